Source: an optimization exercise on an open RTL-to-GDS flow (aim: small area and a short achievable clock period). Production flows keep margins and buffers that such runs may drop.
Only simulation tests tie the RTL to the original design; equivalence was not proved.
Order is by start time. A run may have started before the one above it ended, and the first run may already hold edits.
The series may have gaps, and a smaller design here may also do less where the tests do not look.
No activity file was given, so power comes from the tool's default toggle rates.

File: flow/design.v
module flash_cmd_trace #(
    parameter int DEPTH_LOG2 = 6,
    parameter int TS_WIDTH   = 24
) (
    input  logic        clk,
    input  logic        rst_n,
    input  logic [7:0]  mon_cmd,
    input  logic        mon_stb,
    input  logic [1:0]  wb_addr,
    output logic [31:0] wb_rdata,
    input  logic [31:0] wb_wdata,
    input  logic        wb_we,
    input  logic        wb_cyc,
    output logic        wb_ack
);
    localparam int DEPTH = 1 << DEPTH_LOG2;
    logic [TS_WIDTH-1:0]   ts;
    logic [23:0]           ts_ext;
    logic [31:0]           mem [DEPTH];
    logic [DEPTH_LOG2-1:0] wr_ptr;
    logic [DEPTH_LOG2-1:0] rd_ptr;
    logic [DEPTH_LOG2:0]   level;
    logic [7:0]            drop_cnt;
    logic                  ovf;
    logic                  enable;
    logic                  empty;
    logic                  full;
    logic                  ctrl_wr;
    logic                  clr;
    logic                  pop;
    logic                  eligible;
    logic                  push;
    logic                  drop;
    logic                  filt_ok;
    logic [31:0]           filt_rd;
    logic [31:0]           status;
    logic [31:0]           rd_val;
    assign ts_ext = 24'(ts);
    assign empty  = (level == '0);
    assign full   = level[DEPTH_LOG2];
    assign ctrl_wr  = wb_ack & wb_we & (wb_addr == 2'd0);
    assign clr      = ctrl_wr & wb_wdata[1];
    assign pop      = wb_ack & ~wb_we & (wb_addr == 2'd1) & ~empty;
    assign eligible = mon_stb & enable & ~clr & filt_ok;
    assign push     = eligible & (~full | pop);
    assign drop     = eligible & full & ~pop;
    logic       filt_en;
    logic [7:0] filt_mask;
    logic [7:0] filt_match;
    logic       unused_wdata;
    assign filt_ok      = ~filt_en | ((mon_cmd & filt_mask) == (filt_match & filt_mask));
    assign filt_rd      = {15'b0, filt_en, filt_mask, filt_match};
    assign unused_wdata = ^wb_wdata[31:17];
    always_ff @(posedge clk or negedge rst_n) begin
        if (!rst_n) begin
            filt_en    <= 1'b0;
            filt_mask  <= 8'h00;
            filt_match <= 8'h00;
        end else if (wb_ack && wb_we && wb_addr == 2'd2) begin
            filt_en    <= wb_wdata[16];
            filt_mask  <= wb_wdata[15:8];
            filt_match <= wb_wdata[7:0];
        end
    end
    always_ff @(posedge clk) begin
        if (push) begin
            mem[wr_ptr] <= {mon_cmd, ts_ext};
        end
    end
    always_ff @(posedge clk or negedge rst_n) begin
        if (!rst_n) begin
            ts       <= '0;
            wr_ptr   <= '0;
            rd_ptr   <= '0;
            level    <= '0;
            drop_cnt <= 8'h00;
            ovf      <= 1'b0;
            enable   <= 1'b1;
            wb_ack   <= 1'b0;
        end else begin
            wb_ack <= wb_cyc & ~wb_ack;
            ts     <= clr ? '0 : ts + 1'b1;
            if (ctrl_wr) begin
                enable <= wb_wdata[0];
            end
            if (clr) begin
                wr_ptr   <= '0;
                rd_ptr   <= '0;
                level    <= '0;
                drop_cnt <= 8'h00;
                ovf      <= 1'b0;
            end else begin
                if (push) begin
                    wr_ptr <= wr_ptr + 1'b1;
                end
                if (pop) begin
                    rd_ptr <= rd_ptr + 1'b1;
                end
                if (push && !pop) begin
                    level <= level + 1'b1;
                end else if (pop && !push) begin
                    level <= level - 1'b1;
                end
                if (drop) begin
                    ovf <= 1'b1;
                    if (drop_cnt != 8'hFF) begin
                        drop_cnt <= drop_cnt + 1'b1;
                    end
                end
            end
        end
    end
    assign status = {empty, full, ovf, enable, 4'b0, drop_cnt, 16'(level)};
    always_comb begin
        rd_val = 32'h0;
        case (wb_addr)
            2'd0:    rd_val = status;
            2'd1:    rd_val = empty ? 32'h0 : mem[rd_ptr];
            2'd2:    rd_val = filt_rd;
            default: rd_val = 32'h0;
        endcase
    end
    assign wb_rdata = (wb_ack && !wb_we) ? rd_val : 32'h0;
endmodule
File: flow/run.sh
#!/bin/bash
# synth_recipe.tcl (not shown) runs the flow's synth.tcl, then flattens the netlist and writes it again
# the make line also repeats each setting of config.mk as NAME=value (left out here)
make -C /OpenROAD-flow-scripts/flow DESIGN_CONFIG=/design/flow/config.mk WORK_HOME=/design/flow/orfs CLKGATE_MAP_FILE= SYNTH_SCRIPT=/design/flow/synth_recipe.tcl finish
File: flow/config.mk
export PLATFORM = sky130hd
export DESIGN_NAME = flash_cmd_trace
export DESIGN_NICKNAME = flash_cmd_trace
export VERILOG_FILES = /design/flow/design.v
export SDC_FILE = /design/flow/constraint.sdc
export NUM_CORES = 4
export LEC_CHECK = 0
export CAP_MARGIN = 20
export CORE_MARGIN = 2
export CORE_UTILIZATION = 50
export SLEW_MARGIN = 20
File: flow/constraint.sdc
create_clock -name core_clock -period 6.0 [get_ports {clk}]
set_input_delay 1.2000 -clock core_clock [delete_from_list [all_inputs] [get_ports {clk}]]
set_output_delay 1.2000 -clock core_clock [all_outputs]
set_load 0.01 [all_outputs]
==> results of run 1 <==
-- layer usage --
layer | vias up | part of all wire
met2 | 2075 | 0.46
li1 | 16620 | -
met4 | 8 | 0.030
met5 | - | 0.00022
met1 | 22630 | 0.41
met3 | 348 | 0.099
-- final cells by class --
class / count / area [µm²] / share of cell area
flip-flops and latches: 2119 / 63330 / 0.6753
multi-input cells: 1435 / 18270 / 0.1948
clock buffers: 270 / 5583 / 0.05953
repair buffers: 324 / 2923 / 0.03117
well taps: 2175 / 2721 / 0.02902
clock inverters: 111 / 898.4 / 0.009580
inverters: 9 / 36.28 / 0.0003869
diodes: 9 / 22.52 / 0.0002402
-- layout by cell type, fill, tap and decap left out, types with 28 or more instances in the layout --
master / instances
edfxtp_1: 2048
buf_12: 28
clkinv_1: 51
o21ai_0: 36
clkdlybuf4s50_1: 55
buf_4: 231
mux4_2: 486
dfrtp_1: 41
nand3_1: 37
nor2_1: 65
clkbuf_16: 212
mux2_2: 29
o221ai_1: 30
mux2i_1: 217
a21oi_1: 55
o22ai_1: 39
nand2_1: 77
nor3_2: 32
clkbuf_1: 52
clkinv_2: 37
-- worst register-to-register path, cell delays in order, from the launching register on --
cell and delay, ps:
dfrtp_1 550, xor2_1 250, a22o_1 280, o41a_1 510, nor2_1 350, nand2_1 290, ha_1 380, nor2b_1 150
o21ai_0 220, a21oi_1 140, or3b_2 500, a311o_1 370
-- path summary, 6_finish.rpt --
kind	cells after the start	to	startpoint	slack, ps
min	1	filt_mask[5]	rst_n	370
max in group asynchronous	2	rd_ptr[4]	rst_n	4660
min in group core_clock	2	ovf	ovf	500
min reg2reg	2	ovf	ovf	500
max	10	wb_rdata[26]	rd_ptr[0]	70
max reg2reg	11	level[6]	filt_match[7]	1870
-- repair_timing --
item                                    in CTS  in global routing
cloned                                       0                  0
endpoints found under the setup margin      11                  8
hold buffers                                 0                  0
pin swaps                                    1                  1
gates resized for setup                      8                  9
setup buffers                               12                  1
-- state kept, by name, indices dropped and copies added, names as in the netlist, 6 cells and up --
register    cells
drop_cnt        8
mem          2048
level           7
filt_mask       8
wr_ptr          6
rd_ptr          6
ts             24
filt_match      8
-- logic make-up (layout without fill, tap and decap cells) --
group	Yosys count	count (layout)
AOI/OAI and AO/OA	312	312
xor gates and xnor gates	34	34
adders and majority gates	11	11
buffers and inverters	229	714
DFF	2119	2119
muxes	735	735
other	0	9
and+or+nand+nor	343	343
-- power by group --
group          switching, mW  internal, mW
Clock                   5.44          7.05
Combinational           5.99          4.12
Sequential             0.368          17.2
Total                   11.8          28.4
==> flow_summary_export.csv, run 1 <==
group,metric,value,unit
detailed_routing,dr_total_vias,41690,
worst_setup_path,crit_path_cell_trace,"buf_4, buf_12, buf_12, mux4_2, mux2i_1, a221oi_1, a22oi_1, o21ai_1, buf_4, clkdlybuf4s50_1",
yosys,synthCells,3783,
yosys,synth-seq-cells,2119,
placed_design,postPlaceCellArea,87060,µm²
yosys,synth_cell_types,64,
sta,fin_worst_skew,29.76,ps
detailed_routing,drc_errors,0,
worst_setup_path,crit_type,"register to output pin",
yosys,synth-adder-area-share,0.001767,
yosys,yosysTopAreaCellShare,0.7487,
die,io_pins,80,
finish,postLayoutCellArea,93770,µm²
sta,tightest_slew,1067,ps
worst_setup_path,startpoint_type,"register",
detailed_routing,antenna_left,0,
global_routing,grt_antenna_before_repair,18,
sta,maxClockFrequency,168.7,MHz
sta,fin_setup_tns,0,ps
placed_design,place_hpwl,130200,µm
yosys,synth_xor_area_frac,0.003625,
pwr,power,40.20,mW
die,start_util,0.5041,
die,rows,148,
worst_setup_path,endpoint_kind,"output pin",
yosys,synth-simple-area-share,0.02049,
clock_network,cts_buffer_depth,3,
clock_network,cts_tree,"done",
sta,fin_ws,73.65,ps
worst_setup_path,crit_buf_inv,5,
clock_network,cts_made_buffers,206,
yosys,synth_fp_nets,3841,
yosys,synth_area_leader_cell,"edfxtp_1",
yosys,synth.most_common_cell,"edfxtp_1",
global_routing,grt_pass1_wl,320200,µm
global_routing,grt_pass1_vias,40700,
die,die_h,409.3,µm
yosys,syn_avg_cell_area,21.71,µm²
detailed_routing,drt-total-wl,230100,µm
global_routing,met3_usage,0.06175,
pwr,cellLeakagePower,29.50,nW
detailed_routing,firstDrtPassIters,6,
placed_design,place.gp.congestion,0.8970,
worst_setup_path,slowest_stage,"dfrtp_4",
global_routing,grt_overflow_total,0,
yosys,netlist_top_cells_area,"edfxtp_1, mux4_2, mux2i_1",
placed_design,dp.cells,6049,
finish,finalNetCount,4153,
sta,post-route-period-util,0.9877,
global_routing,globalRoute.busiestLayer,"met2",
pwr,ir_drop,451.0,µV
clock_network,clk_pin_slew,60,ps
sta,setup_viol,0,
sta,finalHoldViolCount,0,
finish,instances_no_fill,6452,
finish,layout-drive-gt1-share,0.2784,
worst_setup_path,max_stage_delay,600,ps
yosys,synth_comb_area_leader,"multiplexers",
global_routing,grt.met1_usage,0.4039,
detailed_routing,via_per_inst,6.461,
finish,final_util,0.5755,
worst_hold_path,hp-class,"input port to async pin",
yosys,async_flop_share,0.03351,
worst_setup_path,path_max_fanout,42,
clock_network,htree_levels,4,
yosys,ys_warn_count,1,
sta,fin_crit,5926,ps
yosys,ys_seq_area_frac,0.7703,
die,coreArea,163000,µm²
sta,slew_violations,0,
sta,rsz0062_at_grt,"false",
sta,hold_ws,371.4,ps
finish,n_fill_cell,12080,
yosys,synth_compound_area_frac,0.02634,
die,die_w,409.3,µm
finish,area_growth,14.16,%
clock_network,clkLatencyLatePin,840,ps
detailed_routing,drt-initial-drc-count,5721,
global_routing,track_usage,0.2759,
worst_setup_path,crit_family,"buffers and inverters",
yosys,synth_area,82140,µm²
yosys,synth-edff-count,2048,
worst_setup_path,cp.required,4800,ps
clock_network,clock-sinks,2119,
yosys,synthTopCellsByCount,"edfxtp_1, mux4_2, mux2i_1",
global_routing,grt_max_degree,69,
run_status,status,"timing/DRC/antenna clean",
placed_design,dp_slack,-172.3,ps
placed_design,io_buffers,64,
sta,slew_headroom,0.2808,
die,die-area,167500,µm²
pwr,powerDensity,428.7,nW/µm²
yosys,synth_ff_type,"edfxtp_1",
clock_network,clockRootBuffer,"clkbuf_16",
detailed_routing,avgRoutedWirePerCell,35.67,µm
yosys,synthMuxAreaShare,0.1640,
run,cap_violations,0,
worst_setup_path,cp.arrival,4730,ps
global_routing,grt_util_met2,0.4202,
==> inputs of run 2 (changes only) <==
--- a/flow/design.v
+++ b/flow/design.v
@@ -14,9 +14,10 @@
     output logic        wb_ack
 );
     localparam int DEPTH = 1 << DEPTH_LOG2;
+    localparam int ADEPTH = DEPTH - 1;
     logic [TS_WIDTH-1:0]   ts;
-    logic [23:0]           ts_ext;
-    logic [31:0]           mem [DEPTH];
+    logic [31:0]           arr [ADEPTH];
+    logic [31:0]           head;
     logic [DEPTH_LOG2-1:0] wr_ptr;
     logic [DEPTH_LOG2-1:0] rd_ptr;
     logic [DEPTH_LOG2:0]   level;
@@ -25,6 +26,7 @@
     logic                  enable;
     logic                  empty;
     logic                  full;
+    logic                  one;
     logic                  ctrl_wr;
     logic                  clr;
     logic                  pop;
@@ -32,25 +34,29 @@
     logic                  push;
     logic                  drop;
     logic                  filt_ok;
+    logic                  head_new;
+    logic                  arr_wr;
+    logic [31:0]           entry;
     logic [31:0]           filt_rd;
     logic [31:0]           status;
     logic [31:0]           rd_val;
-    assign ts_ext = 24'(ts);
-    assign empty  = (level == '0);
-    assign full   = level[DEPTH_LOG2];
+    assign entry = {mon_cmd, 24'(ts)};
+    assign empty = (level == '0);
+    assign full  = level[DEPTH_LOG2];
+    assign one   = (level == 7'd1);
     assign ctrl_wr  = wb_ack & wb_we & (wb_addr == 2'd0);
     assign clr      = ctrl_wr & wb_wdata[1];
     assign pop      = wb_ack & ~wb_we & (wb_addr == 2'd1) & ~empty;
     assign eligible = mon_stb & enable & ~clr & filt_ok;
     assign push     = eligible & (~full | pop);
     assign drop     = eligible & full & ~pop;
+    assign head_new = push & (empty | (one & pop));
+    assign arr_wr   = push & ~empty & ~(one & pop);
     logic       filt_en;
     logic [7:0] filt_mask;
     logic [7:0] filt_match;
-    logic       unused_wdata;
-    assign filt_ok      = ~filt_en | ((mon_cmd & filt_mask) == (filt_match & filt_mask));
-    assign filt_rd      = {15'b0, filt_en, filt_mask, filt_match};
-    assign unused_wdata = ^wb_wdata[31:17];
+    assign filt_ok = ~filt_en | ((mon_cmd & filt_mask) == (filt_match & filt_mask));
+    assign filt_rd = {15'b0, filt_en, filt_mask, filt_match};
     always_ff @(posedge clk or negedge rst_n) begin
         if (!rst_n) begin
             filt_en    <= 1'b0;
@@ -63,10 +69,21 @@
         end
     end
     always_ff @(posedge clk) begin
-        if (push) begin
-            mem[wr_ptr] <= {mon_cmd, ts_ext};
+        if (arr_wr) begin
+            arr[wr_ptr] <= entry;
         end
     end
+    always_ff @(posedge clk) begin
+        if (head_new) begin
+            head <= entry;
+        end else if (pop) begin
+            head <= arr[rd_ptr];
+        end
+    end
+    logic [DEPTH_LOG2-1:0] wr_ptr_nx;
+    logic [DEPTH_LOG2-1:0] rd_ptr_nx;
+    assign wr_ptr_nx = (wr_ptr == DEPTH_LOG2'(ADEPTH - 1)) ? '0 : wr_ptr + 1'b1;
+    assign rd_ptr_nx = (rd_ptr == DEPTH_LOG2'(ADEPTH - 1)) ? '0 : rd_ptr + 1'b1;
     always_ff @(posedge clk or negedge rst_n) begin
         if (!rst_n) begin
             ts       <= '0;
@@ -90,11 +107,11 @@
                 drop_cnt <= 8'h00;
                 ovf      <= 1'b0;
             end else begin
-                if (push) begin
-                    wr_ptr <= wr_ptr + 1'b1;
+                if (arr_wr) begin
+                    wr_ptr <= wr_ptr_nx;
                 end
-                if (pop) begin
-                    rd_ptr <= rd_ptr + 1'b1;
+                if (pop && !one) begin
+                    rd_ptr <= rd_ptr_nx;
                 end
                 if (push && !pop) begin
                     level <= level + 1'b1;
@@ -115,7 +132,7 @@
         rd_val = 32'h0;
         case (wb_addr)
             2'd0:    rd_val = status;
-            2'd1:    rd_val = empty ? 32'h0 : mem[rd_ptr];
+            2'd1:    rd_val = empty ? 32'h0 : head;
             2'd2:    rd_val = filt_rd;
             default: rd_val = 32'h0;
         endcase
==> run 2 against run 1 <==
  * Still clean
  * Count of clock-buffer cells in the layout fell by 6
  * Sequential share of layout area shrank 0.18 points
  * Total power fell by 0.34%
  * Final cell count up 2.0%
  * Register-to-register slack worse by 170 ps
  * Synthesized cell count increased by 5.3%
  * Utilization grew 0.087 points
  * Die area rose by 0.24%
  * Combinational power down 9%
  * Fmax increased by 16%
  * First-iteration DRC count up 8.9%
  * Non-clock buffer count shrank 65
==> flow_summary_export.csv, run 2 <==
group,metric,value,unit
run_status,status,"timing/DRC/antenna clean",
detailed_routing,firstDrtPassIters,5,
worst_setup_path,rr_endpoint,"head[2]",
placed_design,place_hpwl,133000,µm
finish,finalNetCount,4285,
yosys,ys_seq_area_frac,0.7685,
clock_network,ctsHoldBuffers,0,
run,cap_violations,0,
global_routing,grt_util_met2,0.4064,
yosys,synth_ff_type,"edfxtp_1",
worst_setup_path,cp.required,4800,ps
yosys,synthTopCellsByCount,"edfxtp_1, mux4_2, mux2i_1",
clock_network,cts_made_buffers,210,
die,start_util,0.5047,
placed_design,place.gp.congestion,0.9143,
sta,fin_crit,5120,ps
global_routing,met3_usage,0.04961,
finish,final_cell_mix,"edfxtp_1, mux4_2, clkbuf_16",
detailed_routing,antenna_left,0,
die,coreArea,163100,µm²
worst_setup_path,crit_type,"input port to output pin",
worst_setup_path,r2r_start,"rd_ptr[0]",
die,die-area,167900,µm²
yosys,synth_area_leader_cell,"edfxtp_1",
yosys,synth-edff-count,2048,
finish,area_growth,14.19,%
yosys,yosysTopAreaCellShare,0.7469,
yosys,synth_area,82340,µm²
worst_setup_path,path_max_fanout,15,
sta,post-route-period-util,0.8533,
detailed_routing,via_per_inst,6.437,
detailed_routing,drc_errors,0,
pwr,powerDensity,426.1,nW/µm²
die,io_pins,80,
sta,fin_setup_tns,0,ps
die,die_h,409.8,µm
global_routing,grt_antenna_before_repair,8,
yosys,netlist_top_cells_area,"edfxtp_1, mux4_2, dfrtp_1",
global_routing,track_usage,0.2731,
finish,layout-drive-gt1-share,0.2506,
yosys,synth_cell_types,66,
worst_setup_path,endpoint,"wb_rdata[27]",
worst_setup_path,crit_start,"wb_addr[0]",
worst_setup_path,startpoint_type,"input port",
sta,maxClockFrequency,195.3,MHz
sta,slew_violations,0,
finish,largest_reg_flops,2016,
clock_network,clock-sinks,2119,
sta,slew_headroom,0.1988,
global_routing,grt_pass1_vias,41170,
finish,final_common_cell,"edfxtp_1",
sta,finalHoldViolCount,0,
detailed_routing,drt-initial-drc-count,6229,
global_routing,grt_pass1_wl,320600,µm
sta,rsz0062_at_grt,"false",
pwr,ir_drop,430.9,µV
clock_network,htree_levels,4,
clock_network,cts_tree,"done",
finish,top_register,"arr",
sta,tightest_slew,1202,ps
finish,reg.largest.list,"arr x2016, head x32, ts x24",
detailed_routing,drt-total-wl,227300,µm
clock_network,cts_resized,0,
worst_hold_path,hp-class,"input port to async pin",
global_routing,grt.met1_usage,0.4147,
yosys,syn_avg_cell_area,20.66,µm²
placed_design,io_buffers,64,
global_routing,grt_max_degree,81,
yosys,synth.most_common_cell,"edfxtp_1",
sta,fin_worst_skew,57.10,ps
global_routing,globalRoute.busiestLayer,"met1",
yosys,synth-seq-cells,2119,
worst_setup_path,endpoint_kind,"output pin",
detailed_routing,dr_total_vias,42350,
pwr,power,40.07,mW
clock_network,clk_pin_slew,60,ps
global_routing,grt_overflow_total,0,
clock_network,clkLatencyLatePin,860,ps
pwr,cellLeakagePower,29.39,nW
yosys,ys_warn_count,1,
worst_setup_path,cp.arrival,3920,ps
sta,setup_viol,0,
clock_network,cts_buffer_depth,3,
yosys,async_flop_share,0.03351,
clock_network,post_cts_buffers,0,
clock_network,clockRootBuffer,"clkbuf_16",
detailed_routing,avgRoutedWirePerCell,34.55,µm
worst_setup_path,ff2ff_path_depth,6,
yosys,synth_fp_nets,4041,
die,rows,148,
yosys,synthCells,3985,
worst_setup_path,reg2reg_slack,1700,ps
die,die_w,409.8,µm
==> run 2: final cells by class <==
cell class | count | area [µm²]
fillers | 11860 | 69120
clock buffers | 264 | 5539
inverters | 14 | 55.05
flip-flops and latches | 2119 | 63330
repair buffers | 259 | 2550
clock inverters | 121 | 1270
diodes | 2 | 5.005
multi-input cells | 1625 | 18560
well taps | 2175 | 2721
==> run 2: how the worst min path moves through the flow <==
stage | from | end | slack [ps]
2_1_floorplan | ovf | ovf | 450
3_3_place_gp | ovf | ovf | 480
3_5_place_dp | ovf | ovf | 530
4_1_cts | rst_n | drop_cnt[6] | 140
5_1_grt | rst_n | drop_cnt[4] | 170
6_report | rst_n | filt_match[2] | 200
==> run 2: logic make-up (layout without fill, tap and decap cells) <==
kind of cell             count (synthesis)  count (layout)  synth area share
other                                    0               2                 0
XOR/XNOR                                29              29          0.003085
adder cells (fa/ha/maj)                  9               9          0.001368
multiplexers                           656             656            0.1515
AO/OA/AOI/OAI                          463             463           0.03683
flip-flops                            2119            2119            0.7685
AND/OR/NAND/NOR                        468             468           0.02647
buffers and inverters                  241             658           0.01231
==> run 2: per-layer routing <==
layer  vias to the layer above  routed length [µm]
li1                      17130                   -
met5                         -                   0
met3                       306               21700
met1                     22650               94900
met4                         0                7273
met2                      2254              103500
==> run 2: power by group <==
| group | internal [mW] | switching [mW] | total [mW] |
|---|---|---|---|
| logic | 3.65 | 5.53 | 9.17 |
| registers | 17.4 | 0.516 | 17.9 |
| clock network | 7.34 | 5.66 | 13.0 |
==> run 2: worst max-delay path: stages <==
cell and delay, ps:
clkdlybuf4s50_1 800, nand4bb_1 260, a21oi_2 600, buf_4 340, and2_1 150, clkdlybuf4s50_1 540
==> run 2: through the flow <==
| step | util | cells | worst slack, ps | instance area, µm² | hold slack [ps] |
|---|---|---|---|---|---|
| finish | 0.5763 | 6579 | 880.4 | 94020 | 197.7 |
| global route | 0.5763 | 6578 | 710.8 | 94020 | 168.8 |
| floorplan | - | 3985 | 1066 | 82340 | 454.9 |
| detailed placement | 0.5345 | 6191 | 719.0 | 87190 | 525.0 |
| CTS | 0.5762 | 6576 | 876.7 | 94000 | 137.4 |
| global placement | 0.5344 | 6190 | 750.2 | 87180 | 482.4 |
==> inputs of run 3 (changes only) <==
==> flow/design.v (replaced) <==
module flash_cmd_trace #(
    parameter int DEPTH_LOG2 = 6,
    parameter int TS_WIDTH   = 24
) (
    input  logic        clk,
    input  logic        rst_n,
    input  logic [7:0]  mon_cmd,
    input  logic        mon_stb,
    input  logic [1:0]  wb_addr,
    output logic [31:0] wb_rdata,
    input  logic [31:0] wb_wdata,
    input  logic        wb_we,
    input  logic        wb_cyc,
    output logic        wb_ack
);
    localparam int DEPTH = 1 << DEPTH_LOG2;
    localparam int ADEPTH = DEPTH - 1;
    logic [TS_WIDTH-1:0]   ts;
    logic [31:0]           arr [ADEPTH];
    logic [31:0]           head;
    logic [7:0]            wr_hi, wr_lo;
    logic [7:0]            rd_hi, rd_lo;
    logic [DEPTH_LOG2:0]   level;
    logic [7:0]            drop_cnt;
    logic                  ovf;
    logic                  enable;
    logic                  empty;
    logic                  full;
    logic                  one;
    logic                  two;
    logic                  ctrl_wr;
    logic                  clr;
    logic                  pop;
    logic                  eligible;
    logic                  push;
    logic                  drop;
    logic                  inc;
    logic                  dec;
    logic                  filt_ok;
    logic                  arr_wr;
    logic [31:0]           entry;
    logic [31:0]           filt_rd;
    logic [31:0]           status;
    assign entry = {mon_cmd, 24'(ts)};
    assign ctrl_wr  = wb_ack & wb_we & (wb_addr == 2'd0);
    assign clr      = ctrl_wr & wb_wdata[1];
    assign pop      = wb_ack & ~wb_we & (wb_addr == 2'd1) & ~empty;
    assign eligible = mon_stb & enable & ~clr & filt_ok;
    assign push     = eligible & (~full | pop);
    assign drop     = eligible & full & ~pop;
    assign inc      = push & ~pop;
    assign dec      = pop & ~push;
    assign arr_wr   = push & ~empty & ~(one & pop);
    logic       filt_en;
    logic [7:0] filt_mask;
    logic [7:0] filt_match;
    assign filt_ok = ~filt_en | ((mon_cmd & filt_mask) == (filt_match & filt_mask));
    assign filt_rd = {15'b0, filt_en, filt_mask, filt_match};
    always_ff @(posedge clk or negedge rst_n) begin
        if (!rst_n) begin
            filt_en    <= 1'b0;
            filt_mask  <= 8'h00;
            filt_match <= 8'h00;
        end else if (wb_ack && wb_we && wb_addr == 2'd2) begin
            filt_en    <= wb_wdata[16];
            filt_mask  <= wb_wdata[15:8];
            filt_match <= wb_wdata[7:0];
        end
    end
    logic [31:0] stg;
    logic        stg_v;
    logic        byp;
    always_ff @(posedge clk) begin
        stg <= entry;
    end
    always_ff @(posedge clk or negedge rst_n) begin
        if (!rst_n) begin
            stg_v <= 1'b0;
        end else begin
            stg_v <= arr_wr;
        end
    end
    always_ff @(posedge clk) begin
        for (int i = 0; i < ADEPTH; i++) begin
            if (stg_v && wr_hi[i / 8] && wr_lo[i % 8]) begin
                arr[i] <= stg;
            end
        end
    end
    assign byp = stg_v & two;
    logic [ADEPTH-1:0] rd_sel;
    logic [31:0]       arr_rd;
    always_comb begin
        for (int i = 0; i < ADEPTH; i++) begin
            rd_sel[i] = rd_hi[i / 8] & rd_lo[i % 8] & ~byp;
        end
    end
    for (genvar b = 0; b < 32; b++) begin : g_rdm
        logic [ADEPTH/3-1:0] grp_n;
        for (genvar g = 0; g < ADEPTH / 3; g++) begin : g_grp
            flash_cmd_trace_aoi222 u_aoi (
                .a0(arr[3*g][b]),   .s0(rd_sel[3*g]),
                .a1(arr[3*g+1][b]), .s1(rd_sel[3*g+1]),
                .a2(arr[3*g+2][b]), .s2(rd_sel[3*g+2]),
                .y(grp_n[g])
            );
        end
        assign arr_rd[b] = ~&grp_n | (stg[b] & byp);
    end
    always_ff @(posedge clk) begin
        if (pop || empty) begin
            head <= (empty || one) ? entry : arr_rd;
        end
    end
    logic [DEPTH_LOG2:0] lvl_up, lvl_dn;
    logic up_c, dn_c;
    always_comb begin
        up_c = 1'b1;
        dn_c = 1'b1;
        for (int b = 0; b <= DEPTH_LOG2; b++) begin
            lvl_up[b] = level[b] ^ up_c;
            lvl_dn[b] = level[b] ^ dn_c;
            up_c = up_c & level[b];
            dn_c = dn_c & ~level[b];
        end
    end
    logic wr_wrap, rd_wrap;
    assign wr_wrap = wr_hi[7] & wr_lo[6];
    assign rd_wrap = rd_hi[7] & rd_lo[6];
    always_ff @(posedge clk or negedge rst_n) begin
        if (!rst_n) begin
            ts       <= '0;
            wr_hi    <= 8'h01;
            wr_lo    <= 8'h01;
            rd_hi    <= 8'h01;
            rd_lo    <= 8'h01;
            level    <= '0;
            empty    <= 1'b1;
            one      <= 1'b0;
            two      <= 1'b0;
            full     <= 1'b0;
            drop_cnt <= 8'h00;
            ovf      <= 1'b0;
            enable   <= 1'b1;
            wb_ack   <= 1'b0;
        end else begin
            wb_ack <= wb_cyc & ~wb_ack;
            ts     <= clr ? '0 : ts + 1'b1;
            if (ctrl_wr) begin
                enable <= wb_wdata[0];
            end
            if (clr) begin
                wr_hi    <= 8'h01;
            wr_lo    <= 8'h01;
                rd_hi    <= 8'h01;
            rd_lo    <= 8'h01;
                level    <= '0;
                empty    <= 1'b1;
                one      <= 1'b0;
                two      <= 1'b0;
                full     <= 1'b0;
                drop_cnt <= 8'h00;
                ovf      <= 1'b0;
            end else begin
                if (stg_v) begin
                    wr_lo <= wr_wrap ? 8'h01 : {wr_lo[6:0], wr_lo[7]};
                    if (wr_wrap || wr_lo[7]) begin
                        wr_hi <= wr_wrap ? 8'h01 : {wr_hi[6:0], wr_hi[7]};
                    end
                end
                if (pop && !one) begin
                    rd_lo <= rd_wrap ? 8'h01 : {rd_lo[6:0], rd_lo[7]};
                    if (rd_wrap || rd_lo[7]) begin
                        rd_hi <= rd_wrap ? 8'h01 : {rd_hi[6:0], rd_hi[7]};
                    end
                end
                if (inc) begin
                    level <= lvl_up;
                    empty <= 1'b0;
                    one   <= empty;
                    two   <= one;
                    full  <= (level == 7'd63);
                end else if (dec) begin
                    level <= lvl_dn;
                    empty <= one;
                    one   <= two;
                    two   <= (level == 7'd3);
                    full  <= 1'b0;
                end
                if (drop) begin
                    ovf <= 1'b1;
                    if (drop_cnt != 8'hFF) begin
                        drop_cnt <= drop_cnt + 1'b1;
                    end
                end
            end
        end
    end
    assign status = {empty, full, ovf, enable, 4'b0, drop_cnt, 16'(level)};
    logic [3:0] ackc;
    logic [3:0] acknec;
    logic       empty_nx;
    assign empty_nx = clr | (dec ? one : (empty & ~inc));
    always_ff @(posedge clk or negedge rst_n) begin
        if (!rst_n) begin
            ackc   <= 4'b0;
            acknec <= 4'b0;
        end else begin
            for (int k = 0; k < 4; k++) begin
                ackc[k]   <= wb_cyc & ~ackc[k];
                acknec[k] <= wb_cyc & ~ackc[k] & ~empty_nx;
            end
        end
    end
    logic [31:0] sq, hq, fq;
    always_comb begin
        for (int i = 0; i < 32; i++) begin
            sq[i] = status[i] & ackc[i / 8];
            hq[i] = head[i] & acknec[i / 8];
            fq[i] = filt_rd[i] & ackc[i / 8];
        end
    end
    for (genvar i = 0; i < 32; i++) begin : g_rd
        if (i >= 24 && i <= 27) begin : g_h
            flash_cmd_trace_rd_h u_rd (.we(wb_we), .a(wb_addr), .h(hq[i]), .y(wb_rdata[i]));
        end else if (i >= 17) begin : g_sh
            flash_cmd_trace_rd_sh u_rd (.we(wb_we), .a(wb_addr), .s(sq[i]), .h(hq[i]), .y(wb_rdata[i]));
        end else if (i >= 7 && i <= 15) begin : g_hf
            flash_cmd_trace_rd_hf u_rd (.we(wb_we), .a(wb_addr), .h(hq[i]), .f(fq[i]), .y(wb_rdata[i]));
        end else begin : g_shf
            flash_cmd_trace_rd_shf u_rd (.we(wb_we), .a(wb_addr), .s(sq[i]), .h(hq[i]), .f(fq[i]),
                                         .y(wb_rdata[i]));
        end
    end
endmodule
module flash_cmd_trace_rd_h (
    input  logic       we,
    input  logic [1:0] a,
    input  logic       h,
    output logic       y
);
    assign y = ~we & ~a[1] & a[0] & h;
endmodule
module flash_cmd_trace_rd_sh (
    input  logic       we,
    input  logic [1:0] a,
    input  logic       s,
    input  logic       h,
    output logic       y
);
    assign y = ~we & ~a[1] & (a[0] ? h : s);
endmodule
module flash_cmd_trace_rd_hf (
    input  logic       we,
    input  logic [1:0] a,
    input  logic       h,
    input  logic       f,
    output logic       y
);
    assign y = ~we & (a[0] ^ a[1]) & (a[0] ? h : f);
endmodule
module flash_cmd_trace_rd_shf (
    input  logic       we,
    input  logic [1:0] a,
    input  logic       s,
    input  logic       h,
    input  logic       f,
    output logic       y
);
    assign y = ~we & ~(a[0] & a[1]) & (a[0] ? h : (a[1] ? f : s));
endmodule
module flash_cmd_trace_aoi222 (
    input  logic a0,
    input  logic s0,
    input  logic a1,
    input  logic s1,
    input  logic a2,
    input  logic s2,
    output logic y
);
    assign y = ~((a0 & s0) | (a1 & s1) | (a2 & s2));
endmodule
--- a/flow/config.mk
+++ b/flow/config.mk
@@ -8,4 +8,8 @@
 export CAP_MARGIN = 20
 export CORE_MARGIN = 2
 export CORE_UTILIZATION = 50
+export CTS_CLUSTER_DIAMETER = 70
+export CTS_CLUSTER_SIZE = 24
+export SETUP_SLACK_MARGIN = 3.0
 export SLEW_MARGIN = 20
+export SYNTH_HIERARCHICAL = 1
==> run 3 against run 2 <==
  * Clock power down about 30%
  * Combinational power decreased by 75%
  * Sequential power increased by 3%
  * Synthesized cell count decreased by 4.0%
  * Fmax rose by 54%
  * Final cell count down 2.4%
  * Final area down 4.8%
  * Count of clock-buffer cells in the layout down 129
  * Area after synthesis down 6.0%
  * Hold slack improved by 250 ps
  * Register-to-register slack better by 980 ps
  * Critical path type is now register to register
  * Critical endpoint is now head[1]
  * Highest routed layer is now met5
==> flow_summary_export.csv, run 3 <==
group,metric,value,unit
placed_design,dp.cells,6025,
sta,fin_setup_tns,0,ps
sta,tightest_slew,1146,ps
global_routing,grt_overflow_total,0,
pwr,powerDensity,333.0,nW/µm²
yosys,ys_seq_area_frac,0.8363,
run,cap_violations,0,
yosys,synth_ff_type,"edfxtp_1",
clock_network,clock-sinks,2184,
die,io_pins,80,
die,die-area,158000,µm²
yosys,netlist_top_cells_area,"edfxtp_1, a222oi_1, dfrtp_1",
global_routing,grt_antenna_before_repair,8,
detailed_routing,via_per_inst,7.012,
detailed_routing,drc_errors,0,
yosys,synth_area_leader_cell,"edfxtp_1",
die,coreArea,153900,µm²
global_routing,grt_max_degree,65,
sta,slew_headroom,0.2358,
sta,maxClockFrequency,301.5,MHz
clock_network,cts_tree,"done",
worst_setup_path,cp.required,6480,ps
detailed_routing,firstDrtPassIters,11,
placed_design,io_buffers,64,
finish,largest_reg_flops,2016,
yosys,synth-edff-count,2048,
run_status,status,"timing/DRC/antenna clean",
placed_design,place.gp.congestion,0.8673,
placed_design,dp_slack,1314,ps
yosys,ys_warn_count,9,
yosys,synth.most_common_cell,"edfxtp_1",
worst_setup_path,endpoint_kind,"register",
worst_setup_path,crit_type,"register to register",
detailed_routing,antenna_left,0,
yosys,async_flop_share,0.04762,
global_routing,track_usage,0.2906,
finish,layout-drive-gt1-share,0.2059,
yosys,synthCells,3825,
pwr,cellLeakagePower,28.84,nW
finish,final_cell_mix,"edfxtp_1, a222oi_1, buf_4",
placed_design,place_hpwl,121900,µm
yosys,synth_cell_types,57,
finish,top_register,"arr",
sta,fin_worst_skew,44.60,ps
worst_setup_path,crit_family,"simple AND/OR/NAND/NOR gates",
yosys,synth-seq-cells,2184,
sta,setup_viol,0,
clock_network,clockRootBuffer,"clkbuf_16",
yosys,syn_avg_cell_area,20.24,µm²
clock_network,clk_pin_slew,90,ps
worst_hold_path,hp-class,"input port to async pin",
detailed_routing,drt-total-wl,235000,µm
sta,finalHoldViolCount,0,
yosys,yosysTopAreaCellShare,0.7943,
finish,final_common_cell,"edfxtp_1",
clock_network,clkLatencyLatePin,790,ps
clock_network,cts_made_buffers,117,
sta,fin_ws,2683,ps
yosys,synthTopCellsByCount,"edfxtp_1, a222oi_1, nand4_1",
sta,post-route-period-util,0.5529,
detailed_routing,dr_total_vias,45000,
worst_setup_path,max_stage_delay,540,ps
global_routing,grt_pass1_wl,323200,µm
pwr,ir_drop,307.7,µV
finish,reg.largest.list,"arr x2016, head x32, stg x32",
worst_setup_path,crit_path_frequent_cell,"buf_4",
clock_network,cts_buffer_depth,3,
die,rows,144,
worst_setup_path,slowest_stage,"nand4_1",
detailed_routing,avgRoutedWirePerCell,36.61,µm
sta,rsz0062_at_grt,"true",
worst_setup_path,cp.arrival,3800,ps
clock_network,htree_levels,3,
sta,hold_ws,446.0,ps
global_routing,grt_pass1_vias,41780,
sta,slew_violations,0,
worst_setup_path,startpoint_type,"register",
sta,fin_crit,3317,ps
worst_setup_path,crit_path_cell_trace,"nand2_8, buf_6, buf_16, and3_4, buf_12, buf_4, a222oi_1, nand4_1, nor4_2, buf_4, a31oi_1",
finish,instances_no_fill,6418,
yosys,synth_fp_nets,3874,
finish,area_growth,15.63,%
detailed_routing,drt-initial-drc-count,9267,
finish,finalNetCount,4337,
die,die_w,397.5,µm
worst_setup_path,path_max_fanout,10,
worst_setup_path,crit_buf_inv,5,
die,start_util,0.5032,
yosys,synth_area,77430,µm²
die,die_h,397.5,µm
[run 3: changes by cell type in the layout (fill, tap and decap cells not counted), moves of 48 or more]
cell / delta
a21oi_1: -83
a222oi_1: +672
a22oi_1: -74
and3_2: +69
and3_4: +48
buf_6: +48
clkbuf_16: -83
mux2i_1: -156
mux4_2: -469
nand2_1: -59
nand4_1: +120
nor2_4: -62
o21ai_0: -63
[run 3: cell type report]
type / count / area (µm²)
clock buffer: 135 / 3089
timing repair buffer: 381 / 4459
inverter: 9 / 33.78
tap: 2044 / 2557
clock inverter: 66 / 732.0
sequential: 2184 / 64820
fill: 11290 / 64340
multi-input combinational: 1595 / 13830
antenna: 4 / 10.01
[run 3: power by group]
part           switching [mW]  leakage (nW)  total [mW]  internal, mW
Sequential              0.468          20.1        18.4          17.9
Clock                    4.99          1.86        9.11          4.11
Combinational            1.81          6.84        2.31         0.498
Total                    7.27          28.8        29.8          22.5
[run 3: kinds of logic after synthesis]
logic type | after synthesis | share of synthesized area
muxes | 30 | 0.004153
DFF | 2184 | 0.8363
and+or+nand+nor | 676 | 0.05022
adders and majority gates | 2 | 0.0003231
xor gates and xnor gates | 29 | 0.003280
AOI/OAI and AO/OA | 851 | 0.1032
buffers and inverters | 53 | 0.002585
[run 3: Yosys stat by module (local to each module, per instance)]
module	copies in the design	flip-flops and latches
flash_cmd_trace	1	2184
flash_cmd_trace_rd_sh	11	0
flash_cmd_trace_rd_hf	9	0
flash_cmd_trace_aoi222	672	0
flash_cmd_trace_rd_h	4	0
flash_cmd_trace_rd_shf	8	0
[run 3: final timing paths]
check	startpoint	to	slack, ps	depth (start not counted)
setup / recovery	two	head[1]	2680	11
hold / removal	rst_n	wb_ack	450	1
setup reg to reg	two	head[1]	2680	11
hold reg to reg	ts[23]	stg[23]	450	0
max in group asynchronous	rst_n	stg_v	4220	2
min in group core_clock	ts[23]	stg[23]	450	0
[run 3: per-layer routing]
metal	up-vias	share of wire	GRT usage
met5	-	0.00013	0
met1	23360	0.38	0.4237
met4	4	0.040	0.1052
met2	2952	0.45	0.4355
met3	402	0.13	0.06131
li1	18290	-	-
[run 3: what timing repair did]
action	in CTS	in global routing
cloned	36	11
gates resized for setup	524	82
pin swaps	126	93
setup buffers	105	34
hold buffers	0	0
endpoints found under the setup margin	195	73
[run 3: metrics by stage]
stage / utilization / total power, mW / area [µm²]
final: 0.5819 / 29.82 / 89530
after CTS: 0.5762 / 29.76 / 88660
after floorplan: - / 19.49 / 77430
after detailed placement: 0.5306 / 20.76 / 81640
after global routing: 0.5818 / 30.51 / 89520
after global placement: 0.5306 / 20.67 / 81640
==> inputs of run 4 (changes only) <==
--- a/flow/design.v
+++ b/flow/design.v
@@ -76,8 +76,10 @@
     always_ff @(posedge clk or negedge rst_n) begin
         if (!rst_n) begin
             stg_v <= 1'b0;
+            byp   <= 1'b0;
         end else begin
             stg_v <= arr_wr;
+            byp   <= arr_wr & (one | (two & pop));
         end
     end
     always_ff @(posedge clk) begin
@@ -87,7 +89,6 @@
             end
         end
     end
-    assign byp = stg_v & two;
     logic [ADEPTH-1:0] rd_sel;
     logic [31:0]       arr_rd;
     always_comb begin
==> run 4 against run 3 <==
  * Worst setup slack better by 62 ps
  * Final cell count did not move
  * Via count shrank 1.6%
  * Sequential power barely moved
  * Clock power increased by 9.7%
  * Synthesized cell count increased by 0.50%
  * Sequential share of layout area increased by 0.071 points
  * Wire length decreased by 3.4%
  * Highest routed layer unchanged
==> flow_summary_export.csv, run 4 <==
group,metric,value,unit
clock_network,ctsHoldBuffers,0,
worst_setup_path,cp.required,4800,ps
sta,rsz0062_at_grt,"true",
detailed_routing,via_per_inst,6.902,
yosys,synth-seq-cells,2185,
sta,maxClockFrequency,307.2,MHz
finish,postLayoutCellArea,89470,µm²
yosys,synthCells,3844,
finish,reg.largest.list,"arr x2016, head x32, stg x32",
detailed_routing,drc_errors,0,
die,io_pins,80,
global_routing,grt_pass1_vias,41770,
sta,slew_headroom,0.2173,
yosys,yosysTopAreaCellShare,0.7933,
clock_network,cts_made_buffers,131,
global_routing,track_usage,0.2813,
yosys,ys_warn_count,9,
detailed_routing,avgRoutedWirePerCell,35.38,µm
run,cap_violations,0,
finish,final_cell_mix,"edfxtp_1, a222oi_1, buf_4",
placed_design,io_buffers,64,
yosys,synth.most_common_cell,"edfxtp_1",
worst_setup_path,crit_type,"input port to output pin",
pwr,combPwrFrac,0.078,
die,die_h,397.8,µm
sta,fin_crit,3255,ps
yosys,syn_avg_cell_area,20.17,µm²
clock_network,htree_levels,4,
clock_network,clock-sinks,2185,
pwr,powerDensity,348.3,nW/µm²
finish,finalNetCount,4327,
sta,fin_worst_skew,30.25,ps
yosys,synth_cell_types,57,
pwr,p_switching,7.598,mW
die,start_util,0.5032,
yosys,synth_ff_type,"edfxtp_1",
finish,largest_reg_flops,2016,
pwr,cellLeakagePower,28.77,nW
yosys,ys_seq_area_frac,0.8356,
sta,setup_viol,0,
worst_setup_path,cp.arrival,2060,ps
worst_setup_path,endpoint_kind,"output pin",
die,coreArea,154000,µm²
worst_setup_path,crit_start,"wb_addr[0]",
die,die-area,158200,µm²
pwr,swShare,0.2438,
clock_network,clockRootBuffer,"clkbuf_16",
detailed_routing,antenna_left,0,
placed_design,place.gp.congestion,0.8918,
detailed_routing,dr_total_vias,44300,
placed_design,postPlaceCellArea,81810,µm²
run_status,status,"timing/DRC/antenna clean",
sta,finalHoldViolCount,0,
sta,slew_violations,0,
yosys,synth_area,77520,µm²
clock_network,clkLatencyLatePin,800,ps
sta,post-route-period-util,0.5426,
global_routing,grt_pass1_wl,314800,µm
placed_design,place_hpwl,121300,µm
worst_setup_path,r2r_start,"byp",
finish,multi_input_area,13710,µm²
pwr,internal_power,23.57,mW
worst_setup_path,path_max_fanout,6,
detailed_routing,firstDrtPassIters,12,
sta,fin_setup_tns,0,ps
clock_network,clk_pin_slew,90,ps
pwr,ir_drop,371.5,µV
worst_hold_path,hp-class,"input port to async pin",
die,die_w,397.8,µm
yosys,synth_area_leader_cell,"edfxtp_1",
sta,tightest_slew,1174,ps
yosys,synth-edff-count,2048,
detailed_routing,drt-initial-drc-count,7820,
global_routing,grt_overflow_total,0,
finish,layout-drive-gt1-share,0.1930,
worst_setup_path,reg2reg_slack,2760,ps
clock_network,cts_buffer_depth,3,
finish,final_common_cell,"edfxtp_1",
yosys,netlist_top_cells_area,"edfxtp_1, a222oi_1, dfrtp_1",
finish,top_register,"arr",
pwr,p_clk_frac,0.321,
yosys,async_flop_share,0.04805,
finish,seqCellArea,64840,µm²
finish,n_fill_cell,11350,
pwr,pwr-share-seq,0.601,
yosys,synthTopCellsByCount,"edfxtp_1, a222oi_1, and2_1",
finish,area_growth,15.42,%
global_routing,grt_antenna_before_repair,5,
worst_setup_path,rr_endpoint,"head[3]",
die,rows,144,
yosys,synth_fp_nets,3893,
global_routing,grt_max_degree,81,
clock_network,cts_tree,"done",
worst_setup_path,ff2ff_path_depth,10,
detailed_routing,drt-total-wl,227100,µm
worst_setup_path,startpoint_type,"input port",
## run 4: cell count changes after synthesis, moves of 10 or more
cell / previous run / this run
nor2b_1: 13 / 24
and3_1: 133 / 69
nand2_1: 72 / 82
a22o_1: 23 / 10
nand3_1: 59 / 70
and2_1: 72 / 135
## run 4: worst max path at each step
stage                       end  cells after the start
floorplan           drop_cnt[5]                      6
global placement       head[14]                      7
detailed placement     head[14]                      7
CTS                 wb_rdata[5]                      6
global route        wb_rdata[6]                      6
finish              wb_rdata[4]                      6
## run 4: stage by stage
step,util,power [mW],instances,hold WS (ps),setup slack [ps]
after floorplan,-,19.86,3844,386.1,2741
after global placement,0.5309,21.11,6055,407.5,1684
after detailed placement,0.5311,21.22,6056,411.9,1660
after CTS,0.5755,31.14,6378,333.9,2691
after global routing,0.5808,31.97,6417,376.6,2691
final,0.5808,31.16,6418,368.7,2745
## run 4: Yosys stat by module (local to each module, per instance)
module                  cell area (µm²)  copies in the design  flops+latches  cells
flash_cmd_trace                   70120                     1           2185   3087
flash_cmd_trace_rd_sh             20.02                    11              0      2
flash_cmd_trace_rd_hf             20.02                     9              0      3
flash_cmd_trace_aoi222            10.01                   672              0      1
flash_cmd_trace_rd_h              12.51                     4              0      1
flash_cmd_trace_rd_shf            27.53                     8              0      4
## run 4: cell families (layout without fill, tap and decap cells)
| family | after synthesis | in the layout | share of synthesized area |
|---|---|---|---|
| flip-flops | 2185 | 2185 | 0.8356 |
| AO/OA/AOI/OAI | 832 | 832 | 0.1008 |
| AND/OR/NAND/NOR | 716 | 720 | 0.05299 |
| buffers and inverters | 44 | 568 | 0.002131 |
| multiplexers | 33 | 33 | 0.004552 |
| XOR/XNOR | 32 | 32 | 0.003615 |
| adder cells (fa/ha/maj) | 2 | 2 | 0.0003228 |
| other | 0 | 2 | 0 |
## run 4: per-layer routing
metal	vias up	GRT usage	share of wire
met5	-	0	0.00012
li1	18270	-	-
met3	304	0.05723	0.11
met1	23040	0.4146	0.40
met2	2689	0.4225	0.45
met4	4	0.09199	0.035
## run 4: critical path, stage by stage
cell and delay (ps):
buf_16 130, buf_4 170, nor2b_4 110, a211oi_2 50
a211oi_2 210, buf_2 180
## run 4: cell type report
cell class / instances / share of cell area
multi-input cells: 1619 / 0.1532
clock buffers: 149 / 0.03904
inverters: 5 / 0.0002098
well taps: 2044 / 0.02858
repair buffers: 336 / 0.04356
diodes: 2 / 0.00005594
clock inverters: 78 / 0.01067
flip-flops and latches: 2185 / 0.7247
## run 4: what timing repair did
action | CTS | global route
pin swaps | 171 | 89
resized for setup | 453 | 98
gates cloned | 27 | 8
setup endpoints to repair | 127 | 72
setup buffers | 68 | 30
## run 4: power by group through the flow
stage	Sequential (mW)	Combinational [mW]	Clock (mW)
after floorplan	19.2	0.694	0
after global placement	19.0	2.08	0
after detailed placement	19.0	2.18	0
after CTS	18.7	2.38	10.1
after global routing	18.8	2.58	10.6
final	18.7	2.43	9.99
==> inputs of run 5 (changes only) <==
--- a/flow/config.mk
+++ b/flow/config.mk
@@ -10,6 +10,6 @@
 export CORE_UTILIZATION = 50
 export CTS_CLUSTER_DIAMETER = 70
 export CTS_CLUSTER_SIZE = 24
-export SETUP_SLACK_MARGIN = 3.0
+export SETUP_SLACK_MARGIN = 2.75
 export SLEW_MARGIN = 20
 export SYNTH_HIERARCHICAL = 1
==> run 5 against run 4 <==
  * Sequential share of layout area increased by 2.3 points
  * Combinational power decreased by 7%
  * Highest routed layer unchanged
  * Final area decreased by 3.0%
  * Still clean on timing, DRC and antenna
  * Fmax decreased by 2.6%
  * First-iteration DRC count increased by 4.9%
  * Area after synthesis unchanged
  * Clock skew decreased by 1.1 ps
==> flow_summary_export.csv, run 5 <==
group,metric,value,unit
detailed_routing,drc_errors,0,
pwr,ir_drop,265.5,µV
global_routing,grt_overflow_total,0,
finish,reg.largest.list,"arr x2016, head x32, stg x32",
die,die-area,158200,µm²
detailed_routing,firstDrtPassIters,14,
yosys,synthCells,3844,
sta,fin_crit,3342,ps
die,start_util,0.5032,
pwr,power,30.31,mW
sta,post-route-period-util,0.5571,
yosys,synth-edff-count,2048,
sta,setup_viol,0,
yosys,syn_avg_cell_area,20.17,µm²
detailed_routing,dr_total_vias,43330,
finish,top_register,"arr",
detailed_routing,antenna_left,0,
worst_setup_path,path_max_fanout,13,
sta,fin_ws,2658,ps
global_routing,grt_max_degree,81,
sta,fin_setup_tns,0,ps
finish,final_common_cell,"edfxtp_1",
worst_setup_path,startpoint_type,"input port",
placed_design,io_buffers,64,
placed_design,place.gp.congestion,0.9025,
global_routing,track_usage,0.2741,
die,coreArea,154000,µm²
detailed_routing,avgRoutedWirePerCell,34.90,µm
finish,multi_input_area,13210,µm²
detailed_routing,drt-total-wl,220300,µm
sta,finalHoldViolCount,0,
yosys,synthMuxAreaShare,0.004552,
die,die_h,397.8,µm
clock_network,cts_tree,"done",
clock_network,cts_buffer_depth,3,
worst_setup_path,endpoint_kind,"output pin",
die,die_w,397.8,µm
clock_network,htree_levels,3,
worst_setup_path,cp.arrival,2140,ps
run_status,status,"timing/DRC/antenna clean",
finish,finalNetCount,4222,
yosys,synth_area_leader_cell,"edfxtp_1",
global_routing,grt_antenna_before_repair,9,
clock_network,clkLatencyLatePin,770,ps
yosys,ys_warn_count,9,
die,io_pins,80,
worst_hold_path,hp-class,"register to register",
clock_network,clk_pin_slew,80,ps
pwr,cellLeakagePower,27.71,nW
clock_network,clockRootBuffer,"clkbuf_16",
yosys,synth-seq-cells,2185,
global_routing,grt_pass1_vias,40740,
yosys,synth_comb_area_leader,"compound AO/OA/AOI/OAI gates",
sta,fin_worst_skew,29.14,ps
finish,final_cell_mix,"edfxtp_1, a222oi_1, buf_4",
yosys,yosysTopAreaCellShare,0.7933,
detailed_routing,drt-initial-drc-count,8204,
sta,maxClockFrequency,299.2,MHz
clock_network,clock-sinks,2185,
yosys,synthTopCellsByCount,"edfxtp_1, a222oi_1, and2_1",
yosys,netlist_top_cells_area,"edfxtp_1, a222oi_1, dfrtp_1",
yosys,synth-adder-area-share,0.0003228,
sta,rsz0062_at_grt,"true",
clock_network,cts_made_buffers,120,
yosys,synth_xor_area_frac,0.003615,
yosys,synth_ff_type,"edfxtp_1",
placed_design,dp_slack,1582,ps
clock_network,ctsHoldBuffers,0,
yosys,synth_fp_nets,3893,
finish,seqCellArea,64830,µm²
yosys,ys_seq_area_frac,0.8356,
sta,slew_headroom,0.2374,
yosys,synth.most_common_cell,"edfxtp_1",
finish,largest_reg_flops,2016,
yosys,synth_area,77520,µm²
die,rows,144,
finish,layout-drive-gt1-share,0.1532,
finish,n_fill_cell,11580,
detailed_routing,via_per_inst,6.864,
finish,area_growth,11.91,%
yosys,async_flop_share,0.04805,
yosys,synth_cell_types,57,
yosys,synth-simple-area-share,0.05299,
worst_setup_path,cp.required,4800,ps
yosys,synth_compound_area_frac,0.1008,
worst_setup_path,crit_type,"input port to output pin",
placed_design,place_hpwl,121800,µm
global_routing,grt_pass1_wl,306200,µm
sta,tightest_slew,1144,ps
pwr,powerDensity,349.3,nW/µm²
run,cap_violations,0,
sta,slew_violations,0,
-- run 5: where the power goes --
group	internal [mW]	total, mW	switching (mW)
Combinational	0.450	2.27	1.82
Clock	4.27	9.30	5.03
Sequential	18.1	18.7	0.603
-- run 5: final timing paths --
check	slack [ps]	end	startpoint	depth (start not counted)
max in group asynchronous	4280	byp	rst_n	2
max	2660	wb_rdata[5]	wb_addr[0]	6
min reg2reg	440	stg[23]	ts[23]	0
max reg2reg	2670	head[6]	byp	9
min in group asynchronous	530	filt_mask[5]	rst_n	1
min	440	stg[23]	ts[23]	0
-- run 5: layout make-up --
class / count / share of cell area
sequential: 2185 / 0.7473
clock buffer: 138 / 0.03659
antenna: 7 / 0.0002019
multi-input combinational: 1616 / 0.1523
clock inverter: 73 / 0.009187
inverter: 5 / 0.0002163
timing repair buffer: 245 / 0.02475
tap: 2044 / 0.02948
-- run 5: what timing repair did --
item                       in CTS  in global routing
setup endpoints to repair      91                 58
gates resized for setup       213                 85
pin swaps                      39                 33
setup buffers                  17                 13
cloned                          4                  1
-- run 5: routing by layer --
layer  part of all wire  GRT usage  routed length (µm)  up-vias
met5           0.000036          0                   8        -
met4              0.030    0.08496                6555        2
met1               0.40     0.4052               88970    22640
met3               0.11    0.05850               24310      261
li1                   -          -                   -    18000
met2               0.46     0.4105              100500     2428
-- run 5: per-module statistics from Yosys (local to each module, per instance) --
module | cells | times used
flash_cmd_trace_rd_shf | 4 | 8
flash_cmd_trace_rd_sh | 2 | 11
flash_cmd_trace_rd_h | 1 | 4
flash_cmd_trace_aoi222 | 1 | 672
flash_cmd_trace_rd_hf | 3 | 9
flash_cmd_trace | 3087 | 1
-- run 5: stage by stage --
step                      instance area [µm²]  hold WS [ps]  utilization  std cells
after floorplan                         77520         386.1            -       3844
after global placement                  81810         405.0       0.5311       6060
after detailed placement                81830         415.5       0.5312       6060
after CTS                               86370         436.1       0.5607       6292
after global routing                    86740         451.6       0.5631       6307
final                                   86750         438.3       0.5632       6313
-- run 5: logic make-up (layout without fill, tap and decap cells) --
kind of cell	Yosys count	count (layout)
AOI/OAI and AO/OA	832	832
xor gates and xnor gates	32	32
adders and majority gates	2	2
buffers and inverters	44	461
DFF	2185	2185
muxes	33	33
other	0	7
and+or+nand+nor	716	717
-- run 5: worst max-delay path, cell delays in order --
cell and delay, ps:
buf_16 140, buf_8 130, buf_4 150, nand2b_1 150, a211oi_2 200, buf_2 170
==> inputs of run 6 (changes only) <==
--- a/flow/design.v
+++ b/flow/design.v
@@ -106,7 +106,16 @@
                 .y(grp_n[g])
             );
         end
-        assign arr_rd[b] = ~&grp_n | (stg[b] & byp);
+        logic [6:0] part;
+        logic [3:0] part_n;
+        for (genvar k = 0; k < 7; k++) begin : g_p
+            flash_cmd_trace_nand3 u_nand (.a(grp_n[3*k]), .b(grp_n[3*k+1]), .c(grp_n[3*k+2]), .y(part[k]));
+        end
+        for (genvar k = 0; k < 3; k++) begin : g_q
+            flash_cmd_trace_nor2 u_nor (.a(part[2*k]), .b(part[2*k+1]), .y(part_n[k]));
+        end
+        flash_cmd_trace_nor2 u_nor_last (.a(part[6]), .b(stg[b] & byp), .y(part_n[3]));
+        assign arr_rd[b] = ~&part_n;
     end
     always_ff @(posedge clk) begin
         if (pop || empty) begin
@@ -198,16 +207,16 @@
         end
     end
     assign status = {empty, full, ovf, enable, 4'b0, drop_cnt, 16'(level)};
-    logic [3:0] ackc;
-    logic [3:0] acknec;
+    logic [7:0] ackc;
+    logic [7:0] acknec;
     logic       empty_nx;
     assign empty_nx = clr | (dec ? one : (empty & ~inc));
     always_ff @(posedge clk or negedge rst_n) begin
         if (!rst_n) begin
-            ackc   <= 4'b0;
-            acknec <= 4'b0;
+            ackc   <= 8'b0;
+            acknec <= 8'b0;
         end else begin
-            for (int k = 0; k < 4; k++) begin
+            for (int k = 0; k < 8; k++) begin
                 ackc[k]   <= wb_cyc & ~ackc[k];
                 acknec[k] <= wb_cyc & ~ackc[k] & ~empty_nx;
             end
@@ -216,9 +225,9 @@
     logic [31:0] sq, hq, fq;
     always_comb begin
         for (int i = 0; i < 32; i++) begin
-            sq[i] = status[i] & ackc[i / 8];
-            hq[i] = head[i] & acknec[i / 8];
-            fq[i] = filt_rd[i] & ackc[i / 8];
+            sq[i] = status[i] & ackc[i / 4];
+            hq[i] = head[i] & acknec[i / 4];
+            fq[i] = filt_rd[i] & ackc[(i + 2) % 32 / 4];
         end
     end
     for (genvar i = 0; i < 32; i++) begin : g_rd
@@ -281,3 +290,18 @@
 );
     assign y = ~((a0 & s0) | (a1 & s1) | (a2 & s2));
 endmodule
+module flash_cmd_trace_nand3 (
+    input  logic a,
+    input  logic b,
+    input  logic c,
+    output logic y
+);
+    assign y = ~(a & b & c);
+endmodule
+module flash_cmd_trace_nor2 (
+    input  logic a,
+    input  logic b,
+    output logic y
+);
+    assign y = ~(a | b);
+endmodule
--- a/flow/config.mk
+++ b/flow/config.mk
@@ -10,6 +10,7 @@
 export CORE_UTILIZATION = 50
 export CTS_CLUSTER_DIAMETER = 70
 export CTS_CLUSTER_SIZE = 24
-export SETUP_SLACK_MARGIN = 2.75
+export PLACE_DENSITY = 0.7
+export SETUP_SLACK_MARGIN = 2.85
 export SLEW_MARGIN = 20
 export SYNTH_HIERARCHICAL = 1
==> run 6 against run 5 <==
  * Still clean
  * Clock power fell by 8.1%
  * Final cell count rose by 2.6%
  * Final area rose by 1.2%
  * Critical path type unchanged
==> flow_summary_export.csv, run 6 <==
group,metric,value,unit
global_routing,grt_pass1_vias,41920,
worst_setup_path,rr_endpoint,"head[19]",
worst_setup_path,startpoint_type,"input port",
global_routing,track_usage,0.2682,
clock_network,clock-sinks,2193,
clock_network,cts_made_buffers,112,
finish,instances_no_fill,6474,
sta,rsz0062_at_grt,"true",
yosys,synthTopCellsByCount,"edfxtp_1, a222oi_1, nand3_1",
worst_setup_path,ff2ff_path_depth,12,
sta,maxClockFrequency,302.2,MHz
worst_setup_path,endpoint_kind,"output pin",
worst_hold_path,holdPathEnd,"ackc[6]",
yosys,synth_fp_nets,4055,
clock_network,clk_pin_slew,90,ps
finish,area_growth,12.07,%
finish,largest_reg_flops,2016,
die,die_h,399.8,µm
detailed_routing,dr_total_vias,44650,
yosys,synth-edff-count,2048,
worst_setup_path,max_stage_delay,240,ps
sta,finalHoldViolCount,0,
yosys,syn_avg_cell_area,19.56,µm²
detailed_routing,drt-initial-drc-count,9852,
yosys,ys_warn_count,9,
sta,fin_ws,2691,ps
placed_design,dp.cells,6238,
die,die-area,159900,µm²
yosys,async_flop_share,0.05153,
sta,fin_crit,3309,ps
finish,final_common_cell,"edfxtp_1",
placed_design,dp_slack,1372,ps
yosys,synth_cell_types,61,
yosys,synth_area,78340,µm²
die,rows,145,
detailed_routing,avgRoutedWirePerCell,33.67,µm
worst_hold_path,hp-class,"register to register",
die,coreArea,155800,µm²
worst_hold_path,hold_path.startpoint,"ackc[6]",
pwr,power,29.40,mW
worst_setup_path,r2r_start,"byp",
clock_network,clockRootBuffer,"clkbuf_16",
clock_network,cts_buffer_depth,3,
yosys,yosysTopAreaCellShare,0.7850,
yosys,ys_seq_area_frac,0.8294,
sta,slew_violations,0,
sta,tightest_slew,1068,ps
sta,fin_worst_skew,51.63,ps
sta,setup_viol,0,
placed_design,io_buffers,64,
pwr,cellLeakagePower,28.47,nW
finish,layout-drive-gt1-share,0.1759,
global_routing,grt_overflow_total,0,
worst_setup_path,cp.required,4800,ps
global_routing,grt_antenna_before_repair,19,
finish,finalNetCount,4385,
worst_setup_path,cp.arrival,2110,ps
clock_network,htree_levels,3,
detailed_routing,antenna_left,0,
sta,slew_headroom,0.2881,
yosys,synth_ff_type,"edfxtp_1",
finish,top_register,"arr",
clock_network,clkLatencyLatePin,790,ps
detailed_routing,via_per_inst,6.897,
placed_design,place_hpwl,122900,µm
die,die_w,399.8,µm
worst_setup_path,slowest_stage,"nor3_2",
worst_setup_path,path_max_fanout,7,
detailed_routing,drc_errors,0,
detailed_routing,drt-total-wl,218000,µm
pwr,ir_drop,284.1,µV
worst_setup_path,crit_type,"input port to output pin",
yosys,netlist_top_cells_area,"edfxtp_1, a222oi_1, dfrtp_1",
yosys,synth-seq-cells,2193,
finish,n_fill_cell,11410,
sta,post-route-period-util,0.5515,
detailed_routing,firstDrtPassIters,12,
pwr,powerDensity,334.9,nW/µm²
yosys,synth.most_common_cell,"edfxtp_1",
die,start_util,0.5027,
yosys,synth_area_leader_cell,"edfxtp_1",
worst_setup_path,crit_path_cell_trace,"buf_16, buf_12, mux2i_4, nor3_2, buf_2",
worst_setup_path,reg2reg_slack,2810,ps
run,cap_violations,0,
sta,fin_setup_tns,0,ps
yosys,synthCells,4006,
global_routing,grt_max_degree,65,
placed_design,place.gp.congestion,0.8797,
run_status,status,"timing/DRC/antenna clean",
global_routing,grt_pass1_wl,305200,µm
finish,reg.largest.list,"arr x2016, head x32, stg x32",
clock_network,ctsHoldBuffers,0,
clock_network,cts_tree,"done",
worst_hold_path,hold_depth,1,
finish,final_cell_mix,"edfxtp_1, a222oi_1, nand3_1",
die,io_pins,80,
-- run 6: changes by cell type in the layout (fill, tap and decap cells not counted), sizes merged, moves of 7 or more --
cell      delta
a211oi      -33
a21oi       +28
a31oi       -34
and2        +31
and4        +33
buf         +17
clkinvlp     -7
dfrtp        +8
inv         -19
nand2       -27
nand3      +185
nand4      -123
nor2       +132
nor4        -33
-- run 6: logic make-up after synthesis --
group | synth area share
DFF | 0.8294
and+or+nand+nor | 0.06350
AOI/OAI and AO/OA | 0.09653
buffers and inverters | 0.002108
xor gates and xnor gates | 0.003689
muxes | 0.004504
adders and majority gates | 0.0003194
-- run 6: per-layer routing --
layer	track usage	wire length, µm
met4	0.1190	10320
met5	0	70
met1	0.3746	79130
met3	0.04863	27420
met2	0.4158	101100
-- run 6: layout make-up --
type / instances / area [µm²] / area share
sequential: 2193 / 65040 / 0.7407
multi-input combinational: 1773 / 14390 / 0.1639
clock buffer: 136 / 2965 / 0.03377
tap: 2058 / 2575 / 0.02933
timing repair buffer: 252 / 2283 / 0.02601
clock inverter: 47 / 504.2 / 0.005743
antenna: 11 / 27.53 / 0.0003135
inverter: 4 / 15.01 / 0.0001710
-- run 6: metrics by stage --
step                      area (µm²)  hold slack [ps]  utilization
after floorplan                78340            384.8            -
after global placement         82600            397.8       0.5300
after detailed placement       82650            401.4       0.5303
after CTS                      87210            415.5       0.5596
after global routing           87770            423.8       0.5632
final                          87800            415.4       0.5634
-- run 6: modules after synthesis (local to each module, per instance) --
module / copies in the design / cells / flip-flops and latches
flash_cmd_trace: 1 / 2897 / 2193
flash_cmd_trace_aoi222: 672 / 1 / 0
flash_cmd_trace_nand3: 224 / 1 / 0
flash_cmd_trace_nor2: 128 / 1 / 0
flash_cmd_trace_rd_h: 4 / 1 / 0
flash_cmd_trace_rd_hf: 9 / 3 / 0
flash_cmd_trace_rd_sh: 11 / 2 / 0
flash_cmd_trace_rd_shf: 8 / 4 / 0
-- run 6: repair_timing --
item                       in CTS  in global routing
setup buffers                  14                 18
resized for setup             417                 96
hold endpoints to repair        0                  0
gates cloned                    5                  5
setup endpoints to repair     142                 69
pin swaps                      35                 49
-- run 6: power by group --
group / total [mW] / switching [mW] / internal, mW
Clock: 8.55 / 4.81 / 3.74
Combinational: 2.38 / 1.91 / 0.468
Sequential: 18.5 / 0.440 / 18.0
-- run 6: worst max path at each step --
stage                from            to  slack [ps]  cells after the start
3_5_place_dp   wb_addr[0]      rd_hi[0]        1370                      7
3_3_place_gp   wb_addr[0]      rd_hi[6]        1450                      7
5_1_grt           ackc[4]  wb_rdata[16]        2610                      5
6_report       wb_addr[0]  wb_rdata[30]        2690                      5
2_1_floorplan  mon_cmd[7]   drop_cnt[6]        3060                      7
4_1_cts        wb_addr[0]   wb_rdata[1]        2710                      5
-- run 6: worst max-delay path, delay by kind of cell --
kind          cells  cell delay (ps)
buf+inv           3              460
mux               1              190
simple gates      1              240
==> inputs of run 7 (changes only) <==
--- a/flow/design.v
+++ b/flow/design.v
@@ -56,12 +56,14 @@
     logic [7:0] filt_match;
     assign filt_ok = ~filt_en | ((mon_cmd & filt_mask) == (filt_match & filt_mask));
     assign filt_rd = {15'b0, filt_en, filt_mask, filt_match};
+    logic filt_wr;
+    assign filt_wr = wb_ack & wb_we & (wb_addr == 2'd2);
     always_ff @(posedge clk or negedge rst_n) begin
         if (!rst_n) begin
             filt_en    <= 1'b0;
             filt_mask  <= 8'h00;
             filt_match <= 8'h00;
-        end else if (wb_ack && wb_we && wb_addr == 2'd2) begin
+        end else if (filt_wr) begin
             filt_en    <= wb_wdata[16];
             filt_mask  <= wb_wdata[15:8];
             filt_match <= wb_wdata[7:0];
@@ -93,7 +95,7 @@
     logic [31:0]       arr_rd;
     always_comb begin
         for (int i = 0; i < ADEPTH; i++) begin
-            rd_sel[i] = rd_hi[i / 8] & rd_lo[i % 8] & ~byp;
+            rd_sel[i] = rd_hi[i / 8] & rd_lo[i % 8];
         end
     end
     for (genvar b = 0; b < 32; b++) begin : g_rdm
@@ -114,13 +116,13 @@
         for (genvar k = 0; k < 3; k++) begin : g_q
             flash_cmd_trace_nor2 u_nor (.a(part[2*k]), .b(part[2*k+1]), .y(part_n[k]));
         end
-        flash_cmd_trace_nor2 u_nor_last (.a(part[6]), .b(stg[b] & byp), .y(part_n[3]));
+        assign part_n[3] = ~part[6];
         assign arr_rd[b] = ~&part_n;
     end
+    logic [31:0] head_nx;
+    assign head_nx = (pop || empty) ? ((empty || one) ? entry : (byp ? stg : arr_rd)) : head;
     always_ff @(posedge clk) begin
-        if (pop || empty) begin
-            head <= (empty || one) ? entry : arr_rd;
-        end
+        head <= head_nx;
     end
     logic [DEPTH_LOG2:0] lvl_up, lvl_dn;
     logic up_c, dn_c;
@@ -134,6 +136,48 @@
             dn_c = dn_c & ~level[b];
         end
     end
+    logic [DEPTH_LOG2:0] level_nx;
+    logic                empty_nx, one_nx, two_nx, full_nx, ovf_nx, enable_nx;
+    logic [7:0]          drop_nx;
+    always_comb begin
+        level_nx  = level;
+        empty_nx  = empty;
+        one_nx    = one;
+        two_nx    = two;
+        full_nx   = full;
+        drop_nx   = drop_cnt;
+        ovf_nx    = ovf;
+        enable_nx = ctrl_wr ? wb_wdata[0] : enable;
+        if (clr) begin
+            level_nx = '0;
+            empty_nx = 1'b1;
+            one_nx   = 1'b0;
+            two_nx   = 1'b0;
+            full_nx  = 1'b0;
+            drop_nx  = 8'h00;
+            ovf_nx   = 1'b0;
+        end else begin
+            if (inc) begin
+                level_nx = lvl_up;
+                empty_nx = 1'b0;
+                one_nx   = empty;
+                two_nx   = one;
+                full_nx  = (level == 7'd63);
+            end else if (dec) begin
+                level_nx = lvl_dn;
+                empty_nx = one;
+                one_nx   = two;
+                two_nx   = (level == 7'd3);
+                full_nx  = 1'b0;
+            end
+            if (drop) begin
+                ovf_nx = 1'b1;
+                if (drop_cnt != 8'hFF) begin
+                    drop_nx = drop_cnt + 1'b1;
+                end
+            end
+        end
+    end
     logic wr_wrap, rd_wrap;
     assign wr_wrap = wr_hi[7] & wr_lo[6];
     assign rd_wrap = rd_hi[7] & rd_lo[6];
@@ -154,23 +198,21 @@
             enable   <= 1'b1;
             wb_ack   <= 1'b0;
         end else begin
-            wb_ack <= wb_cyc & ~wb_ack;
-            ts     <= clr ? '0 : ts + 1'b1;
-            if (ctrl_wr) begin
-                enable <= wb_wdata[0];
-            end
+            wb_ack   <= wb_cyc & ~wb_ack;
+            ts       <= clr ? '0 : ts + 1'b1;
+            level    <= level_nx;
+            empty    <= empty_nx;
+            one      <= one_nx;
+            two      <= two_nx;
+            full     <= full_nx;
+            drop_cnt <= drop_nx;
+            ovf      <= ovf_nx;
+            enable   <= enable_nx;
             if (clr) begin
-                wr_hi    <= 8'h01;
-            wr_lo    <= 8'h01;
-                rd_hi    <= 8'h01;
-            rd_lo    <= 8'h01;
-                level    <= '0;
-                empty    <= 1'b1;
-                one      <= 1'b0;
-                two      <= 1'b0;
-                full     <= 1'b0;
-                drop_cnt <= 8'h00;
-                ovf      <= 1'b0;
+                wr_hi <= 8'h01;
+                wr_lo <= 8'h01;
+                rd_hi <= 8'h01;
+                rd_lo <= 8'h01;
             end else begin
                 if (stg_v) begin
                     wr_lo <= wr_wrap ? 8'h01 : {wr_lo[6:0], wr_lo[7]};
@@ -184,50 +226,25 @@
                         rd_hi <= rd_wrap ? 8'h01 : {rd_hi[6:0], rd_hi[7]};
                     end
                 end
-                if (inc) begin
-                    level <= lvl_up;
-                    empty <= 1'b0;
-                    one   <= empty;
-                    two   <= one;
-                    full  <= (level == 7'd63);
-                end else if (dec) begin
-                    level <= lvl_dn;
-                    empty <= one;
-                    one   <= two;
-                    two   <= (level == 7'd3);
-                    full  <= 1'b0;
-                end
-                if (drop) begin
-                    ovf <= 1'b1;
-                    if (drop_cnt != 8'hFF) begin
-                        drop_cnt <= drop_cnt + 1'b1;
-                    end
-                end
             end
         end
     end
     assign status = {empty, full, ovf, enable, 4'b0, drop_cnt, 16'(level)};
-    logic [7:0] ackc;
-    logic [7:0] acknec;
-    logic       empty_nx;
-    assign empty_nx = clr | (dec ? one : (empty & ~inc));
+    logic        ack_nx;
+    logic [31:0] status_nx, filt_nx;
+    logic [31:0] sq, hq, fq;
+    assign ack_nx    = wb_cyc & ~wb_ack;
+    assign status_nx = {empty_nx, full_nx, ovf_nx, enable_nx, 4'b0, drop_nx, 16'(level_nx)};
+    assign filt_nx   = filt_wr ? {15'b0, wb_wdata[16:0]} : filt_rd;
     always_ff @(posedge clk or negedge rst_n) begin
         if (!rst_n) begin
-            ackc   <= 8'b0;
-            acknec <= 8'b0;
+            sq <= 32'h0;
+            hq <= 32'h0;
+            fq <= 32'h0;
         end else begin
-            for (int k = 0; k < 8; k++) begin
-                ackc[k]   <= wb_cyc & ~ackc[k];
-                acknec[k] <= wb_cyc & ~ackc[k] & ~empty_nx;
-            end
-        end
-    end
-    logic [31:0] sq, hq, fq;
-    always_comb begin
-        for (int i = 0; i < 32; i++) begin
-            sq[i] = status[i] & ackc[i / 4];
-            hq[i] = head[i] & acknec[i / 4];
-            fq[i] = filt_rd[i] & ackc[(i + 2) % 32 / 4];
+            sq <= status_nx & {32{ack_nx}};
+            hq <= head_nx & {32{ack_nx & ~empty_nx}};
+            fq <= filt_nx & {32{ack_nx}};
         end
     end
     for (genvar i = 0; i < 32; i++) begin : g_rd
--- a/flow/config.mk
+++ b/flow/config.mk
@@ -10,7 +10,6 @@
 export CORE_UTILIZATION = 50
 export CTS_CLUSTER_DIAMETER = 70
 export CTS_CLUSTER_SIZE = 24
-export PLACE_DENSITY = 0.7
-export SETUP_SLACK_MARGIN = 2.85
+export SETUP_SLACK_MARGIN = 2.9
 export SLEW_MARGIN = 20
 export SYNTH_HIERARCHICAL = 1
==> run 7 against run 6 <==
  * Still clean
  * Critical path depth rose by 6
  * First-iteration DRC count fell by 13%
  * Final area rose by 4.0%
  * Hold slack improved by 6.4 ps
  * Sequential share of layout area fell by 1.8 points
  * Critical endpoint is now hq[0]
  * Largest cell class unchanged
  * Largest power group unchanged
  * Highest routed layer unchanged
==> flow_summary_export.csv, run 7 <==
group,metric,value,unit
yosys,synth_comb_area_leader,"compound AO/OA/AOI/OAI gates",
sta,fin_worst_skew,37.95,ps
clock_network,clkLatencyLatePin,780,ps
pwr,p_switching,7.830,mW
clock_network,clock-sinks,2245,
die,io_pins,80,
pwr,combPwrFrac,0.087,
yosys,syn_avg_cell_area,19.42,µm²
detailed_routing,drc_errors,0,
die,start_util,0.5032,
clock_network,clockRootBuffer,"clkbuf_16",
sta,setup_viol,0,
yosys,synth_area,79610,µm²
worst_setup_path,crit_buf_inv,2,
yosys,yosysTopAreaCellShare,0.7605,
placed_design,io_buffers,64,
pwr,p_clk_frac,0.312,
clock_network,clk_pin_slew,100,ps
yosys,synth-edff-count,2016,
finish,layout-drive-gt1-share,0.1949,
worst_setup_path,max_stage_delay,490,ps
yosys,synthCells,4100,
sta,slew_headroom,0.2455,
finish,largest_reg_flops,2016,
yosys,synth_ff_type,"edfxtp_1",
detailed_routing,dr_total_vias,44750,
yosys,synth-simple-area-share,0.05474,
clock_network,htree_levels,3,
sta,slew_violations,0,
finish,top_register,"arr",
yosys,synth_xor_area_frac,0.003521,
pwr,powerDensity,346.6,nW/µm²
yosys,synth-adder-area-share,0.001886,
detailed_routing,firstDrtPassIters,13,
finish,area_growth,14.75,%
pwr,internal_power,23.83,mW
yosys,ys_seq_area_frac,0.8285,
die,die_h,403.0,µm
sta,rsz0062_at_grt,"true",
worst_setup_path,crit_type,"register to register",
worst_hold_path,hp-class,"input port to async pin",
pwr,cellLeakagePower,30.52,nW
global_routing,grt_antenna_before_repair,6,
detailed_routing,drt-total-wl,225100,µm
pwr,ir_drop,294.2,µV
global_routing,met3_usage,0.04798,
yosys,synth.most_common_cell,"edfxtp_1",
sta,hold_ws,421.8,ps
clock_network,cts_tree,"done",
run,cap_violations,0,
yosys,async_flop_share,0.07350,
clock_network,cts_made_buffers,121,
yosys,synth_cell_types,62,
global_routing,grt_pass1_vias,41840,
pwr,swShare,0.2474,
worst_setup_path,cp.arrival,3900,ps
sta,tightest_slew,1132,ps
global_routing,track_usage,0.2701,
placed_design,place.gp.congestion,0.8334,
die,die_w,403.0,µm
worst_setup_path,path_max_fanout,8,
detailed_routing,antenna_left,0,
worst_setup_path,cp.required,6680,ps
global_routing,grt_util_met2,0.4249,
global_routing,globalRoute.busiestLayer,"met2",
detailed_routing,avgRoutedWirePerCell,33.93,µm
sta,finalHoldViolCount,0,
yosys,synth_fp_nets,4159,
worst_setup_path,crit_family,"simple AND/OR/NAND/NOR gates",
finish,n_fill_cell,11780,
yosys,synthMuxAreaShare,0.004417,
sta,fin_crit,3220,ps
yosys,synth_compound_area_frac,0.1017,
finish,final_cell_mix,"edfxtp_1, a222oi_1, nand3_1",
placed_design,place_hpwl,120900,µm
worst_setup_path,endpoint_kind,"register",
yosys,ys_warn_count,9,
worst_setup_path,slowest_stage,"nor4bb_4",
finish,finalNetCount,4523,
global_routing,grt.met1_usage,0.3902,
worst_setup_path,crit_path_cell_trace,"buf_6, and2_4, buf_12, a222oi_1, nand3_2, nor2_4, nor4bb_4, a221oi_1, a21oi_2, o21ai_0, nor2b_1",
finish,final_util,0.5774,
global_routing,grt_pass1_wl,313100,µm
yosys,synth_area_leader_cell,"edfxtp_1",
die,coreArea,158200,µm²
clock_network,cts_buffer_depth,3,
pwr,power,31.66,mW
run_status,status,"timing/DRC/antenna clean",
finish,final_common_cell,"edfxtp_1",
sta,post-route-period-util,0.5367,
yosys,netlist_top_cells_area,"edfxtp_1, a222oi_1, dfrtp_1",
sta,fin_setup_tns,0,ps
worst_setup_path,startpoint_type,"register",
sta,maxClockFrequency,310.6,MHz
die,rows,146,
yosys,synth-seq-cells,2245,
detailed_routing,via_per_inst,6.744,
die,die-area,162400,µm²
pwr,pwr-share-seq,0.600,
global_routing,grt_max_degree,81,
global_routing,grt_overflow_total,0,
yosys,synthTopCellsByCount,"edfxtp_1, a222oi_1, nand3_1",
detailed_routing,drt-initial-drc-count,8572,
## run 7: changes by cell type in the layout (fill, tap and decap cells not counted), sizes merged, moves of 14 or more
cell	change
a221oi	+35
and2	-86
and4	-31
buf	+42
bufinv	+14
dfrtp	+52
dfxtp	+32
edfxtp	-32
inv	+51
nand2	+18
nor2	-51
nor2b	+14
nor4bb	+30
o21ai	+30
## run 7: logic make-up (layout without fill, tap and decap cells)
| family | Yosys count | in the layout |
|---|---|---|
| AOI/OAI and AO/OA | 874 | 875 |
| xor gates and xnor gates | 32 | 32 |
| adders and majority gates | 12 | 12 |
| buffers and inverters | 104 | 564 |
| DFF | 2245 | 2245 |
| muxes | 33 | 33 |
| other | 0 | 2 |
| and+or+nand+nor | 800 | 800 |
## run 7: timing repair
action | in CTS | in global routing
cloned | 14 | 6
setup endpoints to repair | 114 | 86
pin swaps | 123 | 140
setup buffers | 49 | 19
endpoints found under the hold margin | 0 | 0
resized for setup | 525 | 162
hold buffers | 0 | 0
## run 7: stage by stage
step / instances / area [µm²] / worst slack, ps
6_report: 6635 / 91350 / 2780
5_1_grt: 6634 / 91340 / 2711
4_1_cts: 6608 / 90350 / 2756
3_5_place_dp: 6325 / 83830 / 1609
3_3_place_gp: 6325 / 83830 / 1604
2_1_floorplan: 4100 / 79610 / 2987
## run 7: path summary, 6_finish.rpt
kind	from	cells after the start	to	slack [ps]
worst min-delay path	rst_n	1	fq[4]	420
min in group core_clock	ts[20]	0	stg[20]	420
worst max-delay path	rd_hi[2]	11	hq[0]	2780
worst min register to register	ts[20]	0	stg[20]	420
max in group asynchronous	rst_n	2	rd_lo[1]	4190
worst max register to register	rd_hi[2]	11	hq[0]	2780
## run 7: final cells by class
| class | instances | area, µm² | area share |
|---|---|---|---|
| diodes | 2 | 5.005 | 0.00005479 |
| clock buffers | 145 | 3318 | 0.03633 |
| clock inverters | 75 | 984.7 | 0.01078 |
| inverters | 49 | 183.9 | 0.002014 |
| multi-input cells | 1752 | 15000 | 0.1642 |
| flip-flops and latches | 2245 | 66030 | 0.7228 |
| well taps | 2072 | 2592 | 0.02838 |
| repair buffers | 295 | 3238 | 0.03545 |
## run 7: worst reg2reg max path, stage by stage (launching register included)
cell and delay (ps):
dfrtp_2 450, buf_6 160, and2_4 200, buf_12 150, a222oi_1 470, nand3_2 240
nor2_4 200, nor4bb_4 490, a221oi_1 200, a21oi_2 250, o21ai_0 150, nor2b_1 160
## run 7: layer usage
metal / share of wire / vias up / wire length (µm)
met1: 0.39 / 23260 / 87730
met2: 0.47 / 2472 / 105500
li1: - / 18740 / -
met5: 0.000089 / - / 20
met4: 0.030 / 2 / 6666
met3: 0.11 / 277 / 25210
## run 7: power groups by stage
stage	logic, mW	registers, mW	clock network [mW]
finish	2.76	19.0	9.89
floorplan	0.820	19.5	0
CTS	2.66	19.0	9.97
detailed placement	2.44	19.3	0
global route	2.94	19.0	10.5
global placement	2.36	19.3	0
## run 7: per-module statistics from Yosys (local to each module, per instance)
module                  cells  copies in the design  cell area (µm²)
flash_cmd_trace_rd_hf       3                     9            20.02
flash_cmd_trace_rd_sh       2                    11            20.02
flash_cmd_trace_nor2        1                    96            3.754
flash_cmd_trace_rd_shf      4                     8            27.53
flash_cmd_trace_aoi222      1                   672            10.01
flash_cmd_trace_nand3       1                   224            5.005
flash_cmd_trace          3023                     1            70730
flash_cmd_trace_rd_h        1                     4            12.51
==> inputs of run 8 (changes only) <==
==> flow/design.v: back to that of run 4 <==
--- a/flow/config.mk
+++ b/flow/config.mk
@@ -7,9 +7,9 @@
 export LEC_CHECK = 0
 export CAP_MARGIN = 20
 export CORE_MARGIN = 2
-export CORE_UTILIZATION = 50
+export CORE_UTILIZATION = 60
 export CTS_CLUSTER_DIAMETER = 70
 export CTS_CLUSTER_SIZE = 24
-export SETUP_SLACK_MARGIN = 2.9
+export SETUP_SLACK_MARGIN = 2.75
 export SLEW_MARGIN = 20
 export SYNTH_HIERARCHICAL = 1
==> run 8 against run 7 <==
  * Still clean
  * Sequential power hardly changed
  * Final area down 4.7%
  * Clock skew down 7.5 ps
  * Die area fell by 19%
  * Non-clock buffer count is 3 higher
  * Global-route usage grew 6.1 points
  * Flip-flop and latch count down 60
  * Combinational power down 13%
  * Clock power shrank 8.8%
  * Sequential share of layout area grew 2.2 points
  * Critical path type unchanged
  * Critical endpoint is now head[31]
  * Largest power group unchanged
  * Highest routed layer unchanged
==> flow_summary_export.csv, run 8 <==
group,metric,value,unit
clock_network,ctsHoldBuffers,0,
worst_setup_path,rr_endpoint,"head[31]",
pwr,ir_drop,295.9,µV
worst_setup_path,crit_start,"byp",
run_status,status,"timing/DRC/antenna clean",
global_routing,grt_pass1_wl,305800,µm
sta,fin_setup_tns,0,ps
finish,final_common_cell,"edfxtp_1",
worst_setup_path,r2r_start,"byp",
worst_setup_path,endpoint_kind,"register",
global_routing,grt_overflow_total,0,
finish,area_growth,12.24,%
worst_hold_path,holdPathEnd,"stg[23]",
die,start_util,0.6063,
detailed_routing,avgRoutedWirePerCell,36.97,µm
yosys,ys_seq_area_frac,0.8356,
placed_design,place_hpwl,123800,µm
yosys,syn_avg_cell_area,20.17,µm²
worst_hold_path,hp-class,"register to register",
die,die_w,363.4,µm
yosys,synth_area_leader_cell,"edfxtp_1",
yosys,synth_cell_types,57,
detailed_routing,firstDrtPassIters,13,
yosys,yosysTopAreaCellShare,0.7933,
yosys,async_flop_share,0.04805,
placed_design,place.gp.congestion,0.9120,
worst_setup_path,crit_path_cell_trace,"buf_6, buf_6, nor2_4, and2_4, buf_12, a222oi_1, nand4_1, nor4_4, a31oi_1",
worst_setup_path,cp.arrival,3830,ps
clock_network,cts_made_buffers,117,
finish,finalNetCount,4272,
global_routing,grt_pass1_vias,41950,
yosys,synth.most_common_cell,"edfxtp_1",
detailed_routing,drt-total-wl,220500,µm
sta,fin_crit,3351,ps
yosys,synth_fp_nets,3893,
placed_design,io_buffers,64,
worst_setup_path,crit_buf_inv,3,
clock_network,cts_buffer_depth,3,
sta,rsz0062_at_grt,"true",
finish,layout-drive-gt1-share,0.1674,
yosys,synth-edff-count,2048,
detailed_routing,dr_total_vias,44010,
yosys,ys_warn_count,9,
worst_setup_path,crit_path_frequent_cell,"buf_6",
sta,post-route-period-util,0.5585,
worst_setup_path,path_max_fanout,24,
yosys,netlist_top_cells_area,"edfxtp_1, a222oi_1, dfrtp_1",
placed_design,dp_slack,1525,ps
finish,instances_no_fill,5963,
finish,top_register,"arr",
worst_setup_path,max_stage_delay,670,ps
finish,n_fill_cell,8215,
die,io_pins,80,
clock_network,clockRootBuffer,"clkbuf_16",
sta,tightest_slew,1137,ps
die,coreArea,127800,µm²
worst_setup_path,ff2ff_path_depth,9,
clock_network,htree_levels,3,
finish,final_cell_mix,"edfxtp_1, a222oi_1, buf_4",
sta,finalHoldViolCount,0,
worst_setup_path,cp.required,6480,ps
detailed_routing,drc_errors,0,
die,die-area,132100,µm²
yosys,synth_area,77520,µm²
sta,setup_viol,0,
detailed_routing,antenna_left,0,
global_routing,grt_antenna_before_repair,7,
clock_network,clock-sinks,2185,
sta,fin_ws,2649,ps
finish,reg.largest.list,"arr x2016, head x32, stg x32",
sta,slew_violations,0,
global_routing,grt_max_degree,81,
pwr,power,30.12,mW
yosys,synthCells,3844,
global_routing,track_usage,0.3310,
sta,slew_headroom,0.2420,
worst_hold_path,hold_path.startpoint,"ts[23]",
clock_network,clkLatencyLatePin,770,ps
yosys,synth_ff_type,"edfxtp_1",
clock_network,cts_tree,"done",
worst_setup_path,slowest_stage,"nor4_4",
pwr,powerDensity,346.1,nW/µm²
pwr,cellLeakagePower,28.09,nW
yosys,synth-seq-cells,2185,
placed_design,dp.cells,5707,
sta,fin_worst_skew,30.48,ps
worst_setup_path,startpoint_type,"register",
detailed_routing,drt-initial-drc-count,9650,
run,cap_violations,0,
die,rows,131,
yosys,synthTopCellsByCount,"edfxtp_1, a222oi_1, and2_1",
clock_network,clk_pin_slew,100,ps
worst_setup_path,reg2reg_slack,2650,ps
finish,largest_reg_flops,2016,
worst_setup_path,crit_family,"simple AND/OR/NAND/NOR gates",
worst_setup_path,crit_type,"register to register",
sta,maxClockFrequency,298.4,MHz
die,die_h,363.4,µm
detailed_routing,via_per_inst,7.380,
worst_hold_path,hold_depth,0,
run 8: cell type report:
class	count	area [µm²]	area share
multi-input combinational	1616	13440	0.1544
clock inverter	62	748.2	0.008599
antenna	1	2.502	0.00002876
clock buffer	134	3075	0.03535
sequential	2185	64830	0.7451
tap	1662	2079	0.02390
inverter	5	18.77	0.0002157
timing repair buffer	298	2820	0.03241
run 8: kinds of logic (layout without fill, tap and decap cells):
logic type      Yosys count  in the layout  synth area share
compound gates          832            833            0.1008
xor+xnor                 32             32          0.003615
fa+ha+maj                 2              2         0.0003228
buf+inv                  44            499          0.002131
flops                  2185           2185            0.8356
mux                      33             33          0.004552
other cells               0              1                 0
simple gates            716            716           0.05299
run 8: worst register-to-register path, stage by stage, from the launching register on:
cell      delay (ps)
dfrtp_2          480
buf_6            140
buf_6             90
nor2_4            80
and2_4           220
buf_12           190
a222oi_1         400
nand4_1          600
nor4_4           680
a31oi_1          190
run 8: through the flow:
step                      instance area, µm²  hold WS, ps    util
final                                  87010        424.5  0.6806
after global routing                   87010        444.7  0.6806
after CTS                              86400        420.6  0.6758
after detailed placement               81560        408.0  0.6380
after global placement                 81560        396.3  0.6379
after floorplan                        77520        386.1       -
run 8: timing repair:
item                                    4_1_cts  5_1_grt
setup buffers                                29       21
resized for setup                           286       92
cloned                                        5        3
pin swaps                                    68       52
endpoints found under the setup margin      122       50
run 8: where the power goes:
part | internal (mW) | leakage (nW) | switching [mW] | total, mW
combinational | 0.476 | 6.08 | 1.93 | 2.41
sequential | 18.1 | 20.2 | 0.560 | 18.7
clock | 4.14 | 1.84 | 4.88 | 9.02
run 8: modules after synthesis (local to each module, per instance):
module                  cells  times used  cell area (µm²)
flash_cmd_trace_rd_hf       3           9            20.02
flash_cmd_trace_rd_sh       2          11            20.02
flash_cmd_trace          3087           1            70120
flash_cmd_trace_aoi222      1         672            10.01
flash_cmd_trace_rd_shf      4           8            27.53
flash_cmd_trace_rd_h        1           4            12.51
run 8: layer usage:
layer	vias to the layer above	GRT usage	share of wire
li1	18100	-	-
met5	-	0	0.000036
met2	2926	0.5014	0.45
met3	349	0.07245	0.13
met4	2	0.1220	0.040
met1	22630	0.4804	0.38
run 8: worst max-delay path by stage:
stage	slack, ps	endpoint	cells after the start
after floorplan	2740	drop_cnt[5]	6
after global placement	1440	head[11]	8
after detailed placement	1530	rd_hi[6]	7
after CTS	2560	wb_rdata[1]	6
after global routing	2620	head[31]	9
final	2650	head[31]	9
==> inputs of run 9 (changes only) <==
==> flow/config.mk (replaced) <==
export PLATFORM = sky130hd
export DESIGN_NAME = flash_cmd_trace
export DESIGN_NICKNAME = flash_cmd_trace
export VERILOG_FILES = /design/flow/design.v
export SDC_FILE = /design/flow/constraint.sdc
export NUM_CORES = 4
export LEC_CHECK = 0
export CAP_MARGIN = 5
export CORE_MARGIN = 2
export CORE_UTILIZATION = 50
export CTS_CLUSTER_DIAMETER = 70
export CTS_CLUSTER_SIZE = 24
export SETUP_SLACK_MARGIN = 2.75
export SLEW_MARGIN = 5
export SYNTH_HIERARCHICAL = 1
==> run 9 against run 8 <==
  * Critical endpoint is now wb_rdata[16]
  * Largest cell class unchanged
  * Clock skew rose by 14 ps
  * Register-to-register slack better by 30 ps
  * Sequential power hardly changed
  * Sequential share of layout area about the same
  * Hold slack better by 8.8 ps
  * Die area rose by 20%
  * Final area about the same
  * Still clean
  * Final cell count is 6.1% higher
  * Wire length hardly changed
  * First-iteration DRC count decreased by 22%
  * Clock power rose by 2.4%
  * Global-route usage fell by 5.7 points
==> flow_summary_export.csv, run 9 <==
group,metric,value,unit
clock_network,ctsHoldBuffers,0,
global_routing,track_usage,0.2737,
sta,slew_headroom,0.2037,
finish,finalNetCount,4236,
worst_setup_path,slowest_stage,"dlygate4sd2_1",
worst_setup_path,max_stage_delay,290,ps
worst_setup_path,path_depth,4,
detailed_routing,via_per_inst,6.824,
global_routing,grt_overflow_total,0,
pwr,swShare,0.2456,
worst_setup_path,r2r_start,"byp",
worst_setup_path,cp.arrival,2190,ps
worst_setup_path,crit_start,"wb_addr[0]",
global_routing,grt_max_degree,81,
global_routing,grt_util_met2,0.4108,
pwr,ir_drop,258.3,µV
yosys,synth-seq-cells,2185,
finish,largest_reg_flops,2016,
worst_setup_path,endpoint,"wb_rdata[16]",
yosys,yosysTopAreaCellShare,0.7933,
yosys,synth_area,77520,µm²
sta,hold_ws,433.2,ps
sta,slew_violations,0,
worst_setup_path,reg2reg_slack,2680,ps
sta,fin_ws,2608,ps
die,die_w,397.8,µm
worst_setup_path,crit_buf_inv,2,
run_status,status,"timing/DRC/antenna clean",
sta,fin_worst_skew,44.60,ps
finish,final_cell_mix,"edfxtp_1, a222oi_1, buf_4",
yosys,synthCells,3844,
clock_network,cts_tree,"done",
finish,area_growth,12.22,%
worst_setup_path,startpoint_type,"input port",
yosys,synth_ff_type,"edfxtp_1",
finish,layout-drive-gt1-share,0.1538,
detailed_routing,antenna_left,0,
sta,fin_crit,3392,ps
yosys,netlist_top_cells_area,"edfxtp_1, a222oi_1, dfrtp_1",
pwr,pwr-share-seq,0.619,
worst_setup_path,endpoint_kind,"output pin",
global_routing,grt_pass1_vias,40900,
worst_setup_path,path_max_fanout,26,
sta,tightest_slew,1194,ps
pwr,cellLeakagePower,27.90,nW
placed_design,place.gp.congestion,0.9025,
worst_setup_path,rr_endpoint,"head[6]",
pwr,p_switching,7.430,mW
detailed_routing,drt-initial-drc-count,7484,
pwr,power,30.25,mW
run,cap_violations,0,
detailed_routing,avgRoutedWirePerCell,34.84,µm
placed_design,io_buffers,64,
yosys,synth-edff-count,2048,
worst_hold_path,hp-class,"register to register",
pwr,internal_power,22.82,mW
yosys,syn_avg_cell_area,20.17,µm²
global_routing,grt_antenna_before_repair,7,
sta,fin_setup_tns,0,ps
finish,top_register,"arr",
worst_setup_path,cp.required,4800,ps
yosys,synthTopCellsByCount,"edfxtp_1, a222oi_1, and2_1",
global_routing,met3_usage,0.06382,
sta,post-route-period-util,0.5653,
pwr,p_clk_frac,0.305,
die,start_util,0.5032,
yosys,ys_seq_area_frac,0.8356,
worst_setup_path,crit_type,"input port to output pin",
placed_design,dp_slack,1590,ps
clock_network,cts_buffer_depth,3,
die,rows,144,
clock_network,clk_pin_slew,80,ps
detailed_routing,drc_errors,0,
yosys,synth_fp_nets,3893,
yosys,async_flop_share,0.04805,
die,die_h,397.8,µm
clock_network,cts_made_buffers,120,
worst_hold_path,hold_path.startpoint,"ts[23]",
global_routing,grt_pass1_wl,305600,µm
yosys,ys_warn_count,9,
clock_network,clock-sinks,2185,
worst_setup_path,crit_path_cell_trace,"bufbuf_16, nand2b_1, a211oi_2, dlygate4sd2_1",
yosys,synth_cell_types,57,
detailed_routing,firstDrtPassIters,13,
finish,final_common_cell,"edfxtp_1",
worst_setup_path,ff2ff_path_depth,9,
placed_design,place_hpwl,121700,µm
global_routing,globalRoute.busiestLayer,"met2",
die,die-area,158200,µm²
detailed_routing,drt-total-wl,220400,µm
global_routing,grt.met1_usage,0.4002,
finish,final_util,0.5647,
die,io_pins,80,
worst_setup_path,crit_family,"buffers and inverters",
yosys,synth.most_common_cell,"edfxtp_1",
clock_network,clkLatencyLatePin,780,ps
yosys,synth_area_leader_cell,"edfxtp_1",
sta,maxClockFrequency,294.8,MHz
clock_network,clockRootBuffer,"clkbuf_16",
die,coreArea,154000,µm²
detailed_routing,dr_total_vias,43170,
finish,reg.largest.list,"arr x2016, head x32, stg x32",
sta,rsz0062_at_grt,"true",
clock_network,htree_levels,3,
sta,finalHoldViolCount,0,
sta,setup_viol,0,
pwr,powerDensity,347.8,nW/µm²
pwr,combPwrFrac,0.075,
## run 9: final cells by class
| type | instances | area (µm²) |
|---|---|---|
| diodes | 9 | 22.52 |
| clock buffers | 133 | 3158 |
| clock inverters | 75 | 820.8 |
| fillers | 11590 | 67050 |
| inverters | 5 | 18.77 |
| multi-input cells | 1616 | 13170 |
| flip-flops and latches | 2185 | 64820 |
| well taps | 2044 | 2557 |
| repair buffers | 259 | 2422 |
## run 9: power by group through the flow
| stage | logic, mW | clock network [mW] | registers (mW) |
|---|---|---|---|
| after floorplan | 0.693 | 0 | 19.2 |
| after global placement | 2.07 | 0 | 19.0 |
| after detailed placement | 2.16 | 0 | 19.0 |
| after CTS | 2.21 | 9.34 | 18.7 |
| after global routing | 2.42 | 9.89 | 18.8 |
| final | 2.27 | 9.24 | 18.7 |
## run 9: how the worst min path moves through the flow
stage               endpoint  cells after the start  slack (ps)
floorplan            stg[23]                      0         390
global placement     stg[23]                      0         400
detailed placement   stg[23]                      0         420
CTS                  stg[23]                      0         430
global route         stg[23]                      0         450
finish               stg[23]                      0         430
## run 9: logic make-up after synthesis
| group | synth area share |
|---|---|
| buf+inv | 0.002131 |
| fa+ha+maj | 0.0003228 |
| mux | 0.004552 |
| compound gates | 0.1008 |
| xor+xnor | 0.003615 |
| simple gates | 0.05299 |
| flops | 0.8356 |
## run 9: through the flow
step | cells | instance area, µm²
final | 6326 | 86990
after global routing | 6318 | 86970
after CTS | 6287 | 86380
after detailed placement | 6060 | 81810
after global placement | 6060 | 81810
after floorplan | 3844 | 77520
## run 9: modules after synthesis (local to each module, per instance)
module / flops+latches / times used / cell area (µm²) / cells inside
flash_cmd_trace_aoi222: 0 / 672 / 10.01 / 1
flash_cmd_trace_rd_sh: 0 / 11 / 20.02 / 2
flash_cmd_trace_rd_hf: 0 / 9 / 20.02 / 3
flash_cmd_trace_rd_shf: 0 / 8 / 27.53 / 4
flash_cmd_trace: 2185 / 1 / 70120 / 3087
flash_cmd_trace_rd_h: 0 / 4 / 12.51 / 1
## run 9: what timing repair did
item / CTS / global route
cloned: 4 / 4
pin swaps: 39 / 37
endpoints found under the setup margin: 92 / 56
setup buffers: 15 / 26
gates resized for setup: 207 / 81
## run 9: routing by layer
layer  part of all wire  wire length, µm
met4              0.031             6814
met2               0.45            99900
met3               0.11            24450
met1               0.40            89190
met5           0.000059               13
==> inputs of run 10 (changes only) <==
==> flow/flow/run.sh (new file) <==
#!/bin/bash
# The standard layout (standard.sh, all steps unchanged) except that the ports are
# buffered with sky130_fd_sc_hd__buf_8 instead of the cell buffer_ports picks by default
# (a weak delay buffer, which makes the placement-stage repair build buffer trees behind the
# input ports). Every port still gets its own buffer. standard.sh keeps each ORFS step's log
# under orfs/logs; its own output goes to standard.log.
export BUFFER_PORTS_ARGS="-buffer_cell sky130_fd_sc_hd__buf_8"
bash standard.sh > standard.log 2>&1
==> flow/standard.sh (new file) <==
#!/bin/bash
# synth_recipe.tcl (not shown) runs the flow's synth.tcl, then flattens the netlist and writes it again
# the make line also repeats each setting of config.mk as NAME=value (left out here)
make -C /OpenROAD-flow-scripts/flow DESIGN_CONFIG=/design/flow/config.mk WORK_HOME=/design/flow/orfs CLKGATE_MAP_FILE= SYNTH_SCRIPT=/design/flow/synth_recipe.tcl "${@:-finish}"
--- a/flow/config.mk
+++ b/flow/config.mk
@@ -5,11 +5,11 @@
 export SDC_FILE = /design/flow/constraint.sdc
 export NUM_CORES = 4
 export LEC_CHECK = 0
-export CAP_MARGIN = 5
+export CAP_MARGIN = 20
 export CORE_MARGIN = 2
 export CORE_UTILIZATION = 50
 export CTS_CLUSTER_DIAMETER = 70
 export CTS_CLUSTER_SIZE = 24
 export SETUP_SLACK_MARGIN = 2.75
-export SLEW_MARGIN = 5
+export SLEW_MARGIN = 20
 export SYNTH_HIERARCHICAL = 1
removed: flow/run.sh
==> run 10 against run 9 <==
  * Still clean
  * Total power grew 2.4%
  * Global-route usage about the same
  * Register-to-register slack is essentially flat
  * Final area is 0.40% higher
  * Utilization is 0.22 points higher
  * Non-clock buffer count decreased by 29
  * Via count rose by 0.52%
==> flow_summary_export.csv, run 10 <==
group,metric,value,unit
die,coreArea,154000,µm²
finish,reg.largest.list,"arr x2016, head x32, stg x32",
worst_setup_path,path_depth,9,
detailed_routing,antenna_left,0,
die,io_pins,80,
sta,fin_worst_skew,42.16,ps
finish,area_growth,12.67,%
global_routing,grt_overflow_total,0,
clock_network,clock-sinks,2185,
yosys,ys_warn_count,9,
worst_setup_path,crit_path_cell_trace,"buf_12, nor2b_2, and2_1, buf_4, a222oi_1, nand4_1, nor4_2, buf_4, a31oi_1",
placed_design,place.gp.congestion,0.8685,
run_status,status,"timing/DRC/antenna clean",
finish,final_common_cell,"edfxtp_1",
die,rows,144,
worst_hold_path,hp-class,"register to register",
pwr,cellLeakagePower,27.92,nW
worst_setup_path,max_stage_delay,590,ps
pwr,p_clk_frac,0.323,
global_routing,grt_antenna_before_repair,13,
sta,finalHoldViolCount,0,
die,die-area,158200,µm²
yosys,synth-edff-count,2048,
sta,slew_violations,0,
yosys,async_flop_share,0.04805,
yosys,synth_ff_type,"edfxtp_1",
yosys,synth_area,77520,µm²
pwr,p_switching,7.438,mW
worst_hold_path,hold_depth,0,
yosys,ys_seq_area_frac,0.8356,
worst_setup_path,endpoint_kind,"register",
clock_network,ctsHoldBuffers,0,
clock_network,cts_buffer_depth,3,
worst_setup_path,slowest_stage,"and2_1",
yosys,synth_area_leader_cell,"edfxtp_1",
sta,fin_crit,3334,ps
finish,layout-drive-gt1-share,0.1535,
global_routing,grt_pass1_vias,40450,
global_routing,grt_pass1_wl,304700,µm
pwr,ir_drop,308.1,µV
yosys,synth-seq-cells,2185,
pwr,swShare,0.2401,
clock_network,clockRootBuffer,"clkbuf_16",
yosys,synth.most_common_cell,"edfxtp_1",
clock_network,cts_tree,"done",
sta,rsz0062_at_grt,"true",
die,start_util,0.5032,
pwr,combPwrFrac,0.072,
global_routing,track_usage,0.2738,
finish,largest_reg_flops,2016,
placed_design,io_buffers,64,
sta,fin_setup_tns,0,ps
detailed_routing,drt-initial-drc-count,8159,
finish,finalNetCount,4216,
yosys,yosysTopAreaCellShare,0.7933,
worst_setup_path,ff2ff_path_depth,9,
sta,tightest_slew,1135,ps
placed_design,place_hpwl,119900,µm
worst_setup_path,path_max_fanout,13,
yosys,synth_fp_nets,3893,
pwr,power,30.98,mW
pwr,powerDensity,354.7,nW/µm²
clock_network,htree_levels,4,
global_routing,grt_max_degree,106,
clock_network,clk_pin_slew,90,ps
detailed_routing,avgRoutedWirePerCell,35.05,µm
yosys,synthTopCellsByCount,"edfxtp_1, a222oi_1, and2_1",
yosys,synthCells,3844,
worst_setup_path,startpoint_type,"register",
sta,maxClockFrequency,299.9,MHz
worst_setup_path,crit_family,"simple AND/OR/NAND/NOR gates",
pwr,internal_power,23.54,mW
detailed_routing,via_per_inst,6.872,
worst_setup_path,crit_buf_inv,3,
sta,post-route-period-util,0.5557,
pwr,pwr-share-seq,0.605,
detailed_routing,drc_errors,0,
worst_setup_path,cp.arrival,3890,ps
detailed_routing,drt-total-wl,221400,µm
detailed_routing,dr_total_vias,43400,
sta,slew_headroom,0.2435,
die,die_w,397.8,µm
detailed_routing,firstDrtPassIters,13,
yosys,syn_avg_cell_area,20.17,µm²
sta,setup_viol,0,
worst_setup_path,cp.required,6560,ps
clock_network,clkLatencyLatePin,790,ps
die,die_h,397.8,µm
finish,top_register,"arr",
finish,final_cell_mix,"edfxtp_1, a222oi_1, clkbuf_16",
clock_network,cts_made_buffers,130,
run,cap_violations,0,
worst_setup_path,crit_type,"register to register",
yosys,synth_cell_types,57,
yosys,netlist_top_cells_area,"edfxtp_1, a222oi_1, dfrtp_1",
worst_setup_path,crit_path_frequent_cell,"buf_4",
run 10: cell counts after synthesis:
Identical to the previous run, type by type.
run 10: power groups by stage:
stage,Clock [mW],Sequential [mW],Combinational (mW)
floorplan,0,19.2,0.693
global placement,0,19.0,2.06
detailed placement,0,19.1,2.15
CTS,10.1,18.7,2.17
global route,10.6,18.8,2.38
finish,10.0,18.7,2.24
run 10: final timing paths:
check	from	endpoint	slack, ps
max	byp	head[13]	2670
min	ts[23]	stg[23]	430
max reg2reg	byp	head[13]	2670
min reg2reg	ts[23]	stg[23]	430
max in group asynchronous	rst_n	stg_v	4870
min in group asynchronous	rst_n	filt_match[2]	450
run 10: routing by layer:
| metal | vias to the layer above | part of all wire | GRT usage |
|---|---|---|---|
| li1 | 17990 | - | - |
| met1 | 22670 | 0.40 | 0.3993 |
| met2 | 2437 | 0.46 | 0.4195 |
| met3 | 291 | 0.10 | 0.05151 |
| met4 | 8 | 0.030 | 0.08820 |
| met5 | - | 0.00021 | 0 |
run 10: per-module statistics from Yosys, one instance, submodules excluded:
module                  cells  flops+latches  times used  cell area, µm²
flash_cmd_trace_rd_h        1              0           4           12.51
flash_cmd_trace_rd_shf      4              0           8           27.53
flash_cmd_trace_rd_sh       2              0          11           20.02
flash_cmd_trace_rd_hf       3              0           9           20.02
flash_cmd_trace_aoi222      1              0         672           10.01
flash_cmd_trace          3087           2185           1           70120
run 10: per-stage QoR:
step	instances	hold slack, ps	setup slack (ps)	utilization	cell area [µm²]
2_1_floorplan	3844	386.1	2741	-	77520
3_5_place_dp	6063	422.9	1765	0.5333	82160
6_report	6315	431.4	2666	0.5670	87340
4_1_cts	6299	436.5	2659	0.5641	86910
5_1_grt	6310	456.2	2640	0.5669	87330
3_3_place_gp	6063	407.9	1850	0.5333	82160
run 10: cell families after synthesis:
kind of cell / count (synthesis) / synth area share
AND/OR/NAND/NOR: 716 / 0.05299
adder cells (fa/ha/maj): 2 / 0.0003228
XOR/XNOR: 32 / 0.003615
flip-flops: 2185 / 0.8356
multiplexers: 33 / 0.004552
AO/OA/AOI/OAI: 832 / 0.1008
buffers and inverters: 44 / 0.002131
run 10: worst register-to-register path, stage by stage, from the launching register on:
cell,delay (ps)
dfrtp_2,460
buf_12,150
nor2b_2,550
and2_1,590
buf_4,340
a222oi_1,140
nand4_1,250
nor4_2,80
buf_4,180
a31oi_1,370
run 10: timing repair:
action                                  4_1_cts  5_1_grt
endpoints found under the setup margin       51       42
cloned                                        0        4
pin swaps                                    35       43
resized for setup                            58       60
setup buffers                                 5        6
run 10: area by class of cell:
cell class                      instances  area [µm²]
Clock buffer                          153        3615
Fill cell                           11520       66710
Timing Repair Buffer                  230        2461
Multi-Input combinational cell       1615       12990
Inverter                                5       18.77
Sequential cell                      2185       64820
Clock inverter                         78       855.8
Tap cell                             2044        2557
Antenna cell                            5       12.51
==> inputs of run 11 (changes only) <==
==> flow/flow/run.sh (replaced) <==
#!/bin/bash
# The standard layout (standard.sh, all steps unchanged) except that the ports are
# buffered with sky130_fd_sc_hd__buf_4 instead of the cell buffer_ports picks by default
# (a weak delay buffer, which makes the placement-stage repair build buffer trees behind the
# input ports). Every port still gets its own buffer. standard.sh keeps each ORFS step's log
# under orfs/logs; its own output goes to standard.log.
export BUFFER_PORTS_ARGS="-buffer_cell sky130_fd_sc_hd__buf_4"
bash standard.sh > standard.log 2>&1
==> run 11 against run 10 <==
  * Sequential share of layout area is 0.46 points higher
  * Fmax is 0.58% higher
  * Hold slack better by 7.1 ps
  * Via count is 0.81% lower
  * Wire length is 0.69% lower
  * Synthesized cell count stayed put
  * Clock power hardly changed
  * Area after synthesis stayed put
  * Count of clock-buffer cells in the layout is 3 higher
  * Die area stayed put
  * Register-to-register slack better by 70 ps
  * Utilization is 0.35 points lower
  * Critical path type is now register to output pin
==> flow_summary_export.csv, run 11 <==
group,metric,value,unit
clock_network,cts_tree,"done",
yosys,synth_area_leader_cell,"edfxtp_1",
sta,slew_headroom,0.2401,
finish,final_cell_mix,"edfxtp_1, a222oi_1, buf_4",
worst_setup_path,crit_family,"flip-flops",
worst_setup_path,cp.required,4800,ps
placed_design,io_buffers,64,
placed_design,place.gp.congestion,0.8933,
sta,tightest_slew,1140,ps
worst_setup_path,endpoint_kind,"output pin",
worst_setup_path,max_stage_delay,480,ps
worst_setup_path,path_max_fanout,8,
worst_setup_path,cp.arrival,2110,ps
clock_network,clkLatencyLatePin,800,ps
yosys,synth_cell_types,57,
finish,n_fill_cell,11630,
yosys,yosysTopAreaCellShare,0.7933,
global_routing,grt_pass1_vias,40380,
global_routing,grt_overflow_total,0,
sta,fin_worst_skew,38.90,ps
clock_network,cts_buffer_depth,3,
placed_design,dp.cells,6049,
clock_network,htree_levels,4,
sta,fin_crit,3315,ps
yosys,synth-seq-cells,2185,
global_routing,grt.met1_usage,0.3960,
global_routing,grt_util_met2,0.4054,
yosys,synth_area,77520,µm²
die,die-area,158200,µm²
global_routing,globalRoute.busiestLayer,"met2",
finish,final_common_cell,"edfxtp_1",
sta,finalHoldViolCount,0,
yosys,synthCells,3844,
worst_setup_path,startpoint_type,"register",
placed_design,place_hpwl,117200,µm
pwr,ir_drop,343.7,µV
detailed_routing,via_per_inst,6.807,
yosys,netlist_top_cells_area,"edfxtp_1, a222oi_1, dfrtp_1",
yosys,ys_seq_area_frac,0.8356,
detailed_routing,drt-initial-drc-count,8177,
sta,rsz0062_at_grt,"true",
die,coreArea,154000,µm²
finish,instances_no_fill,6323,
detailed_routing,antenna_left,0,
worst_setup_path,crit_buf_inv,2,
yosys,async_flop_share,0.04805,
yosys,synthTopCellsByCount,"edfxtp_1, a222oi_1, and2_1",
run,cap_violations,0,
pwr,powerDensity,354.6,nW/µm²
worst_hold_path,hp-class,"register to register",
yosys,synth.most_common_cell,"edfxtp_1",
run_status,status,"timing/DRC/antenna clean",
clock_network,clockRootBuffer,"clkbuf_16",
pwr,cellLeakagePower,27.77,nW
global_routing,track_usage,0.2709,
finish,finalNetCount,4224,
sta,post-route-period-util,0.5525,
yosys,ys_warn_count,9,
worst_setup_path,crit_path_frequent_cell,"a211oi_2",
global_routing,grt_pass1_wl,302000,µm
worst_setup_path,crit_path_cell_trace,"buf_12, and2_4, nor2b_4, a211oi_2, a211oi_2, buf_4",
finish,layout-drive-gt1-share,0.1527,
worst_setup_path,slowest_stage,"dfrtp_2",
die,die_h,397.8,µm
die,io_pins,80,
die,start_util,0.5032,
yosys,synth_ff_type,"edfxtp_1",
clock_network,clk_pin_slew,70,ps
die,die_w,397.8,µm
yosys,synth-edff-count,2048,
clock_network,cts_made_buffers,134,
detailed_routing,avgRoutedWirePerCell,34.77,µm
global_routing,grt_max_degree,81,
finish,postLayoutCellArea,86800,µm²
finish,top_register,"arr",
detailed_routing,drt-total-wl,219800,µm
die,rows,144,
sta,fin_setup_tns,0,ps
detailed_routing,drc_errors,0,
finish,area_growth,11.98,%
global_routing,grt_antenna_before_repair,11,
sta,slew_violations,0,
yosys,synth_fp_nets,3893,
yosys,syn_avg_cell_area,20.17,µm²
sta,setup_viol,0,
global_routing,met3_usage,0.05785,
clock_network,clock-sinks,2185,
sta,maxClockFrequency,301.7,MHz
worst_setup_path,crit_type,"register to output pin",
detailed_routing,firstDrtPassIters,13,
finish,largest_reg_flops,2016,
placed_design,postPlaceCellArea,81590,µm²
detailed_routing,dr_total_vias,43040,
finish,reg.largest.list,"arr x2016, head x32, stg x32",
==> run 11: repair_timing <==
action                     4_1_cts  5_1_grt
setup endpoints to repair       63       49
pin swaps                       28       47
setup buffers                    6       21
gates cloned                     1        6
gates resized for setup         39       79
hold buffers                     0        0
==> run 11: final cells by class <==
type | instances | area, µm² | area share
flip-flops and latches | 2185 | 64830 | 0.7468
clock buffers | 156 | 3542 | 0.04081
repair buffers | 233 | 2063 | 0.02377
inverters | 5 | 18.77 | 0.0002162
well taps | 2044 | 2557 | 0.02946
diodes | 2 | 5.005 | 0.00005766
clock inverters | 82 | 849.6 | 0.009787
multi-input cells | 1616 | 12940 | 0.1491
==> run 11: path summary, 6_finish.rpt <==
kind	start	endpoint	slack [ps]	depth (start not counted)
worst max-delay path	ackc[0]	wb_rdata[2]	2690	6
worst min-delay path	ts[23]	stg[23]	440	0
worst max register to register	byp	head[8]	2740	11
worst min register to register	ts[23]	stg[23]	440	0
max in group asynchronous	rst_n	wr_lo[0]	4330	2
min in group asynchronous	rst_n	filt_match[1]	520	1
==> run 11: per-module statistics from Yosys (local to each module, per instance) <==
module | flip-flops and latches | area (µm²) | copies in the design
flash_cmd_trace | 2185 | 70120 | 1
flash_cmd_trace_rd_shf | 0 | 27.53 | 8
flash_cmd_trace_rd_hf | 0 | 20.02 | 9
flash_cmd_trace_rd_sh | 0 | 20.02 | 11
flash_cmd_trace_rd_h | 0 | 12.51 | 4
flash_cmd_trace_aoi222 | 0 | 10.01 | 672
==> run 11: power by group <==
| group | internal (mW) | switching [mW] | total (mW) |
|---|---|---|---|
| Sequential | 18.1 | 0.618 | 18.8 |
| Combinational | 0.417 | 1.74 | 2.16 |
| Clock | 4.80 | 5.07 | 9.87 |
==> run 11: layer usage <==
metal / wire length (µm) / vias to the layer above
li1: - / 18030
met1: 87660 / 22340
met2: 99110 / 2375
met3: 25150 / 293
met4: 7859 / 10
met5: 69 / -
==> run 11: cell families (layout without fill, tap and decap cells) <==
kind of cell / after synthesis / count (layout) / synth area share
flops: 2185 / 2185 / 0.8356
compound gates: 832 / 832 / 0.1008
simple gates: 716 / 717 / 0.05299
buf+inv: 44 / 476 / 0.002131
mux: 33 / 33 / 0.004552
xor+xnor: 32 / 32 / 0.003615
fa+ha+maj: 2 / 2 / 0.0003228
other cells: 0 / 2 / 0
==> run 11: per-stage QoR <==
step | total power, mW | util | hold slack, ps | setup WS, ps
floorplan | 19.86 | - | 386.1 | 2741
global placement | 21.06 | 0.5297 | 411.5 | 1974
detailed placement | 21.17 | 0.5297 | 425.0 | 1948
CTS | 30.81 | 0.5597 | 442.3 | 2658
global route | 31.61 | 0.5635 | 453.3 | 2624
finish | 30.78 | 0.5635 | 438.5 | 2685
==> inputs of run 12 (changes only) <==
--- a/flow/design.v
+++ b/flow/design.v
@@ -106,7 +106,16 @@
                 .y(grp_n[g])
             );
         end
-        assign arr_rd[b] = ~&grp_n | (stg[b] & byp);
+        logic [6:0] part;
+        logic [3:0] part_n;
+        for (genvar k = 0; k < 7; k++) begin : g_p
+            flash_cmd_trace_nand3 u_nand (.a(grp_n[3*k]), .b(grp_n[3*k+1]), .c(grp_n[3*k+2]), .y(part[k]));
+        end
+        for (genvar k = 0; k < 3; k++) begin : g_q
+            flash_cmd_trace_nor2 u_nor (.a(part[2*k]), .b(part[2*k+1]), .y(part_n[k]));
+        end
+        flash_cmd_trace_nor2 u_nor_last (.a(part[6]), .b(stg[b] & byp), .y(part_n[3]));
+        assign arr_rd[b] = ~&part_n;
     end
     always_ff @(posedge clk) begin
         if (pop || empty) begin
@@ -198,16 +207,16 @@
         end
     end
     assign status = {empty, full, ovf, enable, 4'b0, drop_cnt, 16'(level)};
-    logic [3:0] ackc;
-    logic [3:0] acknec;
+    logic [7:0] ackc;
+    logic [7:0] acknec;
     logic       empty_nx;
     assign empty_nx = clr | (dec ? one : (empty & ~inc));
     always_ff @(posedge clk or negedge rst_n) begin
         if (!rst_n) begin
-            ackc   <= 4'b0;
-            acknec <= 4'b0;
+            ackc   <= 8'b0;
+            acknec <= 8'b0;
         end else begin
-            for (int k = 0; k < 4; k++) begin
+            for (int k = 0; k < 8; k++) begin
                 ackc[k]   <= wb_cyc & ~ackc[k];
                 acknec[k] <= wb_cyc & ~ackc[k] & ~empty_nx;
             end
@@ -216,9 +225,9 @@
     logic [31:0] sq, hq, fq;
     always_comb begin
         for (int i = 0; i < 32; i++) begin
-            sq[i] = status[i] & ackc[i / 8];
-            hq[i] = head[i] & acknec[i / 8];
-            fq[i] = filt_rd[i] & ackc[i / 8];
+            sq[i] = status[i] & ackc[i / 4];
+            hq[i] = head[i] & acknec[i / 4];
+            fq[i] = filt_rd[i] & ackc[(i + 2) % 32 / 4];
         end
     end
     for (genvar i = 0; i < 32; i++) begin : g_rd
@@ -281,3 +290,18 @@
 );
     assign y = ~((a0 & s0) | (a1 & s1) | (a2 & s2));
 endmodule
+module flash_cmd_trace_nand3 (
+    input  logic a,
+    input  logic b,
+    input  logic c,
+    output logic y
+);
+    assign y = ~(a & b & c);
+endmodule
+module flash_cmd_trace_nor2 (
+    input  logic a,
+    input  logic b,
+    output logic y
+);
+    assign y = ~(a | b);
+endmodule
==> run 12 against run 11 <==
  * Fmax decreased by 0.30%
  * Global-route usage fell by 0.59 points
  * First-iteration DRC count decreased by 0.65%
  * Highest routed layer unchanged
  * Hold slack worse by 21 ps
  * Area after synthesis increased by 1.1%
  * Clock power decreased by 2.9%
==> flow_summary_export.csv, run 12 <==
group,metric,value,unit
run_status,status,"timing/DRC/antenna clean",
pwr,ir_drop,289.3,µV
die,rows,145,
finish,top_register,"arr",
yosys,ys_warn_count,9,
worst_setup_path,max_stage_delay,610,ps
sta,slew_headroom,0.2381,
clock_network,clkLatencyLatePin,780,ps
detailed_routing,firstDrtPassIters,11,
sta,setup_viol,0,
global_routing,met3_usage,0.03206,
placed_design,io_buffers,64,
global_routing,grt_antenna_before_repair,19,
yosys,synth-seq-cells,2193,
die,die_w,399.8,µm
clock_network,htree_levels,3,
clock_network,clk_pin_slew,80,ps
finish,reg.largest.list,"arr x2016, head x32, stg x32",
worst_setup_path,crit_family,"simple AND/OR/NAND/NOR gates",
detailed_routing,antenna_left,0,
clock_network,cts_made_buffers,121,
finish,final_cell_mix,"edfxtp_1, a222oi_1, nand3_1",
yosys,synthTopCellsByCount,"edfxtp_1, a222oi_1, nand3_1",
worst_setup_path,crit_path_cell_trace,"nor2b_2, and2_2, buf_4, a222oi_1, nand3_1, nor2_1, buf_4, and4_1, a21oi_1",
worst_setup_path,slowest_stage,"nor2b_2",
sta,post-route-period-util,0.5542,
yosys,netlist_top_cells_area,"edfxtp_1, a222oi_1, dfrtp_1",
die,coreArea,155800,µm²
yosys,synth-edff-count,2048,
worst_setup_path,startpoint_type,"register",
detailed_routing,drc_errors,0,
detailed_routing,drt-total-wl,214700,µm
yosys,synthCells,4006,
clock_network,clockRootBuffer,"clkbuf_16",
placed_design,place.gp.congestion,0.8446,
yosys,async_flop_share,0.05153,
sta,maxClockFrequency,300.8,MHz
detailed_routing,avgRoutedWirePerCell,33.30,µm
yosys,yosysTopAreaCellShare,0.7850,
detailed_routing,drt-initial-drc-count,8124,
die,die_h,399.8,µm
yosys,synth.most_common_cell,"edfxtp_1",
finish,layout-drive-gt1-share,0.1513,
finish,final_common_cell,"edfxtp_1",
worst_setup_path,crit_path_frequent_cell,"buf_4",
yosys,ys_seq_area_frac,0.8294,
worst_setup_path,r2r_start,"byp",
worst_setup_path,cp.arrival,3910,ps
yosys,synth_fp_nets,4055,
die,die-area,159900,µm²
worst_setup_path,reg2reg_slack,2680,ps
global_routing,grt_overflow_total,0,
pwr,powerDensity,346.6,nW/µm²
worst_setup_path,endpoint_kind,"register",
worst_hold_path,holdPathEnd,"ackc[6]",
yosys,synth_ff_type,"edfxtp_1",
yosys,synth_area,78340,µm²
worst_hold_path,hold_path.startpoint,"ackc[6]",
worst_setup_path,ff2ff_path_depth,9,
clock_network,cts_tree,"done",
die,start_util,0.5027,
global_routing,grt.met1_usage,0.3855,
pwr,power,30.17,mW
sta,tightest_slew,1143,ps
placed_design,dp_slack,1750,ps
worst_setup_path,crit_type,"register to register",
sta,fin_crit,3325,ps
placed_design,place_hpwl,122000,µm
sta,fin_ws,2675,ps
sta,finalHoldViolCount,0,
global_routing,grt_util_met2,0.4287,
worst_setup_path,path_max_fanout,19,
finish,n_fill_cell,11800,
yosys,synth_cell_types,61,
detailed_routing,via_per_inst,6.726,
run,cap_violations,0,
worst_hold_path,hold_depth,1,
global_routing,grt_pass1_wl,301600,µm
worst_setup_path,rr_endpoint,"head[18]",
sta,slew_violations,0,
sta,fin_worst_skew,32.13,ps
global_routing,globalRoute.busiestLayer,"met2",
worst_setup_path,cp.required,6590,ps
yosys,syn_avg_cell_area,19.56,µm²
clock_network,clock-sinks,2193,
yosys,synth_area_leader_cell,"edfxtp_1",
sta,fin_setup_tns,0,ps
global_routing,grt_max_degree,66,
worst_setup_path,crit_buf_inv,2,
clock_network,cts_buffer_depth,3,
pwr,cellLeakagePower,28.07,nW
detailed_routing,dr_total_vias,43380,
global_routing,track_usage,0.2650,
finish,finalNetCount,4334,
global_routing,grt_pass1_vias,40770,
finish,largest_reg_flops,2016,
worst_hold_path,hp-class,"register to register",
finish,area_growth,11.10,%
sta,rsz0062_at_grt,"true",
die,io_pins,80,
run 12: metrics by stage:
step | cell area (µm²) | instances | utilization | hold WS (ps)
after global routing | 87020 | 6439 | 0.5584 | 441.4
after floorplan | 78340 | 4006 | - | 384.8
after global placement | 82250 | 6208 | 0.5278 | 395.6
after detailed placement | 82280 | 6210 | 0.5280 | 407.4
after CTS | 86790 | 6433 | 0.5569 | 421.3
final | 87040 | 6449 | 0.5585 | 417.4
run 12: area by class of cell:
cell class              instances  area (µm²)  area share
repair buffers                192        1538     0.01767
clock buffers                 140        3162     0.03632
well taps                    2058        2575     0.02958
flip-flops and latches       2193       65030      0.7471
multi-input cells            1773       13720      0.1576
inverters                       4       15.01   0.0001725
diodes                         10       25.02   0.0002875
clock inverters                79       980.9     0.01127
run 12: cells by family after synthesis:
group                    synth area share
adder cells (fa/ha/maj)         0.0003194
AND/OR/NAND/NOR                   0.06350
AO/OA/AOI/OAI                     0.09653
XOR/XNOR                         0.003689
multiplexers                     0.004504
buffers and inverters            0.002108
flip-flops                         0.8294
run 12: layer usage:
layer	share of wire	vias to the layer above
met5	0.00026	-
met4	0.029	4
met3	0.092	293
met2	0.48	2264
met1	0.40	22610
li1	-	18210
run 12: power breakdown:
part | switching [mW] | internal (mW) | leakage, nW | total (mW)
logic | 1.64 | 0.394 | 5.80 | 2.04
registers | 0.519 | 18.0 | 20.3 | 18.6
clock network | 5.10 | 4.48 | 2.00 | 9.58
total | 7.26 | 22.9 | 28.1 | 30.2
run 12: per-module statistics from Yosys, one instance, submodules excluded, excerpt:
| module | cells inside | area (µm²) |
|---|---|---|
| flash_cmd_trace | 2897 | 69350 |
| flash_cmd_trace_nand3 | 1 | 5.005 |
| flash_cmd_trace_rd_shf | 4 | 27.53 |
| flash_cmd_trace_rd_sh | 2 | 20.02 |
| flash_cmd_trace_nor2 | 1 | 3.754 |
| flash_cmd_trace_rd_hf | 3 | 20.02 |
run 12: worst max path at each step:
stage | depth (start not counted) | startpoint | slack (ps) | endpoint
floorplan | 7 | mon_cmd[7] | 3060 | drop_cnt[6]
global placement | 8 | byp | 1680 | head[6]
detailed placement | 8 | byp | 1750 | head[20]
CTS | 5 | wb_addr[0] | 2660 | wb_rdata[5]
global route | 5 | level[6] | 2690 | wb_rdata[6]
finish | 9 | byp | 2680 | head[18]
run 12: repair_timing:
action | in CTS | in global routing
setup buffers | 4 | 5
resized for setup | 119 | 44
pin swaps | 4 | 13
endpoints found under the setup margin | 64 | 40
hold buffers | 0 | 0
gates cloned | 0 | 1

-- re-timing with driven ports --
The results above use ideal ports. As a check the final layouts listed here were re-extracted and re-timed, cells and wires unchanged. Step 1 sets driving cells, clkbuf_16 on the clock port and buf_2 on the other inputs (assumed; they add their load-dependent delay and slew). Step 2, shift: input delay + t, output delay - t, t = (earliest + latest rising clock arrival at the registers) / 2. This alone moves slack from input paths to output paths. Three values: ideal, step 1, step 2; two values: the first two.
run | t (ns) | setup slack, ns | worst hold slack (ns) | worst setup path at the end
run 1 | 0.900 | 0.074 / -0.004 / 0.047 | 0.371 / 0.317 / 0.499 | input to output
run 2 | 0.918 | 0.880 / 0.854 / 0.651 | 0.198 / 0.138 / 0.533 | input to register
run 3 | 0.854 | 2.683 / 2.501 / 2.215 | 0.446 / 0.392 / 0.449 | input to register
run 4 | 0.865 | 2.745 / 2.458 / 2.123 | 0.369 / 0.308 / 0.430 | input to register
run 5 | 0.843 | 2.658 / 2.563 / 1.969 | 0.438 / 0.438 / 0.438 | input to register
run 6 | 0.847 | 2.691 / 2.346 / 1.987 | 0.415 / 0.415 / 0.415 | input to register
run 7 | 0.853 | 2.780 / 2.473 / 2.165 | 0.422 / 0.377 / 0.424 | input to register
run 8 | 0.831 | 2.649 / 2.593 / 2.021 | 0.424 / 0.424 / 0.424 | input to register
run 9 | 0.853 | 2.608 / 2.514 / 1.956 | 0.433 / 0.433 / 0.433 | input to register
run 10 | 0.865 | 2.666 / 2.593 / 2.185 | 0.431 / 0.410 / 0.431 | input to register
run 11 | 0.873 | 2.685 / 2.594 / 2.174 | 0.439 / 0.439 / 0.439 | input to register
run 12 | 0.857 | 2.675 / 2.638 / 2.228 | 0.417 / 0.417 / 0.417 | input to register
After both steps setup and hold are still met in every run listed. For run 6, which loses most, drivers alone change the setup slack by -0.345 ns; drivers and shift together by -0.704 ns.
